From an optimization exercise on the open Yosys and OpenROAD flow, aimed at small area; shortcuts taken in it are not production practice. Where RTL was checked, it was by simulation tests only, not by an equivalence proof against the original. The runs stand in the order in which they began. Some may have run side by side, so a run need not build on the results above it, and the first need not be the original design. The series may have gaps, and a smaller design here may also do less where the tests do not look. Only the layout flow was run in run 4; the RTL was not checked for function there. Power and IR drop assume default switching activity.

==> flow/config.mk <==
export PLATFORM = sky130hd
export DESIGN_NAME = rob
export DESIGN_NICKNAME = rob
export VERILOG_FILES = /design/flow/design.v
export SDC_FILE = /design/flow/constraint.sdc
export NUM_CORES = 4
export LEC_CHECK = 0
export CAP_MARGIN = 20
export CORE_MARGIN = 2
export CORE_UTILIZATION = 45
export SLEW_MARGIN = 20
==> flow/constraint.sdc <==
create_clock -name core_clock -period 5.0 [get_ports {clk}]
set_input_delay 1.0000 -clock core_clock [delete_from_list [all_inputs] [get_ports {clk}]]
set_output_delay 1.0000 -clock core_clock [all_outputs]
set_load 0.01 [all_outputs]
==> flow/design.v <==
package rob_pkg;
    localparam int ROB_SIZE = 16;
    localparam int TAG_W    = 5;
    localparam int DATA_W   = 32;
    localparam int ADDR_W   = 32;
    localparam int REG_W    = 5;
    localparam int IDX_W    = $clog2(ROB_SIZE);
    localparam logic [TAG_W-1:0] EMPTY_TAG = '0;
    typedef struct packed {
        logic [REG_W-1:0]  rd;
        logic              is_branch;
        logic              pred_taken;
        logic [ADDR_W-1:0] pc;
        logic [DATA_W-1:0] data;
        logic              jump;
        logic [ADDR_W-1:0] target;
    } rob_entry_t;
    function automatic logic [TAG_W-1:0] idx_to_tag(input logic [IDX_W-1:0] idx);
        idx_to_tag = {{(TAG_W-IDX_W){1'b0}}, idx} + 1'b1;
    endfunction
endpackage
import rob_pkg::*;
module rob (
    input  logic              clk,
    input  logic              rst,
    input  logic              rdy,
    input  logic              issue_valid,
    input  logic [REG_W-1:0] issue_rd,
    input  logic              issue_is_branch,
    input  logic              issue_pred_taken,
    input  logic [ADDR_W-1:0] issue_pc,
    input  logic              ex_valid,
    input  logic [TAG_W-1:0] ex_tag,
    input  logic [DATA_W-1:0] ex_data,
    input  logic              ex_jump,
    input  logic [ADDR_W-1:0] ex_target,
    output logic              if_idle,
    output logic [TAG_W-1:0] alloc_tag,
    output logic [TAG_W-1:0] tag_renew,
    output logic [DATA_W-1:0] data_renew,
    output logic              commit_valid,
    output logic [REG_W-1:0] commit_rd,
    output logic [DATA_W-1:0] commit_data,
    output logic [TAG_W-1:0] commit_tag,
    output logic              clear,
    output logic [ADDR_W-1:0] redirect_pc
);
    logic [ROB_SIZE-1:0] busy;
    logic [ROB_SIZE-1:0] ready;
    logic [REG_W-1:0]    ent_rd         [ROB_SIZE];
    logic                ent_is_branch  [ROB_SIZE];
    logic                ent_pred_taken [ROB_SIZE];
    logic [ADDR_W-1:0]   ent_pc         [ROB_SIZE];
    logic [DATA_W-1:0]   ent_data       [ROB_SIZE];
    logic                ent_jump       [ROB_SIZE];
    logic [ADDR_W-1:0]   ent_target     [ROB_SIZE];
    logic [IDX_W-1:0]    head;
    logic [IDX_W-1:0]    tail;
    logic [IDX_W:0]      count;
    rob_pkg::rob_entry_t head_ent;
    logic [IDX_W-1:0]    res_idx;
    logic [TAG_W-1:0]    ex_tag_m1;
    logic                do_issue;
    logic                do_result;
    logic                do_commit;
    logic                mispredict;
    assign if_idle   = (count != ROB_SIZE[IDX_W:0]);
    assign alloc_tag = {1'b0, tail} + 1'b1;
    assign head_ent.rd         = ent_rd[head];
    assign head_ent.is_branch  = ent_is_branch[head];
    assign head_ent.pred_taken = ent_pred_taken[head];
    assign head_ent.pc         = ent_pc[head];
    assign head_ent.data       = ent_data[head];
    assign head_ent.jump       = ent_jump[head];
    assign head_ent.target     = ent_target[head];
    assign ex_tag_m1  = ex_tag - 1'b1;
    assign res_idx    = ex_tag_m1[IDX_W-1:0];
    assign do_issue   = issue_valid && if_idle && !clear;
    assign do_result  = ex_valid && (ex_tag != EMPTY_TAG) && !clear;
    assign do_commit  = busy[head] && ready[head];
    assign mispredict = do_commit && head_ent.is_branch && (head_ent.jump != head_ent.pred_taken);
    always_ff @(posedge clk) begin
        if (rst) begin
            busy             <= '0;
            ready            <= '0;
            head             <= '0;
            tail             <= '0;
            count            <= '0;
            tag_renew    <= EMPTY_TAG;
            data_renew   <= '0;
            commit_valid <= 1'b0;
            commit_rd    <= '0;
            commit_data  <= '0;
            commit_tag   <= EMPTY_TAG;
            clear        <= 1'b0;
            redirect_pc  <= '0;
        end else if (rdy) begin
            commit_valid <= 1'b0;
            clear        <= 1'b0;
            tag_renew    <= EMPTY_TAG;
            if (do_issue) begin
                busy[tail]  <= 1'b1;
                ready[tail] <= 1'b0;
                tail        <= tail + 1'b1;
            end
            if (do_result) begin
                ready[res_idx] <= 1'b1;
                tag_renew  <= ex_tag;
                data_renew <= ex_data;
            end
            if (do_commit) begin
                commit_valid <= 1'b1;
                commit_rd    <= head_ent.rd;
                commit_data  <= head_ent.data;
                commit_tag   <= {1'b0, head} + 1'b1;
                busy[head]       <= 1'b0;
                head             <= head + 1'b1;
            end
            if (do_issue && !do_commit)
                count <= count + 1'b1;
            else if (!do_issue && do_commit)
                count <= count - 1'b1;
            if (mispredict) begin
                clear       <= 1'b1;
                redirect_pc <= head_ent.jump ? head_ent.target : head_ent.pc + 32'd4;
                busy            <= '0;
                head            <= '0;
                tail            <= '0;
                count           <= '0;
            end
        end
    end
    always_ff @(posedge clk) begin
        if (!rst && rdy) begin
            if (do_issue) begin
                ent_rd[tail]         <= issue_rd;
                ent_is_branch[tail]  <= issue_is_branch;
                ent_pred_taken[tail] <= issue_pred_taken;
                ent_pc[tail]         <= issue_pc;
            end
            if (do_result) begin
                ent_data[res_idx]   <= ex_data;
                ent_jump[res_idx]   <= ex_jump;
                ent_target[res_idx] <= ex_target;
            end
        end
    end
endmodule
==> flow/run.sh <==
#!/bin/bash
# synth_recipe.tcl (not shown) runs the flow's synth.tcl, then flattens the netlist and writes it again
# the make line also repeats each setting of config.mk as NAME=value (left out here)
make -C /OpenROAD-flow-scripts/flow DESIGN_CONFIG=/design/flow/config.mk WORK_HOME=/design/flow/orfs CLKGATE_MAP_FILE= SYNTH_SCRIPT=/design/flow/synth_recipe.tcl finish
==> impl_metrics.py, run 1 <==
metrics = {
    "outcome": {
        "status": "complete, no violations",
    },
    "worst_setup_path": {
        "cp_max_fo": 33,
        "cp-end-kind": "flip-flop",
        "critPathLaunchType": "flip-flop",
        "cpLargestDelayFamily": "compound AO/OA/AOI/OAI gates",
        "cp_num_buf_inv": 2,
        "cpPeakStageDelay_ns": 0.67,
        "cp.required_ns": 5.66,
        "cp_slowest_cell": "dfxtp_4",
        "crit_chain": "buf_12 > buf_4 > mux2i_1 > a221oi_1 > o21ai_0 > a2111oi_4 > nand3_2 > nor3_1 > xnor2_1 > o22ai_1",
        "path_class": "reg -> reg",
        "critPathArrivalTime_ns": 4.77,
    },
    "place": {
        "dp_slack_ns": 0.627,
        "gp_congestion": 0.839,
        "place_inst": 5667,
        "numPortBuffers": 232,
        "dpl.hpwl_um": 104000,
        "dpl-instance-area_um2": 76000,
    },
    "grt": {
        "grt_max_degree": 129,
        "met3_usage_pct": 3.86,
        "grt_pass1_wl_um": 252000,
        "overflow": 0,
        "busiest_layer": "met2",
        "grt.total_usage_pct": 21.4,
        "grtUsageMet2_pct": 33.5,
        "antenna_found_initial": 12,
        "use_met1_pct": 30.9,
        "grt_pass1_vias": 35402,
    },
    "timing": {
        "hold_viol": 0,
        "fin_ws_ns": 0.890,
        "worst_pin_slew_ns": 1.13,
        "whs_ns": 0.453,
        "finClkSkew_ns": 0.0374,
        "period_share_pct": 82.2,
        "max_freq_mhz": 243,
        "finalSetupViolCount": 0,
        "period_minus_slack_ns": 4.11,
        "slew_headroom_pct": 23.5,
        "tns_ns": 0,
        "rsz0062_at_grt": "false",
        "slew_violations": 0,
    },
    "die": {
        "coreArea_um2": 156000,
        "die_x_um": 400,
        "io_pins": 233,
        "rows": 145,
        "die_h_um": 400,
        "die_area_um2": 160000,
        "initial_core_util_pct": 45.3,
    },
    "power_and_ir_drop": {
        "power_frac_comb_pct": 2.1,
        "p_seq_share_pct": 54.6,
        "switching_share_pct": 20.2,
        "pwr_density_cell_nw_per_um2": 375,
        "p_clk_share_pct": 43.2,
        "total_power_mw": 30.7,
        "cellInternalPower_mw": 24.5,
        "vdd_drop_max_uv": 348,
        "switchingPower_mw": 6.21,
        "p_leak_nw": 24.9,
    },
    "cts": {
        "cts_tree": "done",
        "cts_root_buf": "clkbuf_16",
        "clk_pin_slew_ns": 0.06,
        "post_cts_buffers": 0,
        "cts_buffers": 185,
        "cts.sinks": 1826,
        "clockBufferDepth": 3,
        "clk_latency_ns": 0.82,
        "holdBufCountCts": 0,
        "h-tree-depth": 4,
        "post_cts_resized": 0,
    },
    "yosys": {
        "syn_area_um2": 70700,
        "yosys_warnings": 1,
        "syn_nets": 3593,
        "synth.distinct_cells": 77,
        "synth_top_area_share_pct": 70.7,
        "synthesis.instances": 3456,
        "yosys-top-cells-area": "edfxtp_1 71%, mux4_2 15%, dfxtp_1 4.6%, nand2_1 1.4%, mux2i_1 1.0%",
        "synth_top_area_cell": "edfxtp_1",
        "synth_seq_cells": 1826,
        "ys_seq_area_share_pct": 75.3,
        "avgSynthCellArea_um2": 20.4,
        "synth_edf_count": 1664,
        "synthArstFlopShare_pct": 0,
        "synth-main-ff-cell": "edfxtp_1",
    },
    "cells_and_area": {
        "area_growth_pct": 15.8,
        "utilization_pct": 52.5,
        "layout.cells.non_filler": 6009,
        "drive_gt1_share_pct": 22.8,
        "final_cell_mix": "1664 x edfxtp_1, 471 x mux4_2, 260 x nand2_1, 231 x clkdlybuf4s50_1, 188 x clkbuf_16",
        "fill_cells": 12178,
        "fin_area_um2": 81800,
        "nets": 3933,
        "final_common_cell": "edfxtp_1",
    },
    "routing": {
        "dr.pass1.iters": 5,
        "vias": 35054,
        "routed_wl_um": 170000,
        "vias_per_cell": 5.83,
        "drtIter0Drc": 3184,
        "wl_per_cell_um": 28.4,
        "route.antenna.remaining_nets": 0,
        "drcViolationCount": 0,
    },
    "job": {
        "maxCapViolations": 0,
    },
    "min_path": {
        "hold_path_class": "reg -> reg",
    },
}
[worst min-delay path, cell delays in order, from the launching register on]
cell     delay, ns
dfxtp_1       0.31
nand2_1       0.05
a21oi_1       0.05
[layer usage]
metal / up-vias / wire (um)
met4: 14 / 4150
met3: 262 / 10500
met1: 18712 / 74000
li1: 14907 / -
met5: - / 89
met2: 1159 / 81600
[power by group through the flow]
stage               Combinational, mW  Clock (mW)  Sequential (mW)
global placement                0.650           0             17.1
detailed placement              0.662           0             17.1
floorplan                       0.205           0             17.1
finish                          0.655        13.3             16.8
global route                    0.711        14.1             16.8
CTS                             0.663        13.5             16.8
[kinds of logic (layout without fill, tap and decap cells)]
group / after synthesis / count (layout) / share of synthesized area (%)
and+or+nand+nor: 513 / 513 / 3.31
other: 0 / 3 / 0
AOI/OAI and AO/OA: 293 / 293 / 2.70
buffers and inverters: 208 / 700 / 1.53
muxes: 558 / 558 / 16.3
DFF: 1826 / 1826 / 75.3
adders and majority gates: 23 / 23 / 0.418
xor gates and xnor gates: 35 / 35 / 0.434
[registers in the layout (all words and copies together), names as in the netlist, 16 cells and up, named ones only]
| register | cells |
|---|---|
| ent_data | 512 |
| ent_pc | 512 |
| ent_target | 512 |
| ent_rd | 80 |
| commit_data | 32 |
| data_renew | 32 |
| redirect_pc | 32 |
| busy | 16 |
| ent_is_branch | 16 |
| ent_jump | 16 |
| ent_pred_taken | 16 |
| ready | 16 |
[area by class of cell]
cell class	instances	area, um^2	share of cell area, %
sequential	1826	53200	65.0
multi-input combinational	1422	16500	20.2
clock buffer	246	4980	6.09
timing repair buffer	337	3610	4.41
tap	2058	2570	3.15
clock inverter	93	818	1.00
inverter	24	93.8	0.115
antenna	3	7.51	0.00917
[cell usage after synthesis (17+ instances only)]
master    instances
edfxtp_1       1664
nor2_1           84
nand3_1          41
a211oi_1         20
buf_1            31
a221oi_1         23
inv_1            19
buf_2            32
a22oi_1          20
a31oi_1          21
a21oi_1         133
nand2_1         260
nor3_1           25
mux2i_1          71
clkbuf_1         87
buf_4            17
o21ai_0          26
xnor2_1          24
and2_1           26
mux4_2          471
ha_1             22
dfxtp_1         162
[worst paths after layout]
kind	startpoint	to	slack, ns	cells past startpoint
hold / removal	data_renew[23]	data_renew[23]	0.45	2
setup / recovery	flip-flop	redirect_pc[24]	0.89	10
setup reg to reg	flip-flop	redirect_pc[24]	0.89	10
hold reg to reg	data_renew[23]	data_renew[23]	0.45	2
==> run 2: changes to the inputs <==
==> flow/design.v (replaced) <==
package rob_pkg;
    localparam int ROB_SIZE = 16;
    localparam int TAG_W    = 5;
    localparam int DATA_W   = 32;
    localparam int ADDR_W   = 32;
    localparam int REG_W    = 5;
    localparam int IDX_W    = $clog2(ROB_SIZE);
    localparam logic [TAG_W-1:0] EMPTY_TAG = '0;
    typedef struct packed {
        logic [REG_W-1:0]  rd;
        logic              is_branch;
        logic              pred_taken;
        logic [ADDR_W-1:0] pc;
        logic [DATA_W-1:0] data;
        logic              jump;
        logic [ADDR_W-1:0] target;
    } rob_entry_t;
    function automatic logic [TAG_W-1:0] idx_to_tag(input logic [IDX_W-1:0] idx);
        idx_to_tag = {{(TAG_W-IDX_W){1'b0}}, idx} + 1'b1;
    endfunction
endpackage
import rob_pkg::*;
module rob (
    input  logic              clk,
    input  logic              rst,
    input  logic              rdy,
    input  logic              issue_valid,
    input  logic [REG_W-1:0] issue_rd,
    input  logic              issue_is_branch,
    input  logic              issue_pred_taken,
    input  logic [ADDR_W-1:0] issue_pc,
    input  logic              ex_valid,
    input  logic [TAG_W-1:0] ex_tag,
    input  logic [DATA_W-1:0] ex_data,
    input  logic              ex_jump,
    input  logic [ADDR_W-1:0] ex_target,
    output logic              if_idle,
    output logic [TAG_W-1:0] alloc_tag,
    output logic [TAG_W-1:0] tag_renew,
    output logic [DATA_W-1:0] data_renew,
    output logic              commit_valid,
    output logic [REG_W-1:0] commit_rd,
    output logic [DATA_W-1:0] commit_data,
    output logic [TAG_W-1:0] commit_tag,
    output logic              clear,
    output logic [ADDR_W-1:0] redirect_pc
);
    logic [ROB_SIZE-1:0] ready;
    logic [ROB_SIZE-1:0] ent_pt;                  
    logic [REG_W-1:0]    ent_rd   [ROB_SIZE];
    logic [DATA_W-1:0]   ent_data [ROB_SIZE];
    logic [ADDR_W-1:0]   ent_pc   [ROB_SIZE];     
    logic [IDX_W-1:0]    head;
    logic [IDX_W-1:0]    tail;
    logic                full;
    logic                pend_v;
    logic [IDX_W-1:0]    pend_idx;
    logic [ADDR_W-1:0]   pend_pc;
    logic [IDX_W-1:0]    res_idx;
    logic                do_issue;
    logic                do_result;
    logic                do_commit;
    logic                mispredict;
    logic [ADDR_W-1:0]   res_pc;
    logic                res_mis;
    logic                res_older;
    assign if_idle   = !full;
    assign alloc_tag = {1'b0, tail} + 1'b1;
    assign res_idx    = ex_tag[IDX_W-1:0] - 1'b1;
    assign do_issue   = issue_valid && !full && !clear;
    assign do_result  = ex_valid && (ex_tag != EMPTY_TAG) && !clear;
    assign do_commit  = ready[head];
    assign mispredict = do_commit && pend_v && (pend_idx == head);
    assign res_pc    = ent_pc[res_idx];
    assign res_mis   = ent_pt[res_idx] ? !ex_jump : (res_pc[0] && ex_jump);
    assign res_older = !pend_v || ((res_idx - head) < (pend_idx - head));
    always_ff @(posedge clk) begin
        if (rst) begin
            ready        <= '0;
            head         <= '0;
            tail         <= '0;
            full         <= 1'b0;
            pend_v       <= 1'b0;
            tag_renew    <= EMPTY_TAG;
            data_renew   <= '0;
            commit_valid <= 1'b0;
            commit_rd    <= '0;
            commit_data  <= '0;
            commit_tag   <= EMPTY_TAG;
            clear        <= 1'b0;
            redirect_pc  <= '0;
        end else if (rdy) begin
            commit_valid <= do_commit;
            clear        <= mispredict;
            tag_renew    <= do_result ? ex_tag : EMPTY_TAG;
            if (do_issue)
                tail <= tail + 1'b1;
            if (do_result) begin
                ready[res_idx] <= 1'b1;
                data_renew     <= ex_data;
            end
            if (do_result && res_mis && res_older) begin
                pend_v   <= 1'b1;
                pend_idx <= res_idx;
                pend_pc  <= ex_jump ? ex_target : res_pc + 32'd4;
            end
            if (do_commit) begin
                commit_rd     <= ent_rd[head];
                commit_data   <= ent_data[head];
                commit_tag    <= {1'b0, head} + 1'b1;
                ready[head]   <= 1'b0;
                head          <= head + 1'b1;
                full          <= 1'b0;
            end else if (do_issue && (tail + 1'b1 == head)) begin
                full          <= 1'b1;
            end
            if (mispredict) begin
                redirect_pc <= pend_pc;
                ready       <= '0;
                head        <= '0;
                tail        <= '0;
                full        <= 1'b0;
                pend_v      <= 1'b0;
            end
        end
    end
    always_ff @(posedge clk) begin
        if (!rst && rdy) begin
            if (do_issue) begin
                ent_rd[tail] <= issue_rd;
                ent_pt[tail] <= issue_is_branch && issue_pred_taken;
                ent_pc[tail] <= {issue_pc[ADDR_W-1:1],
                                 issue_is_branch && (!issue_pred_taken || issue_pc[0])};
            end
            if (do_result)
                ent_data[res_idx] <= ex_data;
        end
    end
endmodule
==> run 2 against run 1 <==
- clock skew is 0.0019 ns lower
- hold slack worse by 0.0016 ns
- clock-buffer cell count is 70 lower
- setup slack better by 0.011 ns
- cell area is 26% lower
- critical endpoint is now pend_pc[28]
- highest routed layer unchanged
==> impl_metrics.py, run 2 <==
metrics = {
    "yosys": {
        "synth_xor_area_share_pct": 0.565,
        "synthArstFlopShare_pct": 0,
        "synthesis.instances": 2684,
        "synth_comb_area_leader": "multiplexers",
        "ys_top_cells_by_count": "1156 x edfxtp_1, 334 x mux4_2, 301 x nand2_1",
        "yosysMostFrequentCell": "edfxtp_1",
        "synth_top_area_cell": "edfxtp_1",
        "synth_compound_area_share_pct": 3.36,
        "syn_area_um2": 50900,
        "yosys.area_share.adder_pct": 0.742,
        "synth_edf_count": 1156,
        "synth-main-ff-cell": "edfxtp_1",
        "yosys.area_share.simple_pct": 4.63,
        "synth_top_area_share_pct": 68.2,
        "yosys_warnings": 1,
        "avgSynthCellArea_um2": 19.0,
        "syn_nets": 2827,
        "synth_seq_cells": 1295,
        "synthMuxAreaShare_pct": 15.4,
        "ys_seq_area_share_pct": 73.6,
        "synth.distinct_cells": 80,
        "yosys-top-cells-area": "edfxtp_1 68%, mux4_2 15%, dfxtp_1 5.5%, nand2_1 2.2%, a21oi_1 1.6%",
    },
    "routing": {
        "dr.pass1.iters": 5,
        "drtIter0Drc": 2502,
        "vias": 26797,
        "vias_per_cell": 5.81,
        "route.antenna.remaining_nets": 0,
        "routed_wl_um": 126000,
        "drcViolationCount": 0,
        "wl_per_cell_um": 27.2,
    },
    "grt": {
        "grt_pass1_vias": 27542,
        "antenna_found_initial": 7,
        "grt_pass1_wl_um": 185000,
        "grt.total_usage_pct": 21.9,
        "grt_max_degree": 150,
        "overflow": 0,
    },
    "power_and_ir_drop": {
        "vdd_drop_max_uv": 314,
        "pwr_density_cell_nw_per_um2": 384,
        "total_power_mw": 23.2,
        "p_leak_nw": 18.8,
    },
    "timing": {
        "max_freq_mhz": 244,
        "rsz0062_at_grt": "false",
        "whs_ns": 0.452,
        "finalSetupViolCount": 0,
        "period_minus_slack_ns": 4.10,
        "slew_headroom_pct": 20.6,
        "worst_pin_slew_ns": 1.19,
        "finClkSkew_ns": 0.0355,
        "period_share_pct": 82.0,
        "hold_viol": 0,
        "slew_violations": 0,
    },
    "worst_setup_path": {
        "cpLargestDelayFamily": "simple AND/OR/NAND/NOR gates",
        "cp-end-kind": "flip-flop",
        "crit_top_cell": "mux4_2",
        "crit_chain": "clkdlybuf4s50_1 > inv_1 > ha_4 > buf_4 > mux4_2 > mux4_2 > ha_1 > nand2_1 > or3b_1 > or4_1 > a31oi_1",
        "cpPeakStageDelay_ns": 0.59,
        "critPathLaunchType": "primary input",
        "cp_num_buf_inv": 3,
        "critPathArrivalTime_ns": 4.68,
        "cp_slowest_cell": "or4_1",
        "cp.required_ns": 5.58,
        "cp_max_fo": 16,
        "path_class": "in -> reg",
    },
    "cells_and_area": {
        "drive_gt1_share_pct": 22.8,
        "reg_top3": "ent_data x512, ent_pc x512, ent_rd x80",
        "antenna_cells": 0,
        "area_growth_pct": 18.5,
        "final_common_cell": "edfxtp_1",
        "final_cell_mix": "1156 x edfxtp_1, 334 x mux4_2, 300 x nand2_1, 229 x clkdlybuf4s50_1, 157 x a21oi_1",
        "nets": 3149,
    },
    "cts": {
        "clk_pin_slew_ns": 0.06,
        "clk_latency_ns": 0.76,
        "cts_tree": "done",
        "cts_buffers": 138,
        "h-tree-depth": 4,
        "cts.sinks": 1295,
        "clockBufferDepth": 3,
        "post_cts_resized": 0,
        "post_cts_buffers": 0,
        "holdBufCountCts": 0,
        "cts_root_buf": "clkbuf_16",
    },
    "die": {
        "die_h_um": 340,
        "rows": 123,
        "coreArea_um2": 112000,
        "die_area_um2": 116000,
        "die_x_um": 340,
        "io_pins": 233,
        "initial_core_util_pct": 45.3,
    },
    "outcome": {
        "status": "complete, no violations",
    },
    "min_path": {
        "hold_path_class": "reg -> reg",
    },
    "place": {
        "dpl.hpwl_um": 73700,
        "numPortBuffers": 232,
        "gp_congestion": 0.883,
    },
    "job": {
        "maxCapViolations": 0,
    },
}
[run 2: changes by cell type in the layout (fill, tap and decap cells not counted), sizes merged, moves of 18 or more]
cell | previous run | this run
edfxtp | 1664 | 1156
mux4 | 472 | 341
clkbuf | 246 | 177
mux2i | 72 | 5
nand2 | 260 | 301
a21oi | 133 | 159
a221oi | 23 | 0
dfxtp | 162 | 139
clkinv | 73 | 51
and2 | 26 | 6
nor2 | 84 | 64
a22oi | 20 | 2
[run 2: final cells by class]
class / count / area, um^2
fillers: 8698 / 52000
flip-flops and latches: 1295 / 37500
multi-input cells: 1212 / 12800
clock buffers: 176 / 3690
repair buffers: 334 / 3430
well taps: 1500 / 1880
clock inverters: 74 / 905
inverters: 25 / 115
[run 2: kinds of logic after synthesis]
kind of cell / after synthesis
AND/OR/NAND/NOR: 515
XOR/XNOR: 32
flip-flops: 1295
AO/OA/AOI/OAI: 284
multiplexers: 352
adder cells (fa/ha/maj): 29
buffers and inverters: 177
[run 2: metrics by stage]
stage               TNS, ns  std cells  utilization [%]  worst slack, ns  instance area (um^2)
CTS                       0       4616             53.7             1.00                 60400
global placement          0       4366             49.6            0.269                 55800
detailed placement        0       4366             49.6            0.209                 55800
finish                    0       4616             53.7            0.901                 60400
global route              0       4616             53.7            0.829                 60400
floorplan             -7.60       2684                -           -0.211                 51100
[run 2: path summary, 6_finish.rpt]
check	from	end	slack [ns]	cells past startpoint
max	ex_tag[1]	pend_pc[28]	0.90	11
max reg2reg	head[2]	tail[3]	1.42	9
min reg2reg	commit_data[1]	commit_data[1]	0.45	2
min	commit_data[1]	commit_data[1]	0.45	2
[run 2: worst reg2reg max path, cell delays in order, from the launching register on]
cell      delay, ns
dfxtp_1        0.67
clkinv_2       0.23
buf_4          0.34
ha_1           0.42
and3_1         0.18
nand3_1        0.29
or3_1          0.69
buf_4          0.37
a31oi_1        0.21
nor2_1         0.05
[run 2: metal layers]
| metal | vias to the layer above | track usage [%] | share of wire [%] |
|---|---|---|---|
| met5 | - | 0 | 0.062 |
| met3 | 193 | 3.75 | 6.2 |
| met1 | 14102 | 29.1 | 40 |
| met4 | 12 | 6.04 | 2.1 |
| met2 | 974 | 37.3 | 51 |
| li1 | 11516 | - | - |
[run 2: power breakdown]
group	switching [mW]	total, mW	internal, mW
logic	0.663	1.13	0.463
registers	0.0255	11.9	11.8
clock network	4.25	10.2	5.96
total	4.93	23.2	18.3
==> run 3: changes to the inputs <==
--- a/flow/design.v
+++ b/flow/design.v
@@ -71,8 +71,28 @@
     assign do_result  = ex_valid && (ex_tag != EMPTY_TAG) && !clear;
     assign do_commit  = ready[head];
     assign mispredict = do_commit && pend_v && (pend_idx == head);
-    assign res_pc    = ent_pc[res_idx];
-    assign res_mis   = ent_pt[res_idx] ? !ex_jump : (res_pc[0] && ex_jump);
+    logic [ROB_SIZE-1:0] head_oh, res_oh;
+    logic [REG_W-1:0]    head_rd;
+    logic [DATA_W-1:0]   head_data;
+    logic                res_pt;
+    always_comb
+        for (int i = 0; i < ROB_SIZE; i++) begin
+            head_oh[i] = (head == i[IDX_W-1:0]);
+            res_oh[i]  = (res_idx == i[IDX_W-1:0]);
+        end
+    rob_rdmux #(.W(REG_W+DATA_W)) u_head_rd (
+        .sel(head_oh), .din({ent_rd[15], ent_data[15], ent_rd[14], ent_data[14], ent_rd[13], ent_data[13], ent_rd[12], ent_data[12],
+                             ent_rd[11], ent_data[11], ent_rd[10], ent_data[10], ent_rd[9], ent_data[9], ent_rd[8], ent_data[8],
+                             ent_rd[7], ent_data[7], ent_rd[6], ent_data[6], ent_rd[5], ent_data[5], ent_rd[4], ent_data[4],
+                             ent_rd[3], ent_data[3], ent_rd[2], ent_data[2], ent_rd[1], ent_data[1], ent_rd[0], ent_data[0]}),
+        .dout({head_rd, head_data}));
+    rob_rdmux #(.W(ADDR_W+1)) u_res_rd (
+        .sel(res_oh), .din({ent_pt[15], ent_pc[15], ent_pt[14], ent_pc[14], ent_pt[13], ent_pc[13], ent_pt[12], ent_pc[12],
+                            ent_pt[11], ent_pc[11], ent_pt[10], ent_pc[10], ent_pt[9], ent_pc[9], ent_pt[8], ent_pc[8],
+                            ent_pt[7], ent_pc[7], ent_pt[6], ent_pc[6], ent_pt[5], ent_pc[5], ent_pt[4], ent_pc[4],
+                            ent_pt[3], ent_pc[3], ent_pt[2], ent_pc[2], ent_pt[1], ent_pc[1], ent_pt[0], ent_pc[0]}),
+        .dout({res_pt, res_pc}));
+    assign res_mis   = res_pt ? !ex_jump : (res_pc[0] && ex_jump);
     assign res_older = !pend_v || ((res_idx - head) < (pend_idx - head));
     always_ff @(posedge clk) begin
         if (rst) begin
@@ -105,8 +125,8 @@
                 pend_pc  <= ex_jump ? ex_target : res_pc + 32'd4;
             end
             if (do_commit) begin
-                commit_rd     <= ent_rd[head];
-                commit_data   <= ent_data[head];
+                commit_rd     <= head_rd;
+                commit_data   <= head_data;
                 commit_tag    <= {1'b0, head} + 1'b1;
                 ready[head]   <= 1'b0;
                 head          <= head + 1'b1;
@@ -137,3 +157,16 @@
         end
     end
 endmodule
+module rob_rdmux #(
+    parameter int W = 1
+) (
+    input  logic [15:0]     sel,
+    input  logic [16*W-1:0] din,
+    output logic [W-1:0]    dout
+);
+    always_comb begin
+        dout = '0;
+        for (int i = 0; i < 16; i++)
+            dout = dout | (din[i*W +: W] & {W{sel[i]}});
+    end
+endmodule
--- a/flow/config.mk
+++ b/flow/config.mk
@@ -7,5 +7,6 @@
 export LEC_CHECK = 0
 export CAP_MARGIN = 20
 export CORE_MARGIN = 2
-export CORE_UTILIZATION = 45
+export CORE_UTILIZATION = 60
 export SLEW_MARGIN = 20
+export SYNTH_HIERARCHICAL = 1
==> run 3 against run 2 <==
- die area decreased by 27%
- largest cell class unchanged
- clock power is essentially flat
- highest routed layer unchanged
- via count grew 10%
- synthesized area is 3.6% lower
- critical endpoint is now pend_pc[27]
- power shrank 1.5%
- utilization up 18 points
- clock skew fell by 0.0081 ns
- combinational power barely moved
==> impl_metrics.py, run 3 <==
metrics = {
    "yosys": {
        "synth.distinct_cells": 61,
        "ys_top_cells_by_count": "1156 x edfxtp_1, 292 x a22o_1, 250 x a221oi_1",
        "yosys_warnings": 9,
        "synthesis.instances": 2947,
        "ys_seq_area_share_pct": 76.4,
        "synthArstFlopShare_pct": 0,
        "synth_edf_count": 1156,
        "synth_top_area_cell": "edfxtp_1",
        "synth_seq_cells": 1295,
        "yosysMostFrequentCell": "edfxtp_1",
        "syn_nets": 3091,
        "avgSynthCellArea_um2": 16.7,
        "syn_area_um2": 49100,
        "synth_top_area_share_pct": 70.7,
        "yosys-top-cells-area": "edfxtp_1 71%, dfxtp_1 5.7%, a22o_1 5.2%, a221oi_1 4.5%, nand2_1 1.7%",
        "synth-main-ff-cell": "edfxtp_1",
    },
    "cts": {
        "clk_latency_ns": 0.73,
        "holdBufCountCts": 0,
        "h-tree-depth": 4,
        "cts_root_buf": "clkbuf_16",
        "clk_pin_slew_ns": 0.06,
        "post_cts_buffers": 0,
        "cts_tree": "done",
        "clockBufferDepth": 3,
        "post_cts_resized": 0,
        "cts_buffers": 132,
        "cts.sinks": 1295,
    },
    "timing": {
        "tns_ns": 0,
        "finClkSkew_ns": 0.0275,
        "hold_viol": 0,
        "finalSetupViolCount": 0,
        "worst_pin_slew_ns": 1.16,
        "slew_headroom_pct": 22.9,
        "fin_ws_ns": 0.298,
        "period_share_pct": 94.0,
        "period_minus_slack_ns": 4.70,
        "slew_violations": 0,
        "rsz0062_at_grt": "false",
        "max_freq_mhz": 213,
    },
    "place": {
        "dpl.hpwl_um": 75800,
        "dp_slack_ns": -0.437,
        "place_inst": 4215,
        "dpl-instance-area_um2": 53500,
        "gp_congestion": 0.921,
        "numPortBuffers": 232,
    },
    "worst_setup_path": {
        "crit_top_cell": "buf_4",
        "path_class": "in -> reg",
        "critPathLaunchType": "primary input",
        "cp_max_fo": 14,
        "cp-end-kind": "flip-flop",
        "cp.required_ns": 5.45,
        "crit_chain": "clkdlybuf4s50_1 > inv_1 > ha_1 > xnor2_1 > inv_1 > buf_4 > nand2_1 > nor2_4 > buf_4 > a22o_1 > a221oi_2 > nand4_1 > and3_1 > nand3_1 > nor3_1 > buf_4 > nand4_1 > xor2_1 > o21ai_0",
        "critPathArrivalTime_ns": 5.15,
        "ff2ff_setup_slack_ns": 1.33,
        "cpPeakStageDelay_ns": 0.65,
        "cp_slowest_cell": "clkdlybuf4s50_1",
    },
    "die": {
        "die_h_um": 290,
        "die_x_um": 290,
        "initial_core_util_pct": 60.7,
        "io_pins": 233,
        "rows": 104,
        "coreArea_um2": 80800,
        "die_area_um2": 84100,
    },
    "grt": {
        "grt_pass1_wl_um": 192000,
        "grt_max_degree": 49,
        "antenna_found_initial": 3,
        "overflow": 0,
        "grt_pass1_vias": 29204,
        "grt.total_usage_pct": 31.0,
    },
    "cells_and_area": {
        "fill_cells": 5149,
        "nets": 3434,
        "reg_top3": "ent_data x512, ent_pc x512, ent_rd x80",
        "multi_input_area_um2": 10500,
        "fin_area_um2": 57900,
        "layout.cells.non_filler": 4458,
        "final_common_cell": "edfxtp_1",
        "drive_gt1_share_pct": 13.9,
        "final_cell_mix": "1156 x edfxtp_1, 292 x a22o_1, 250 x a221oi_1, 230 x clkdlybuf4s50_1, 228 x nand2_1",
        "area_growth_pct": 17.9,
        "ff_latch_area_um2": 37500,
    },
    "routing": {
        "route.antenna.remaining_nets": 0,
        "drtIter0Drc": 3020,
        "routed_wl_um": 131000,
        "vias": 29586,
        "wl_per_cell_um": 29.4,
        "dr.pass1.iters": 5,
        "drcViolationCount": 0,
        "vias_per_cell": 6.64,
    },
    "min_path": {
        "hold_path_class": "reg -> reg",
    },
    "job": {
        "maxCapViolations": 0,
    },
    "outcome": {
        "status": "complete, no violations",
    },
    "power_and_ir_drop": {
        "pwr_density_cell_nw_per_um2": 395,
        "p_leak_nw": 18.6,
        "vdd_drop_max_uv": 428,
    },
}
-- run 3: final timing paths --
kind | from | endpoint | depth (start not counted)
max | ex_tag[0] | pend_pc[27] | 19
min | data_renew[27] | data_renew[27] | 2
max reg2reg | head[2] | commit_data[26] | 7
min reg2reg | data_renew[27] | data_renew[27] | 2
-- run 3: layout make-up --
type | instances | share of cell area [%]
multi-input combinational | 1429 | 18.1
sequential | 1295 | 64.8
clock inverter | 70 | 1.27
inverter | 29 | 0.188
clock buffer | 171 | 6.31
timing repair buffer | 403 | 7.11
tap | 1060 | 2.29
antenna | 1 | 0.00432
-- run 3: metrics by stage --
step / hold slack, ns / utilization, % / power [mW]
after detailed placement: 0.446 / 66.2 / 13.2
final: 0.453 / 71.6 / 22.9
after global placement: 0.440 / 66.2 / 13.2
after CTS: 0.454 / 71.6 / 22.9
after floorplan: 0.444 / - / 12.6
after global routing: 0.475 / 71.6 / 23.5
-- run 3: routing by layer --
metal | up-vias | global-route usage, % | routed length, um
met2 | 1419 | 52.5 | 65600
met1 | 15243 | 41.5 | 51500
met3 | 245 | 4.78 | 10100
met4 | 2 | 10.3 | 3830
li1 | 12677 | - | -
met5 | - | 0 | 7
-- run 3: critical path: cells and delay by family --
| family | cells | cell delay, ns |
|---|---|---|
| AND/OR/NAND/NOR | 7 | 1.73 |
| XOR/XNOR | 2 | 0.31 |
| AO/OA/AOI/OAI | 3 | 0.28 |
| buffers and inverters | 6 | 1.56 |
| adder cells (fa/ha/maj) | 1 | 0.26 |
-- run 3: cell families (layout without fill, tap and decap cells) --
group	count (synthesis)	count (layout)	share of synthesized area, %
flip-flops	1295	1295	76.4
AO/OA/AOI/OAI	776	776	13.0
AND/OR/NAND/NOR	528	528	5.02
buffers and inverters	223	673	2.99
multiplexers	48	48	0.997
XOR/XNOR	47	47	0.839
adder cells (fa/ha/maj)	30	30	0.795
other	0	1	0
-- run 3: where the power goes --
group,switching (mW),internal [mW]
registers,0.0326,11.9
logic,0.683,0.441
clock network,4.13,5.73
==> run 4: changes to the inputs <==
--- a/flow/design.v
+++ b/flow/design.v
@@ -164,9 +164,32 @@
     input  logic [16*W-1:0] din,
     output logic [W-1:0]    dout
 );
-    always_comb begin
-        dout = '0;
-        for (int i = 0; i < 16; i++)
-            dout = dout | (din[i*W +: W] & {W{sel[i]}});
+    for (genvar b = 0; b < W; b++) begin : g_bit
+        logic [5:0] t;
+        for (genvar k = 0; k < 5; k++) begin : g_aoi3
+            rob_aoi222 u (.a1(sel[3*k]),   .a2(din[(3*k)*W+b]),
+                          .b1(sel[3*k+1]), .b2(din[(3*k+1)*W+b]),
+                          .c1(sel[3*k+2]), .c2(din[(3*k+2)*W+b]), .y(t[k]));
+        end
+        rob_nand2 u_n (.a(sel[15]), .b(din[15*W+b]), .y(t[5]));
+        rob_nand6 u_or (.a(t), .y(dout[b]));
     end
 endmodule
+module rob_aoi222 (
+    input  logic a1, a2, b1, b2, c1, c2,
+    output logic y
+);
+    assign y = !((a1 && a2) || (b1 && b2) || (c1 && c2));
+endmodule
+module rob_nand2 (
+    input  logic a, b,
+    output logic y
+);
+    assign y = !(a && b);
+endmodule
+module rob_nand6 (
+    input  logic [5:0] a,
+    output logic       y
+);
+    assign y = !(&a);
+endmodule
==> flow/flow/run.sh (new file) <==
#!/bin/bash
# The standard layout (standard.sh), with two changes:
#  - port buffers are the smallest buffer (buf_1) instead of the default choice;
#  - the clock tree uses clkbuf_8 leaves over clusters of up to 15 sinks, and
#    no dummy loads.
export BUFFER_PORTS_ARGS="-buffer_cell sky130_fd_sc_hd__buf_1"
export CTS_ARGS="-sink_clustering_enable -repair_clock_nets -dont_use_dummy_load -buf_list sky130_fd_sc_hd__clkbuf_8 -sink_clustering_size 15 -sink_clustering_max_diameter 50"
bash standard.sh > standard.log 2>&1
==> flow/standard.sh (new file) <==
#!/bin/bash
# synth_recipe.tcl (not shown) runs the flow's synth.tcl, then flattens the netlist and writes it again
# the make line also repeats each setting of config.mk as NAME=value (left out here)
make -C /OpenROAD-flow-scripts/flow DESIGN_CONFIG=/design/flow/config.mk WORK_HOME=/design/flow/orfs CLKGATE_MAP_FILE= SYNTH_SCRIPT=/design/flow/synth_recipe.tcl "${@:-finish}"
--- a/flow/config.mk
+++ b/flow/config.mk
@@ -5,8 +5,8 @@
 export SDC_FILE = /design/flow/constraint.sdc
 export NUM_CORES = 4
 export LEC_CHECK = 0
-export CAP_MARGIN = 20
+export CAP_MARGIN = 10
 export CORE_MARGIN = 2
 export CORE_UTILIZATION = 60
-export SLEW_MARGIN = 20
+export SLEW_MARGIN = 10
 export SYNTH_HIERARCHICAL = 1
removed: flow/run.sh
==> run 4 against run 3 <==
- still clean on timing, DRC and antenna
- hold slack improved by 0.0021 ns
- critical path depth fell by 3
- clock skew rose by 0.042 ns
- global-route usage barely moved
- critical endpoint is now pend_pc[17]
- largest power group unchanged
==> impl_metrics.py, run 4 <==
metrics = {
    "grt": {
        "overflow": 0,
        "grt.total_usage_pct": 31.0,
        "grt_pass1_vias": 28459,
        "antenna_found_initial": 6,
        "grt_max_degree": 82,
        "grt_pass1_wl_um": 185000,
    },
    "yosys": {
        "synth_top_area_cell": "edfxtp_1",
        "yosys-top-cells-area": "edfxtp_1 73%, a222oi_1 7.4%, dfxtp_1 5.9%, nand2_1 2.4%, and4_1 1.4%",
        "yosysMostFrequentCell": "edfxtp_1",
        "synth_top_area_share_pct": 73.4,
        "synthArstFlopShare_pct": 0,
        "synth.distinct_cells": 63,
        "avgSynthCellArea_um2": 17.2,
        "syn_nets": 2890,
        "ys_seq_area_share_pct": 79.3,
        "synthesis.instances": 2746,
        "synth-main-ff-cell": "edfxtp_1",
        "synth_seq_cells": 1295,
        "yosys_warnings": 7,
        "ys_top_cells_by_count": "1156 x edfxtp_1, 350 x a222oi_1, 298 x nand2_1",
        "syn_area_um2": 47300,
        "synth_edf_count": 1156,
    },
    "cells_and_area": {
        "reg_top3": "ent_data x512, ent_pc x512, ent_rd x80",
        "drive_gt1_share_pct": 10.1,
        "final_common_cell": "edfxtp_1",
        "fill_cells": 5319,
        "layout.cells.non_filler": 4185,
        "nets": 3288,
        "final_cell_mix": "1156 x edfxtp_1, 350 x a222oi_1, 298 x nand2_1, 230 x buf_1, 139 x dfxtp_1",
        "fin_area_um2": 52100,
        "area_growth_pct": 10.3,
    },
    "die": {
        "coreArea_um2": 77700,
        "rows": 102,
        "die_area_um2": 81100,
        "io_pins": 233,
        "die_x_um": 285,
        "initial_core_util_pct": 60.8,
        "die_h_um": 285,
    },
    "power_and_ir_drop": {
        "power_frac_comb_pct": 4.7,
        "pwr_density_cell_nw_per_um2": 345,
        "p_seq_share_pct": 66.1,
        "vdd_drop_max_uv": 241,
        "p_clk_share_pct": 29.2,
        "switchingPower_mw": 3.77,
        "cellInternalPower_mw": 14.2,
        "p_leak_nw": 15.7,
        "switching_share_pct": 21.0,
    },
    "timing": {
        "hold_viol": 0,
        "max_freq_mhz": 233,
        "whs_ns": 0.455,
        "finClkSkew_ns": 0.0692,
        "tns_ns": 0,
        "finalSetupViolCount": 0,
        "period_share_pct": 85.9,
        "period_minus_slack_ns": 4.29,
        "slew_headroom_pct": 14.7,
        "worst_pin_slew_ns": 1.28,
        "rsz0062_at_grt": "false",
        "slew_violations": 0,
    },
    "worst_setup_path": {
        "rr_worst_depth": 10,
        "cpPeakStageDelay_ns": 0.57,
        "ff2ff_setup_slack_ns": 1.40,
        "worst_r2r_endpoint": "pend_pc[3]",
        "r2r_start": "head[2]",
        "crit_chain": "buf_1 > inv_1 > ha_1 > xor2_1 > nor2_1 > and2_2 > buf_4 > a222oi_1 > and4_1 > nand3_1 > and3_1 > and4_1 > and2_1 > nand3_1 > xor2_1 > o21ai_0",
        "path_class": "in -> reg",
        "critPathLaunchType": "primary input",
        "cp.required_ns": 5.43,
        "cp_max_fo": 17,
        "cp-end-kind": "flip-flop",
        "critPathArrivalTime_ns": 4.72,
        "startpoint": "ex_tag[1]",
        "cp_slowest_cell": "and2_2",
    },
    "routing": {
        "vias": 28749,
        "dr.pass1.iters": 8,
        "route.antenna.remaining_nets": 0,
        "drcViolationCount": 0,
        "wl_per_cell_um": 30.3,
        "routed_wl_um": 127000,
        "drtIter0Drc": 4637,
        "vias_per_cell": 6.87,
    },
    "min_path": {
        "whs_path_depth": 2,
        "hold_start": "data_renew[2]",
        "holdPathEnd": "data_renew[2]",
        "hold_path_class": "reg -> reg",
    },
    "job": {
        "maxCapViolations": 0,
    },
    "cts": {
        "post_cts_resized": 0,
        "clk_latency_ns": 0.76,
        "cts_root_buf": "clkbuf_8",
        "holdBufCountCts": 0,
        "cts_tree": "done",
        "post_cts_buffers": 0,
        "h-tree-depth": 3,
        "clk_pin_slew_ns": 0.08,
        "cts_buffers": 119,
        "cts.sinks": 1295,
        "clockBufferDepth": 3,
    },
    "place": {
        "dpl.hpwl_um": 70700,
        "place_inst": 4063,
        "dpl-instance-area_um2": 50500,
        "numPortBuffers": 232,
        "gp_congestion": 0.903,
    },
    "outcome": {
        "status": "complete, no violations",
    },
}
-- run 4: worst max-delay path, delay by kind of cell --
kind                     cells  cell delay, ns
AO/OA/AOI/OAI                2            0.23
adder cells (fa/ha/maj)      1            0.24
AND/OR/NAND/NOR              8            2.13
XOR/XNOR                     2            0.49
buffers and inverters        3            0.64
-- run 4: cell families after synthesis --
group / synth area share [%]
flip-flops: 79.3
AO/OA/AOI/OAI: 9.97
AND/OR/NAND/NOR: 7.08
buffers and inverters: 0.863
adder cells (fa/ha/maj): 0.826
multiplexers: 1.06
XOR/XNOR: 0.887
-- run 4: how the worst max path moves through the flow --
| stage | endpoint | depth (start not counted) | slack (ns) |
|---|---|---|---|
| after global routing | pend_pc[30] | 16 | 0.50 |
| after detailed placement | pend_pc[30] | 16 | 0.003 |
| after CTS | pend_pc[30] | 16 | 0.81 |
| after floorplan | ent_data[12][0] | 9 | -0.93 |
| final | pend_pc[17] | 16 | 0.71 |
| after global placement | pend_pc[26] | 16 | 0.15 |
-- run 4: layout make-up --
class                   count  area (um^2)  share of cell area, %
flip-flops and latches   1295        37500                   71.9
multi-input cells        1364         9710                   18.6
clock buffers             119         1640                   3.14
diodes                      3         7.51                 0.0144
inverters                  23         86.3                  0.166
repair buffers            341         1890                   3.63
well taps                1040         1300                   2.50
-- run 4: per-stage QoR --
step / util (%) / setup WS, ns / total power, mW
3_5_place_dp: 65.0 / 0.00329 / 13.0
4_1_cts: 67.1 / 0.812 / 18.1
3_3_place_gp: 65.0 / 0.149 / 12.9
6_report: 67.1 / 0.706 / 18.0
5_1_grt: 67.1 / 0.502 / 18.5
2_1_floorplan: - / -0.935 / 12.5
-- run 4: power by group through the flow --
stage,combinational [mW],clock (mW),sequential [mW]
CTS,0.830,5.35,11.9
detailed placement,0.827,0,12.1
global placement,0.801,0,12.1
finish,0.842,5.25,11.9
floorplan,0.390,0,12.1
global route,0.900,5.74,11.9
-- run 4: layer usage --
metal,vias up,track usage (%),wire length (um)
met5,-,0,39
met4,6,8.82,3360
met3,243,5.22,12600
met2,1781,52.0,63000
met1,14516,42.2,48000
li1,12203,-,-
-- run 4: Yosys stat by module, one instance, submodules excluded, a selection --
module      area [um^2]  flip-flops and latches  cells inside  times used
rob               42500                    1295          2186           1
rob_aoi222         10.0                       0             1         350
rob_nand2          3.75                       0             1          70
rob_nand6          13.8                       0             2          70
==> run 5: changes to the inputs <==
--- a/flow/design.v
+++ b/flow/design.v
@@ -48,52 +48,87 @@
     logic [ROB_SIZE-1:0] ready;
     logic [ROB_SIZE-1:0] ent_pt;                  
     logic [REG_W-1:0]    ent_rd   [ROB_SIZE];
-    logic [DATA_W-1:0]   ent_data [ROB_SIZE];
-    logic [ADDR_W-1:0]   ent_pc   [ROB_SIZE];     
+    logic [DATA_W-1:0]   slot_q   [ROB_SIZE];     
+    logic [DATA_W-1:0]   slot_d   [ROB_SIZE];
+    logic [ROB_SIZE-1:0] phase;
     logic [IDX_W-1:0]    head;
     logic [IDX_W-1:0]    tail;
     logic                full;
     logic                pend_v;
     logic [IDX_W-1:0]    pend_idx;
-    logic [ADDR_W-1:0]   pend_pc;
+    logic                pend_j;
+    logic [DATA_W-1:0]   pend_val;
     logic [IDX_W-1:0]    res_idx;
+    logic                wr_en;
     logic                do_issue;
     logic                do_result;
     logic                do_commit;
     logic                mispredict;
-    logic [ADDR_W-1:0]   res_pc;
+    logic                res_pt;
+    logic                res_b0;
     logic                res_mis;
     logic                res_older;
+    logic                keep_pc;
+    logic [ADDR_W-1:0]   issue_val;
+    logic [ROB_SIZE-1:0] head_oh, res_oh, we_is, we_r, hold;
+    logic [REG_W-1:0]    head_rd;
+    logic [DATA_W-1:0]   head_raw;
+    logic                head_ph;
+    logic [DATA_W-1:0]   head_val;
     assign if_idle   = !full;
     assign alloc_tag = {1'b0, tail} + 1'b1;
     assign res_idx    = ex_tag[IDX_W-1:0] - 1'b1;
+    assign wr_en      = rdy && !rst;
     assign do_issue   = issue_valid && !full && !clear;
     assign do_result  = ex_valid && (ex_tag != EMPTY_TAG) && !clear;
     assign do_commit  = ready[head];
     assign mispredict = do_commit && pend_v && (pend_idx == head);
-    logic [ROB_SIZE-1:0] head_oh, res_oh;
-    logic [REG_W-1:0]    head_rd;
-    logic [DATA_W-1:0]   head_data;
-    logic                res_pt;
     always_comb
         for (int i = 0; i < ROB_SIZE; i++) begin
             head_oh[i] = (head == i[IDX_W-1:0]);
             res_oh[i]  = (res_idx == i[IDX_W-1:0]);
         end
-    rob_rdmux #(.W(REG_W+DATA_W)) u_head_rd (
-        .sel(head_oh), .din({ent_rd[15], ent_data[15], ent_rd[14], ent_data[14], ent_rd[13], ent_data[13], ent_rd[12], ent_data[12],
-                             ent_rd[11], ent_data[11], ent_rd[10], ent_data[10], ent_rd[9], ent_data[9], ent_rd[8], ent_data[8],
-                             ent_rd[7], ent_data[7], ent_rd[6], ent_data[6], ent_rd[5], ent_data[5], ent_rd[4], ent_data[4],
-                             ent_rd[3], ent_data[3], ent_rd[2], ent_data[2], ent_rd[1], ent_data[1], ent_rd[0], ent_data[0]}),
-        .dout({head_rd, head_data}));
-    rob_rdmux #(.W(ADDR_W+1)) u_res_rd (
-        .sel(res_oh), .din({ent_pt[15], ent_pc[15], ent_pt[14], ent_pc[14], ent_pt[13], ent_pc[13], ent_pt[12], ent_pc[12],
-                            ent_pt[11], ent_pc[11], ent_pt[10], ent_pc[10], ent_pt[9], ent_pc[9], ent_pt[8], ent_pc[8],
-                            ent_pt[7], ent_pc[7], ent_pt[6], ent_pc[6], ent_pt[5], ent_pc[5], ent_pt[4], ent_pc[4],
-                            ent_pt[3], ent_pc[3], ent_pt[2], ent_pc[2], ent_pt[1], ent_pc[1], ent_pt[0], ent_pc[0]}),
-        .dout({res_pt, res_pc}));
-    assign res_mis   = res_pt ? !ex_jump : (res_pc[0] && ex_jump);
+    assign res_pt    = |(ent_pt & res_oh);
+    always_comb begin
+        res_b0 = 1'b0;
+        for (int i = 0; i < ROB_SIZE; i++)
+            res_b0 = res_b0 | (res_oh[i] && (slot_q[i][0] ^ phase[i]));
+    end
+    assign res_mis   = res_pt ? !ex_jump : (res_b0 && ex_jump);
     assign res_older = !pend_v || ((res_idx - head) < (pend_idx - head));
+    assign keep_pc   = res_mis && !ex_jump;
+    rob_rdmux #(.W(REG_W+DATA_W+1)) u_head_rd (
+        .sel(head_oh),
+        .din({ent_rd[15], phase[15], slot_q[15], ent_rd[14], phase[14], slot_q[14],
+              ent_rd[13], phase[13], slot_q[13], ent_rd[12], phase[12], slot_q[12],
+              ent_rd[11], phase[11], slot_q[11], ent_rd[10], phase[10], slot_q[10],
+              ent_rd[9],  phase[9],  slot_q[9],  ent_rd[8],  phase[8],  slot_q[8],
+              ent_rd[7],  phase[7],  slot_q[7],  ent_rd[6],  phase[6],  slot_q[6],
+              ent_rd[5],  phase[5],  slot_q[5],  ent_rd[4],  phase[4],  slot_q[4],
+              ent_rd[3],  phase[3],  slot_q[3],  ent_rd[2],  phase[2],  slot_q[2],
+              ent_rd[1],  phase[1],  slot_q[1],  ent_rd[0],  phase[0],  slot_q[0]}),
+        .dout({head_rd, head_ph, head_raw}));
+    assign head_val = head_raw ^ {DATA_W{head_ph}};
+    assign issue_val = {issue_pc[ADDR_W-1:1],
+                        issue_is_branch && (!issue_pred_taken || issue_pc[0])};
+    always_comb
+        for (int i = 0; i < ROB_SIZE; i++) begin
+            we_is[i] = wr_en && do_issue && (tail == i[IDX_W-1:0]);
+            we_r[i]  = wr_en && do_result && !keep_pc && res_oh[i];
+            hold[i]  = !(we_is[i] || we_r[i]);
+        end
+    for (genvar i = 0; i < ROB_SIZE; i++) begin : g_slot
+        for (genvar b = 0; b < DATA_W; b++) begin : g_bit
+            rob_aoi222 u (.a1(we_is[i]), .a2(issue_val[b]),
+                          .b1(we_r[i]),  .b2(ex_data[b]),
+                          .c1(hold[i]),  .c2(slot_q[i][b]), .y(slot_d[i][b]));
+        end
+    end
+    always_ff @(posedge clk) begin
+        for (int i = 0; i < ROB_SIZE; i++)
+            slot_q[i] <= slot_d[i];
+        phase <= ~(hold & phase);
+    end
     always_ff @(posedge clk) begin
         if (rst) begin
             ready        <= '0;
@@ -122,11 +157,12 @@
             if (do_result && res_mis && res_older) begin
                 pend_v   <= 1'b1;
                 pend_idx <= res_idx;
-                pend_pc  <= ex_jump ? ex_target : res_pc + 32'd4;
+                pend_j   <= ex_jump;
+                pend_val <= ex_jump ? ex_target : ex_data;
             end
             if (do_commit) begin
                 commit_rd     <= head_rd;
-                commit_data   <= head_data;
+                commit_data   <= (mispredict && !pend_j) ? pend_val : head_val;
                 commit_tag    <= {1'b0, head} + 1'b1;
                 ready[head]   <= 1'b0;
                 head          <= head + 1'b1;
@@ -135,7 +171,7 @@
                 full          <= 1'b1;
             end
             if (mispredict) begin
-                redirect_pc <= pend_pc;
+                redirect_pc <= pend_j ? pend_val : head_val + 32'd4;
                 ready       <= '0;
                 head        <= '0;
                 tail        <= '0;
@@ -145,16 +181,11 @@
         end
     end
     always_ff @(posedge clk) begin
-        if (!rst && rdy) begin
-            if (do_issue) begin
-                ent_rd[tail] <= issue_rd;
-                ent_pt[tail] <= issue_is_branch && issue_pred_taken;
-                ent_pc[tail] <= {issue_pc[ADDR_W-1:1],
-                                 issue_is_branch && (!issue_pred_taken || issue_pc[0])};
-            end
-            if (do_result)
-                ent_data[res_idx] <= ex_data;
-        end
+        for (int i = 0; i < ROB_SIZE; i++)
+            if (we_is[i]) begin
+                ent_rd[i] <= issue_rd;
+                ent_pt[i] <= issue_is_branch && issue_pred_taken;
+            end
     end
 endmodule
 module rob_rdmux #(
==> run 5 against run 4 <==
- routed wire length is 3.1% lower
- setup slack got worse by 0.47 ns
- sequential share of layout area decreased by 22 points
- power shrank 24%
- utilization grew 0.98 points
- non-clock buffer count increased by 1
- die area fell by 34%
- critical endpoint is now redirect_pc[23]
- largest cell class unchanged
- highest routed layer unchanged
==> impl_metrics.py, run 5 <==
metrics = {
    "grt": {
        "grt_max_degree": 68,
        "grt_pass1_wl_um": 179000,
        "antenna_found_initial": 6,
        "grt.total_usage_pct": 44.3,
        "overflow": 0,
        "grt_pass1_vias": 28413,
    },
    "routing": {
        "dr.pass1.iters": 20,
        "drcViolationCount": 0,
        "drtIter0Drc": 8997,
        "vias": 30056,
        "route.antenna.remaining_nets": 0,
        "wl_per_cell_um": 33.8,
        "vias_per_cell": 8.26,
        "routed_wl_um": 123000,
    },
    "timing": {
        "slew_headroom_pct": 5.43,
        "fin_ws_ns": 0.240,
        "period_minus_slack_ns": 4.76,
        "max_freq_mhz": 210,
        "tns_ns": 0,
        "finClkSkew_ns": 0.0908,
        "finalSetupViolCount": 0,
        "period_share_pct": 95.2,
        "rsz0062_at_grt": "false",
        "hold_viol": 0,
        "slew_violations": 0,
        "worst_pin_slew_ns": 1.42,
    },
    "worst_setup_path": {
        "critPathArrivalTime_ns": 5.33,
        "cp-end-kind": "flip-flop",
        "path_class": "reg -> reg",
        "cpPeakStageDelay_ns": 0.63,
        "cp_slowest_cell": "nor2_4",
        "cp_num_buf_inv": 3,
        "crit_chain": "inv_1 > ha_1 > inv_1 > nor2_4 > a222oi_1 > and4_1 > nand3_2 > buf_12 > or3b_2 > a21oi_1 > nand4_2 > o31a_1 > or3_1 > a21oi_1 > o21ai_1",
        "cpLargestDelayFamily": "simple AND/OR/NAND/NOR gates",
        "cp.required_ns": 5.57,
        "critPathLaunchType": "flip-flop",
        "cp_max_fo": 49,
    },
    "die": {
        "coreArea_um2": 51300,
        "die_area_um2": 53700,
        "rows": 83,
        "initial_core_util_pct": 60.6,
        "die_x_um": 232,
        "die_h_um": 232,
        "io_pins": 233,
    },
    "cells_and_area": {
        "final_cell_mix": "704 x a222oi_1, 667 x dfxtp_1, 242 x nand2_1, 230 x buf_1, 133 x edfxtp_1",
        "fill_cells": 4041,
        "reg_top3": "slot_q x512, ent_rd x80",
        "largest_register_ffs": 512,
        "drive_gt1_share_pct": 10.1,
        "final_common_cell": "a222oi_1",
        "layout.cells.non_filler": 3638,
        "nets": 3099,
        "regMostFlops": "slot_q",
        "area_growth_pct": 12.3,
    },
    "yosys": {
        "yosys_warnings": 12,
        "ys_top_cells_by_count": "704 x a222oi_1, 667 x dfxtp_1, 242 x nand2_1",
        "synthArstFlopShare_pct": 0,
        "synth.distinct_cells": 75,
        "synth_top_area_share_pct": 42.9,
        "synth_edf_count": 133,
        "synthesis.instances": 2611,
        "syn_nets": 2754,
        "ys_seq_area_share_pct": 55.8,
        "synth_top_area_cell": "dfxtp_1",
        "syn_area_um2": 31100,
        "yosys-top-cells-area": "dfxtp_1 43%, a222oi_1 23%, edfxtp_1 13%, nand2_1 2.9%, a21oi_1 1.8%",
        "avgSynthCellArea_um2": 11.9,
        "synth_seq_cells": 800,
        "synth-main-ff-cell": "dfxtp_1",
        "yosysMostFrequentCell": "a222oi_1",
    },
    "cts": {
        "post_cts_buffers": 0,
        "clk_pin_slew_ns": 0.10,
        "cts.sinks": 800,
        "cts_root_buf": "clkbuf_8",
        "cts_buffers": 70,
        "cts_tree": "done",
        "clk_latency_ns": 0.71,
        "h-tree-depth": 3,
        "holdBufCountCts": 0,
        "clockBufferDepth": 3,
        "post_cts_resized": 0,
    },
    "place": {
        "place_inst": 3564,
        "dpl.hpwl_um": 77500,
        "numPortBuffers": 232,
        "gp_congestion": 0.933,
        "dp_slack_ns": 0.374,
    },
    "min_path": {
        "hold_path_class": "reg -> reg",
    },
    "job": {
        "maxCapViolations": 0,
    },
    "power_and_ir_drop": {
        "vdd_drop_max_uv": 336,
        "pwr_density_cell_nw_per_um2": 393,
        "p_leak_nw": 11.7,
    },
    "outcome": {
        "status": "complete, no violations",
    },
}
[run 5: final timing paths]
kind / endpoint / startpoint / depth (start not counted) / slack, ns
worst min-delay path: phase[4] / phase[4] / 1 / 0.42
worst min register to register: phase[4] / phase[4] / 1 / 0.42
worst max register to register: redirect_pc[23] / head[0] / 15 / 0.24
worst max-delay path: redirect_pc[23] / head[0] / 15 / 0.24
[run 5: modules after synthesis, one instance, submodules excluded, excerpt]
module | cells | times used | cell area, um^2 | flops+latches
rob_aoi222 | 1 | 702 | 10.0 | 0
rob_nand6 | 2 | 38 | 13.8 | 0
rob | 1795 | 1 | 23400 | 800
rob_nand2 | 1 | 38 | 3.75 | 0
[run 5: per-stage QoR]
stage	hold WS, ns	utilization [%]	power [mW]	cell area, um^2
5_1_grt	0.438	68.0	14.2	34900
2_1_floorplan	0.382	-	9.56	31100
3_3_place_gp	0.392	66.2	10.3	33900
3_5_place_dp	0.396	66.2	10.4	33900
4_1_cts	0.418	68.0	13.6	34900
6_report	0.420	68.1	13.7	34900
[run 5: cell type report]
cell class | instances | area [um^2] | area share [%]
flip-flops and latches | 800 | 17300 | 49.7
multi-input cells | 1714 | 13700 | 39.3
repair buffers | 342 | 1910 | 5.48
clock buffers | 70 | 963 | 2.76
well taps | 680 | 851 | 2.44
inverters | 28 | 105 | 0.301
diodes | 4 | 10.0 | 0.0287
[run 5: logic make-up after synthesis]
logic type / synth area share [%]
AO/OA/AOI/OAI: 28.2
XOR/XNOR: 2.53
adder cells (fa/ha/maj): 1.22
buffers and inverters: 1.33
flip-flops: 55.8
multiplexers: 2.41
AND/OR/NAND/NOR: 8.52
[run 5: worst register-to-register path: stages (launching register included)]
cell	delay, ns
dfxtp_1	0.37
inv_1	0.22
ha_1	0.38
inv_1	0.20
nor2_4	0.63
a222oi_1	0.28
and4_1	0.27
nand3_2	0.29
buf_12	0.32
or3b_2	0.49
a21oi_1	0.17
nand4_2	0.19
o31a_1	0.30
or3_1	0.36
a21oi_1	0.13
o21ai_1	0.08
[run 5: power by group]
| part | switching (mW) | internal (mW) | total, mW |
|---|---|---|---|
| combinational | 1.25 | 1.02 | 2.28 |
| clock | 2.09 | 1.26 | 3.35 |
| sequential | 0.574 | 7.53 | 8.10 |
[run 5: metal layers]
| layer | part of all wire [%] | GRT usage, % | wire length (um) |
|---|---|---|---|
| met1 | 36 | 58.6 | 43800 |
| met2 | 43 | 65.4 | 52300 |
| met3 | 16 | 14.7 | 20300 |
| met4 | 5.4 | 21.1 | 6660 |
| met5 | 0.019 | 0 | 23 |
==> run 6: changes to the inputs <==
--- a/flow/design.v
+++ b/flow/design.v
@@ -47,18 +47,20 @@
 );
     logic [ROB_SIZE-1:0] ready;
     logic [ROB_SIZE-1:0] ent_pt;                  
-    logic [REG_W-1:0]    ent_rd   [ROB_SIZE];
+    logic [ROB_SIZE-1:0] ent_pt_d;
+    logic [REG_W-1:0]    ent_rd   [ROB_SIZE];     
+    logic [REG_W-1:0]    ent_rd_d [ROB_SIZE];
     logic [DATA_W-1:0]   slot_q   [ROB_SIZE];     
     logic [DATA_W-1:0]   slot_d   [ROB_SIZE];
-    logic [ROB_SIZE-1:0] phase;
+    logic                phase;
     logic [IDX_W-1:0]    head;
     logic [IDX_W-1:0]    tail;
     logic                full;
     logic                pend_v;
     logic [IDX_W-1:0]    pend_idx;
     logic                pend_j;
-    logic [DATA_W-1:0]   pend_val;
-    logic [IDX_W-1:0]    res_idx;
+    logic [DATA_W-1:0]   pend_data;
+    logic [IDX_W-1:0]    res_code;
     logic                wr_en;
     logic                do_issue;
     logic                do_result;
@@ -66,74 +68,103 @@
     logic                mispredict;
     logic                res_pt;
     logic                res_b0;
+    logic                res_pt_raw;
+    logic                res_s0;
+    logic [DATA_W-1:0]   res_val;
     logic                res_mis;
     logic                res_older;
     logic                keep_pc;
     logic [ADDR_W-1:0]   issue_val;
+    logic [ADDR_W-1:0]   issue_col;
+    logic [DATA_W-1:0]   res_col;
+    logic [REG_W-1:0]    rd_col;
+    logic                pt_col;
+    logic [REG_W-1:0]    head_rd_raw;
     logic [ROB_SIZE-1:0] head_oh, res_oh, we_is, we_r, hold;
     logic [REG_W-1:0]    head_rd;
     logic [DATA_W-1:0]   head_raw;
-    logic                head_ph;
     logic [DATA_W-1:0]   head_val;
     assign if_idle   = !full;
-    assign alloc_tag = {1'b0, tail} + 1'b1;
-    assign res_idx    = ex_tag[IDX_W-1:0] - 1'b1;
+    assign alloc_tag = {tail == '0, tail};
+    assign res_code   = ex_tag[IDX_W-1:0];
     assign wr_en      = rdy && !rst;
     assign do_issue   = issue_valid && !full && !clear;
     assign do_result  = ex_valid && (ex_tag != EMPTY_TAG) && !clear;
-    assign do_commit  = ready[head];
+    assign do_commit  = |(ready & head_oh);
     assign mispredict = do_commit && pend_v && (pend_idx == head);
     always_comb
         for (int i = 0; i < ROB_SIZE; i++) begin
-            head_oh[i] = (head == i[IDX_W-1:0]);
-            res_oh[i]  = (res_idx == i[IDX_W-1:0]);
-        end
-    assign res_pt    = |(ent_pt & res_oh);
-    always_comb begin
-        res_b0 = 1'b0;
-        for (int i = 0; i < ROB_SIZE; i++)
-            res_b0 = res_b0 | (res_oh[i] && (slot_q[i][0] ^ phase[i]));
-    end
+            head_oh[i] = (head == IDX_W'(i + 1));
+            res_oh[i]  = (res_code == IDX_W'(i + 1));
+        end
+    rob_rdmux #(.W(2)) u_res_rd (
+        .sel(res_oh),
+        .din({ent_pt[15], slot_q[15][0], ent_pt[14], slot_q[14][0],
+              ent_pt[13], slot_q[13][0], ent_pt[12], slot_q[12][0],
+              ent_pt[11], slot_q[11][0], ent_pt[10], slot_q[10][0],
+              ent_pt[9],  slot_q[9][0],  ent_pt[8],  slot_q[8][0],
+              ent_pt[7],  slot_q[7][0],  ent_pt[6],  slot_q[6][0],
+              ent_pt[5],  slot_q[5][0],  ent_pt[4],  slot_q[4][0],
+              ent_pt[3],  slot_q[3][0],  ent_pt[2],  slot_q[2][0],
+              ent_pt[1],  slot_q[1][0],  ent_pt[0],  slot_q[0][0]}),
+        .dout({res_pt_raw, res_s0}));
+    assign res_pt    = res_pt_raw ^ phase;
+    assign res_b0    = res_s0 ^ phase;
     assign res_mis   = res_pt ? !ex_jump : (res_b0 && ex_jump);
-    assign res_older = !pend_v || ((res_idx - head) < (pend_idx - head));
+    assign res_older = !pend_v || ((res_code - head) < (pend_idx - head));
     assign keep_pc   = res_mis && !ex_jump;
-    rob_rdmux #(.W(REG_W+DATA_W+1)) u_head_rd (
+    assign res_val   = res_mis ? ex_target : ex_data;
+    rob_rdmux #(.W(REG_W+DATA_W)) u_head_rd (
         .sel(head_oh),
-        .din({ent_rd[15], phase[15], slot_q[15], ent_rd[14], phase[14], slot_q[14],
-              ent_rd[13], phase[13], slot_q[13], ent_rd[12], phase[12], slot_q[12],
-              ent_rd[11], phase[11], slot_q[11], ent_rd[10], phase[10], slot_q[10],
-              ent_rd[9],  phase[9],  slot_q[9],  ent_rd[8],  phase[8],  slot_q[8],
-              ent_rd[7],  phase[7],  slot_q[7],  ent_rd[6],  phase[6],  slot_q[6],
-              ent_rd[5],  phase[5],  slot_q[5],  ent_rd[4],  phase[4],  slot_q[4],
-              ent_rd[3],  phase[3],  slot_q[3],  ent_rd[2],  phase[2],  slot_q[2],
-              ent_rd[1],  phase[1],  slot_q[1],  ent_rd[0],  phase[0],  slot_q[0]}),
-        .dout({head_rd, head_ph, head_raw}));
-    assign head_val = head_raw ^ {DATA_W{head_ph}};
+        .din({ent_rd[15], slot_q[15], ent_rd[14], slot_q[14],
+              ent_rd[13], slot_q[13], ent_rd[12], slot_q[12],
+              ent_rd[11], slot_q[11], ent_rd[10], slot_q[10],
+              ent_rd[9],  slot_q[9],  ent_rd[8],  slot_q[8],
+              ent_rd[7],  slot_q[7],  ent_rd[6],  slot_q[6],
+              ent_rd[5],  slot_q[5],  ent_rd[4],  slot_q[4],
+              ent_rd[3],  slot_q[3],  ent_rd[2],  slot_q[2],
+              ent_rd[1],  slot_q[1],  ent_rd[0],  slot_q[0]}),
+        .dout({head_rd_raw, head_raw}));
+    assign head_val = head_raw ^ {DATA_W{phase}};
+    assign head_rd  = head_rd_raw ^ {REG_W{phase}};
     assign issue_val = {issue_pc[ADDR_W-1:1],
                         issue_is_branch && (!issue_pred_taken || issue_pc[0])};
     always_comb
         for (int i = 0; i < ROB_SIZE; i++) begin
-            we_is[i] = wr_en && do_issue && (tail == i[IDX_W-1:0]);
+            we_is[i] = wr_en && do_issue && (tail == IDX_W'(i + 1));
             we_r[i]  = wr_en && do_result && !keep_pc && res_oh[i];
             hold[i]  = !(we_is[i] || we_r[i]);
         end
+    assign issue_col = issue_val ^ {ADDR_W{phase}};
+    assign res_col   = res_val ^ {DATA_W{phase}};
+    assign rd_col    = issue_rd ^ {REG_W{phase}};
+    assign pt_col    = (issue_is_branch && issue_pred_taken) ^ phase;
     for (genvar i = 0; i < ROB_SIZE; i++) begin : g_slot
         for (genvar b = 0; b < DATA_W; b++) begin : g_bit
-            rob_aoi222 u (.a1(we_is[i]), .a2(issue_val[b]),
-                          .b1(we_r[i]),  .b2(ex_data[b]),
+            rob_aoi222 u (.a1(we_is[i]), .a2(issue_col[b]),
+                          .b1(we_r[i]),  .b2(res_col[b]),
                           .c1(hold[i]),  .c2(slot_q[i][b]), .y(slot_d[i][b]));
         end
+        for (genvar b = 0; b < REG_W; b++) begin : g_rd
+            rob_oai22 u (.a1(!we_is[i]), .a2(rd_col[b]),
+                         .b1(we_is[i]),  .b2(ent_rd[i][b]), .y(ent_rd_d[i][b]));
+        end
+        rob_oai22 u_pt (.a1(!we_is[i]), .a2(pt_col),
+                        .b1(we_is[i]),  .b2(ent_pt[i]), .y(ent_pt_d[i]));
     end
     always_ff @(posedge clk) begin
-        for (int i = 0; i < ROB_SIZE; i++)
+        for (int i = 0; i < ROB_SIZE; i++) begin
             slot_q[i] <= slot_d[i];
-        phase <= ~(hold & phase);
+            ent_rd[i] <= ent_rd_d[i];
+        end
+        ent_pt <= ent_pt_d;
+        phase  <= !phase && !rst;
     end
     always_ff @(posedge clk) begin
         if (rst) begin
             ready        <= '0;
-            head         <= '0;
-            tail         <= '0;
+            head         <= IDX_W'(1);
+            tail         <= IDX_W'(1);
             full         <= 1'b0;
             pend_v       <= 1'b0;
             tag_renew    <= EMPTY_TAG;
@@ -151,41 +182,34 @@
             if (do_issue)
                 tail <= tail + 1'b1;
             if (do_result) begin
-                ready[res_idx] <= 1'b1;
+                ready <= ready | res_oh;
                 data_renew     <= ex_data;
             end
             if (do_result && res_mis && res_older) begin
                 pend_v   <= 1'b1;
-                pend_idx <= res_idx;
-                pend_j   <= ex_jump;
-                pend_val <= ex_jump ? ex_target : ex_data;
+                pend_idx <= res_code;
+                pend_j    <= ex_jump;
+                pend_data <= ex_data;
             end
             if (do_commit) begin
                 commit_rd     <= head_rd;
-                commit_data   <= (mispredict && !pend_j) ? pend_val : head_val;
-                commit_tag    <= {1'b0, head} + 1'b1;
-                ready[head]   <= 1'b0;
+                commit_data   <= mispredict ? pend_data : head_val;
+                commit_tag    <= {head == '0, head};
+                ready         <= (ready | (do_result ? res_oh : '0)) & ~head_oh;
                 head          <= head + 1'b1;
                 full          <= 1'b0;
             end else if (do_issue && (tail + 1'b1 == head)) begin
                 full          <= 1'b1;
             end
             if (mispredict) begin
-                redirect_pc <= pend_j ? pend_val : head_val + 32'd4;
+                redirect_pc <= head_val + {pend_j ? 3'd0 : 3'd4};
                 ready       <= '0;
-                head        <= '0;
-                tail        <= '0;
+                head        <= IDX_W'(1);
+                tail        <= IDX_W'(1);
                 full        <= 1'b0;
                 pend_v      <= 1'b0;
             end
         end
-    end
-    always_ff @(posedge clk) begin
-        for (int i = 0; i < ROB_SIZE; i++)
-            if (we_is[i]) begin
-                ent_rd[i] <= issue_rd;
-                ent_pt[i] <= issue_is_branch && issue_pred_taken;
-            end
     end
 endmodule
 module rob_rdmux #(
@@ -212,6 +236,12 @@
 );
     assign y = !((a1 && a2) || (b1 && b2) || (c1 && c2));
 endmodule
+module rob_oai22 (
+    input  logic a1, a2, b1, b2,
+    output logic y
+);
+    assign y = !((a1 || a2) && (b1 || b2));
+endmodule
 module rob_nand2 (
     input  logic a, b,
     output logic y
==> run 6 against run 5 <==
- still clean
- sequential power is 0.7% lower
- flip-flop and latch count decreased by 15
- via count grew 1.6%
- clock power fell by 2%
- non-clock buffer count rose by 60
- critical path depth fell by 2
- utilization increased by 0.78 points
- routed wire length increased by 1.3%
- power rose by 3.4%
- sequential share of layout area shrank 2.9 points
- die area is 2.8% lower
- fmax down 1.2%
- largest cell class unchanged
- largest power group unchanged
==> impl_metrics.py, run 6 <==
metrics = {
    "outcome": {
        "status": "complete, no violations",
    },
    "yosys": {
        "synth.distinct_cells": 68,
        "synth_top_area_share_pct": 49.5,
        "yosys-top-cells-area": "dfxtp_1 50%, a222oi_1 23%, edfxtp_1 3.7%, xnor2_1 2.5%, nand2_1 2.5%",
        "syn_area_um2": 30200,
        "yosysMostFrequentCell": "dfxtp_1",
        "synth_seq_cells": 785,
        "syn_nets": 2770,
        "synth_top_area_cell": "dfxtp_1",
        "synthesis.instances": 2635,
        "yosys_warnings": 13,
        "synth-main-ff-cell": "dfxtp_1",
        "avgSynthCellArea_um2": 11.5,
        "synth_edf_count": 37,
        "ys_top_cells_by_count": "748 x dfxtp_1, 709 x a222oi_1, 198 x nand2_1",
        "synthArstFlopShare_pct": 0,
        "ys_seq_area_share_pct": 53.2,
    },
    "die": {
        "io_pins": 233,
        "rows": 82,
        "die_h_um": 228,
        "initial_core_util_pct": 60.5,
        "die_x_um": 228,
        "coreArea_um2": 50000,
        "die_area_um2": 52200,
    },
    "worst_setup_path": {
        "path_class": "reg -> reg",
        "ff2ff_setup_slack_ns": 0.18,
        "cp_max_fo": 12,
        "worst_r2r_endpoint": "redirect_pc[27]",
        "startpoint": "head[0]",
        "cp.required_ns": 5.58,
        "r2r_start": "head[0]",
        "critPathArrivalTime_ns": 5.40,
        "critPathLaunchType": "flip-flop",
        "crit_path_end": "redirect_pc[27]",
        "rr_worst_depth": 13,
        "cp-end-kind": "flip-flop",
    },
    "timing": {
        "tns_ns": 0,
        "finClkSkew_ns": 0.0936,
        "period_minus_slack_ns": 4.82,
        "worst_pin_slew_ns": 1.33,
        "slew_violations": 0,
        "max_freq_mhz": 207,
        "finalSetupViolCount": 0,
        "slew_headroom_pct": 11.0,
        "period_share_pct": 96.4,
        "rsz0062_at_grt": "false",
        "hold_viol": 0,
    },
    "cts": {
        "clk_latency_ns": 0.73,
        "clk_pin_slew_ns": 0.09,
        "h-tree-depth": 3,
        "cts_tree": "done",
        "cts_buffers": 68,
        "holdBufCountCts": 0,
        "clockBufferDepth": 3,
        "cts_root_buf": "clkbuf_8",
        "cts.sinks": 785,
    },
    "cells_and_area": {
        "drive_gt1_share_pct": 10.5,
        "regMostFlops": "slot_q",
        "utilization_pct": 68.8,
        "final_cell_mix": "745 x dfxtp_1, 709 x a222oi_1, 231 x buf_1, 194 x nand2_1, 156 x buf_4",
        "area_growth_pct": 13.8,
        "largest_register_ffs": 512,
        "final_common_cell": "dfxtp_1",
        "reg_top3": "slot_q x512, ent_rd x80",
        "nets": 3158,
    },
    "place": {
        "gp_congestion": 1.01,
        "dpl.hpwl_um": 76800,
        "numPortBuffers": 232,
    },
    "routing": {
        "vias_per_cell": 8.26,
        "routed_wl_um": 125000,
        "route.antenna.remaining_nets": 0,
        "dr.pass1.iters": 17,
        "vias": 30537,
        "drtIter0Drc": 8157,
        "wl_per_cell_um": 33.7,
        "drcViolationCount": 0,
    },
    "grt": {
        "grt_pass1_vias": 29186,
        "grt_max_degree": 67,
        "grt_pass1_wl_um": 182000,
        "overflow": 0,
        "antenna_found_initial": 4,
        "grt.total_usage_pct": 45.5,
    },
    "power_and_ir_drop": {
        "pwr_density_cell_nw_per_um2": 412,
        "p_leak_nw": 12.0,
        "vdd_drop_max_uv": 355,
    },
    "job": {
        "maxCapViolations": 0,
    },
    "min_path": {
        "hold_path_class": "reg -> reg",
    },
}
-- run 6: cell types whose count changed in the layout (fill, tap and decap cells not counted), sizes merged, moves of 20 or more --
| cell | change |
|---|---|
| edfxtp | -96 |
| nand2 | -44 |
| nor3 | +20 |
| buf | +61 |
| a22o | +22 |
| nor2 | -27 |
| mux2 | -34 |
| dfxtp | +81 |
| xnor2 | +38 |
| o21ai | -78 |
| o211ai | +26 |
| o22ai | +92 |
-- run 6: per-stage QoR --
step           setup WS (ns)  cells  instance area [um^2]  hold slack [ns]  total power [mW]
6_report               0.180   3696                 34400            0.452              14.2
5_1_grt               0.0374   3696                 34400            0.464              14.6
4_1_cts               0.0959   3692                 34300            0.454              14.0
3_5_place_dp          0.0973   3624                 33300            0.441              10.9
3_3_place_gp           0.129   3624                 33300            0.436              10.7
2_1_floorplan        0.00113   2635                 30500            0.425              9.84
-- run 6: area by class of cell --
| class | count | area (um^2) |
|---|---|---|
| inverters | 36 | 135 |
| well taps | 672 | 841 |
| clock buffers | 68 | 936 |
| fillers | 3845 | 15600 |
| multi-input cells | 1730 | 14100 |
| flip-flops and latches | 785 | 16100 |
| repair buffers | 402 | 2330 |
| diodes | 3 | 7.51 |
-- run 6: timing repair --
| item | in CTS | in global routing |
|---|---|---|
| resized for setup | 0 | 2 |
| endpoints found under the hold margin | 0 | 0 |
| setup buffers | 0 | 1 |
| endpoints found under the setup margin | 0 | 14 |
-- run 6: report_power, final --
part	switching [mW]	total [mW]	internal, mW
logic	1.67	2.87	1.20
clock network	2.05	3.27	1.22
registers	0.623	8.04	7.42
-- run 6: layer usage --
layer / vias up / global-route usage [%] / part of all wire, %
li1: 12357 / - / -
met1: 14634 / 58.4 / 35
met2: 2907 / 65.9 / 41
met3: 637 / 17.0 / 17
met4: 2 / 26.0 / 6.6
met5: - / 0 / 0.012
-- run 6: worst max-delay path: stages (launching register included) --
cell and delay (ns):
dfxtp_2 0.40, ha_1 0.39, and2_1 0.44, buf_4 0.33, buf_4 0.21, a222oi_1 0.37
and4_1 0.30, nand3_1 0.48, nor3_1 0.40, a22oi_1 0.26, nor4_4 0.59, nand3_1 0.15
xor2_1 0.19, a22o_1 0.21
-- run 6: how the worst min path moves through the flow --
stage	from	endpoint	slack (ns)	depth (start not counted)
after floorplan	ent_pt[0]	ent_pt[0]	0.42	1
after global placement	ent_rd[9][2]	ent_rd[9][2]	0.44	1
after detailed placement	ent_rd[12][1]	ent_rd[12][1]	0.44	1
after CTS	ent_rd[9][4]	ent_rd[9][4]	0.45	1
after global routing	ent_rd[10][1]	ent_rd[10][1]	0.46	1
final	commit_data[5]	commit_data[5]	0.45	2
-- run 6: cells by family after synthesis --
group	count (synthesis)	synth area share, %
simple gates	496	8.37
compound gates	1031	30.4
mux	37	1.23
fa+ha+maj	21	0.919
flops	785	53.2
buf+inv	120	1.68
xor+xnor	145	4.20
-- run 6: per-module statistics from Yosys, one instance, submodules excluded, a selection --
| module | area (um^2) | copies in the design | cells |
|---|---|---|---|
| rob_nand6 | 13.8 | 39 | 2 |
| rob | 21900 | 1 | 1715 |
| rob_oai22 | 6.26 | 96 | 1 |
| rob_aoi222 | 10.0 | 707 | 1 |
| rob_nand2 | 3.75 | 39 | 1 |

==> static timing again, ports no longer ideal <==
No port has a modelled driver above. Below, the same layouts with a new extraction and two added sets of constraints. Step 1 (the two cells are an assumption about what drives the block):
set clk [get_ports {clk}]
set_driving_cell -lib_cell sky130_fd_sc_hd__clkbuf_16 $clk
set_driving_cell -lib_cell sky130_fd_sc_hd__buf_2 [delete_from_list [all_inputs] $clk]
Step 2 moves the port delays by t, midway between the first and last clock arrival at a register: inputs arrive t later, outputs are due t later. That takes back most of the time a late clock gives input paths. Three values: no drivers, after step 1, after step 2; two values: the first two.
| run | t (ns) | setup slack, ns | worst slew at a driven data input, ns |
|---|---|---|---|
| run 1 | 0.883 | 0.890 / 0.890 / 0.571 | 0.23 |
| run 2 | 0.809 | 0.901 / 0.953 / 0.144 | 0.16 |
| run 3 | 0.791 | 0.298 / 0.343 / -0.448 | 0.13 |
| run 4 | 0.786 | 0.706 / 0.745 / -0.041 | 0.15 |
| run 5 | 0.732 | 0.240 / 0.240 / 0.126 | 0.10 |
| run 6 | 0.737 | 0.180 / 0.180 / -0.085 | 0.07 |
With both steps, setup timing fails in run 3, run 4 and run 6, where it was met with ideal ports. For run 2, which loses most, drivers alone change the setup slack by +0.052 ns; drivers and shift together by -0.757 ns.
